Background: an optimization exercise with open tools, aiming at small area, a short achievable clock period and few clock cycles. Do not read the settings as production practice. In this exercise RTL edits were held to simulation tests only and were not proved equivalent to the original. The runs stand in the order in which they began. Some may have run side by side, so a run need not build on the results above it, and the first need not be the original design. Not every run is shown, and edits may drop behaviour that the tests do not exercise.

==> design/flow/config.mk <==
export PLATFORM = sky130hd
export DESIGN_NAME = goertzel_tone_magnitude
export DESIGN_NICKNAME = goertzel_tone_magnitude
export VERILOG_FILES = /design/flow/design.v
export SDC_FILE = /design/flow/constraint.sdc
export NUM_CORES = 4
export LEC_CHECK = 0
export CAP_MARGIN = 20
export CORE_MARGIN = 2
export CORE_UTILIZATION = 40
export SLEW_MARGIN = 20
==> design/flow/constraint.sdc <==
create_clock -name core_clock -period 13.0 [get_ports {clk}]
set_input_delay 2.6000 -clock core_clock [delete_from_list [all_inputs] [get_ports {clk}]]
set_output_delay 2.6000 -clock core_clock [all_outputs]
set_load 0.01 [all_outputs]
==> design/flow/design.v <==
package gtm_pkg;
  localparam int SAMPLE_W    = 16;
  localparam int COEF_W      = 16;
  localparam int LEN_W       = 11;
  localparam int ACC_W       = 40;
  localparam int MAG_W       = 16;
  localparam int CFG_INDEX_W = 2;
  localparam int CFG_DATA_W  = 16;
  localparam int PROD_W = COEF_W + ACC_W;
  localparam int DEFAULT_MAX_BLOCK = 1024;
  localparam int QUEUE_DEPTH       = 2;
  typedef logic signed [COEF_W-1:0] coef_t;
  typedef logic signed [ACC_W-1:0]  acc_t;
  typedef enum logic [CFG_INDEX_W-1:0] {
    REG_TWO_COS_W    = 2'd0,
    REG_SIN_W        = 2'd1,
    REG_BLOCK_LENGTH = 2'd2
  } cfg_reg_t;
  localparam coef_t             TWO_COS_W_RESET    = 16'sd31652;
  localparam coef_t             SIN_W_RESET        = 16'sd8481;
  localparam logic [LEN_W-1:0]  BLOCK_LENGTH_RESET = 11'd960;
  localparam acc_t ACC_MAX = {1'b0, {(ACC_W-1){1'b1}}};
  localparam acc_t ACC_MIN = {1'b1, {(ACC_W-1){1'b0}}};
  typedef struct packed {
    acc_t  delay_one;
    acc_t  delay_two;
    coef_t two_cos_w;
    coef_t sin_w;
  } block_t;
  localparam int BLOCK_W = 2 * ACC_W + 2 * COEF_W;
  typedef enum logic {
    FRONT_IDLE,
    FRONT_ACCUM
  } front_state_t;
  typedef enum logic [3:0] {
    BACK_IDLE,
    BACK_MUL_RE,
    BACK_MUL_IM,
    BACK_ABS,
    BACK_SQ_RE,
    BACK_SQ_IM,
    BACK_SQRT,
    BACK_DIV,
    BACK_OUT
  } back_state_t;
endpackage
module gtm_fifo
#(
  parameter int WIDTH = 8,
  parameter int DEPTH = gtm_pkg::QUEUE_DEPTH
) (
  input  logic             clk,
  input  logic             rst,
  input  logic             push_valid,
  output logic             push_ready,
  input  logic [WIDTH-1:0] push_data,
  output logic             pop_valid,
  input  logic             pop_ready,
  output logic [WIDTH-1:0] pop_data
);
  localparam int PTR_W = (DEPTH > 1) ? $clog2(DEPTH) : 1;
  localparam int CNT_W = $clog2(DEPTH + 1);
  logic [WIDTH-1:0] entries [DEPTH];
  logic [PTR_W-1:0] wr_ptr, rd_ptr;
  logic [CNT_W-1:0] count;
  logic             push, pop;
  assign push_ready = (count != CNT_W'(DEPTH));
  assign pop_valid  = (count != '0);
  assign pop_data   = entries[rd_ptr];
  assign push       = push_valid && push_ready;
  assign pop        = pop_valid && pop_ready;
  function automatic logic [PTR_W-1:0] ptr_inc(input logic [PTR_W-1:0] p);
    if (p == PTR_W'(DEPTH - 1)) begin
      ptr_inc = '0;
    end else begin
      ptr_inc = p + PTR_W'(1);
    end
  endfunction
  always_ff @(posedge clk) begin
    if (rst) begin
      wr_ptr <= '0;
      rd_ptr <= '0;
      count  <= '0;
    end else begin
      if (push) begin
        wr_ptr <= ptr_inc(wr_ptr);
      end
      if (pop) begin
        rd_ptr <= ptr_inc(rd_ptr);
      end
      if (push && !pop) begin
        count <= count + CNT_W'(1);
      end else if (pop && !push) begin
        count <= count - CNT_W'(1);
      end
    end
  end
  always_ff @(posedge clk) begin
    if (push) begin
      entries[wr_ptr] <= push_data;
    end
  end
endmodule
module gtm_front
#(
  parameter int MAX_BLOCK = gtm_pkg::DEFAULT_MAX_BLOCK
) (
  input  logic                                 clk,
  input  logic                                 rst,
  input  logic                                 sample_valid,
  output logic                                 sample_ready,
  input  logic signed [gtm_pkg::SAMPLE_W-1:0]           sample,
  input  gtm_pkg::coef_t                                two_cos_w,
  input  gtm_pkg::coef_t                                sin_w,
  input  logic [gtm_pkg::LEN_W-1:0]                     block_length,
  output logic                                 push_valid,
  input  logic                                 push_ready,
  output gtm_pkg::block_t                               push_block,
  output logic [$clog2(MAX_BLOCK+1)-1:0]       push_count
);
  localparam int CNT_W  = $clog2(MAX_BLOCK + 1);
  localparam int FB_W   = gtm_pkg::PROD_W - 14;
  localparam int SUM_W  = FB_W + 2;
  localparam logic signed [gtm_pkg::PROD_W-1:0] HALF_Q14 = gtm_pkg::PROD_W'(1) << 13;
  gtm_pkg::front_state_t              state, state_next;
  logic signed [gtm_pkg::SAMPLE_W-1:0] sample_r;
  logic signed [gtm_pkg::PROD_W-1:0]  prod;
  gtm_pkg::acc_t                      delay_one, delay_two;
  logic [CNT_W-1:0]          count;
  logic signed [gtm_pkg::PROD_W-1:0]  prod_next, prod_round;
  logic signed [FB_W-1:0]    feedback;
  logic signed [SUM_W-1:0]   sum;
  gtm_pkg::acc_t                      q0;
  logic [CNT_W-1:0]          len_eff, taken;
  logic                      block_done, advance;
  assign prod_next  = gtm_pkg::PROD_W'(two_cos_w) * gtm_pkg::PROD_W'(delay_one);
  assign prod_round = prod + HALF_Q14;
  assign feedback   = FB_W'(prod_round >>> 14);
  assign sum        = SUM_W'(sample_r) + SUM_W'(feedback) - SUM_W'(delay_two);
  always_comb begin
    if (sum[SUM_W-1:gtm_pkg::ACC_W-1] == '0 || sum[SUM_W-1:gtm_pkg::ACC_W-1] == '1) begin
      q0 = sum[gtm_pkg::ACC_W-1:0];
    end else if (sum[SUM_W-1]) begin
      q0 = gtm_pkg::ACC_MIN;
    end else begin
      q0 = gtm_pkg::ACC_MAX;
    end
  end
  always_comb begin
    if (block_length == '0) begin
      len_eff = CNT_W'(1);
    end else if (32'(block_length) > MAX_BLOCK) begin
      len_eff = CNT_W'(MAX_BLOCK);
    end else begin
      len_eff = CNT_W'(block_length);
    end
  end
  assign taken      = count + CNT_W'(1);
  assign block_done = (taken >= len_eff);
  assign push_block.delay_one = q0;
  assign push_block.delay_two = delay_one;
  assign push_block.two_cos_w = two_cos_w;
  assign push_block.sin_w     = sin_w;
  assign push_count = taken;
  always_comb begin
    state_next   = state;
    sample_ready = 1'b0;
    push_valid   = 1'b0;
    advance      = 1'b0;
    unique case (state)
      gtm_pkg::FRONT_IDLE: begin
        sample_ready = 1'b1;
        if (sample_valid) begin
          state_next = gtm_pkg::FRONT_ACCUM;
        end
      end
      gtm_pkg::FRONT_ACCUM: begin
        if (block_done) begin
          push_valid = 1'b1;
          if (push_ready) begin
            advance    = 1'b1;
            state_next = gtm_pkg::FRONT_IDLE;
          end
        end else begin
          advance    = 1'b1;
          state_next = gtm_pkg::FRONT_IDLE;
        end
      end
    endcase
  end
  always_ff @(posedge clk) begin
    if (rst) begin
      state     <= gtm_pkg::FRONT_IDLE;
      delay_one <= '0;
      delay_two <= '0;
      count     <= '0;
    end else begin
      state <= state_next;
      if (advance) begin
        if (block_done) begin
          delay_one <= '0;
          delay_two <= '0;
          count     <= '0;
        end else begin
          delay_one <= q0;
          delay_two <= delay_one;
          count     <= taken;
        end
      end
    end
  end
  always_ff @(posedge clk) begin
    if (sample_valid && sample_ready) begin
      sample_r <= sample;
      prod     <= prod_next;
    end
  end
endmodule
module gtm_back
#(
  parameter int MAX_BLOCK = gtm_pkg::DEFAULT_MAX_BLOCK
) (
  input  logic                           clk,
  input  logic                           rst,
  input  logic                           pop_valid,
  output logic                           pop_ready,
  input  gtm_pkg::block_t                         pop_block,
  input  logic [$clog2(MAX_BLOCK+1)-1:0] pop_count,
  output logic                           magnitude_valid,
  input  logic                           magnitude_ready,
  output logic [gtm_pkg::MAG_W-1:0]               magnitude
);
  localparam int CNT_W  = $clog2(MAX_BLOCK + 1);
  localparam int RS_W   = gtm_pkg::PROD_W - 15;
  localparam int RE_W   = RS_W + 1;
  localparam int PART_W = 30;
  localparam int SQ_W   = 2 * PART_W;
  localparam int RAD_W  = 64;
  localparam int ROOT_W = 32;
  localparam int STEP_W = $clog2(ROOT_W);
  localparam logic signed [gtm_pkg::PROD_W-1:0] HALF_Q15 = gtm_pkg::PROD_W'(1) << 14;
  gtm_pkg::back_state_t              state, state_next;
  gtm_pkg::block_t                   blk;
  logic [CNT_W-1:0]         n;
  logic signed [gtm_pkg::PROD_W-1:0] prod;
  logic signed [RE_W-1:0]   re;
  logic [PART_W-1:0]        ar_part, ai_part;
  logic [SQ_W-1:0]          sq;
  logic [RAD_W-1:0]         rad, root, bitmask;
  logic [STEP_W-1:0]        step;
  logic [ROOT_W-1:0]        quo;
  logic [CNT_W-1:0]         rem;
  logic [gtm_pkg::MAG_W-1:0]         result;
  gtm_pkg::coef_t                    mul_coef;
  logic signed [gtm_pkg::PROD_W-1:0] prod_next, prod_round;
  logic signed [RS_W-1:0]   rounded;
  logic [RE_W-1:0]          ar;
  logic [RS_W-1:0]          ai;
  logic                     big;
  logic [PART_W-1:0]        sq_op;
  logic [SQ_W-1:0]          sq_prod;
  logic [RAD_W-1:0]         trial, root_next;
  logic                     root_take;
  logic [CNT_W:0]           div_trial;
  logic                     div_take;
  logic [ROOT_W-1:0]        quo_next;
  logic                     load_out, last_step;
  assign mul_coef   = (state == gtm_pkg::BACK_MUL_RE) ? blk.two_cos_w : blk.sin_w;
  assign prod_next  = gtm_pkg::PROD_W'(blk.delay_two) * gtm_pkg::PROD_W'(mul_coef);
  assign prod_round = prod + HALF_Q15;
  assign rounded    = RS_W'(prod_round >>> 15);
  assign ar  = re[RE_W-1] ? RE_W'(-re) : RE_W'(re);
  assign ai  = rounded[RS_W-1] ? RS_W'(-rounded) : RS_W'(rounded);
  assign big = (|ar[RE_W-1:PART_W]) || (|ai[RS_W-1:PART_W]);
  assign sq_op   = (state == gtm_pkg::BACK_SQ_RE) ? ar_part : ai_part;
  assign sq_prod = SQ_W'(sq_op) * SQ_W'(sq_op);
  assign trial     = root + bitmask;
  assign root_take = (rad >= trial);
  assign root_next = root_take ? ((root >> 1) + bitmask) : (root >> 1);
  assign div_trial = {rem, quo[ROOT_W-1]};
  assign div_take  = (div_trial >= {1'b0, n});
  assign quo_next  = {quo[ROOT_W-2:0], div_take};
  assign last_step = (step == STEP_W'(ROOT_W - 1));
  always_comb begin
    state_next = state;
    pop_ready  = 1'b0;
    load_out   = 1'b0;
    unique case (state)
      gtm_pkg::BACK_IDLE: begin
        pop_ready = 1'b1;
        if (pop_valid) begin
          state_next = gtm_pkg::BACK_MUL_RE;
        end
      end
      gtm_pkg::BACK_MUL_RE: state_next = gtm_pkg::BACK_MUL_IM;
      gtm_pkg::BACK_MUL_IM: state_next = gtm_pkg::BACK_ABS;
      gtm_pkg::BACK_ABS:    state_next = big ? gtm_pkg::BACK_OUT : gtm_pkg::BACK_SQ_RE;
      gtm_pkg::BACK_SQ_RE:  state_next = gtm_pkg::BACK_SQ_IM;
      gtm_pkg::BACK_SQ_IM:  state_next = gtm_pkg::BACK_SQRT;
      gtm_pkg::BACK_SQRT: begin
        if (last_step) begin
          state_next = gtm_pkg::BACK_DIV;
        end
      end
      gtm_pkg::BACK_DIV: begin
        if (last_step) begin
          state_next = gtm_pkg::BACK_OUT;
        end
      end
      gtm_pkg::BACK_OUT: begin
        if (!magnitude_valid || magnitude_ready) begin
          load_out   = 1'b1;
          state_next = gtm_pkg::BACK_IDLE;
        end
      end
      default: state_next = gtm_pkg::BACK_IDLE;
    endcase
  end
  always_ff @(posedge clk) begin
    if (rst) begin
      state           <= gtm_pkg::BACK_IDLE;
      magnitude_valid <= 1'b0;
    end else begin
      state <= state_next;
      if (load_out) begin
        magnitude_valid <= 1'b1;
      end else if (magnitude_ready) begin
        magnitude_valid <= 1'b0;
      end
    end
  end
  always_ff @(posedge clk) begin
    if (load_out) begin
      magnitude <= result;
    end
    unique case (state)
      gtm_pkg::BACK_IDLE: begin
        blk <= pop_block;
        n   <= pop_count;
      end
      gtm_pkg::BACK_MUL_RE: prod <= prod_next;
      gtm_pkg::BACK_MUL_IM: begin
        re   <= RE_W'(blk.delay_one) - RE_W'(rounded);
        prod <= prod_next;
      end
      gtm_pkg::BACK_ABS: begin
        ar_part <= ar[PART_W-1:0];
        ai_part <= ai[PART_W-1:0];
        result  <= '1;
      end
      gtm_pkg::BACK_SQ_RE: sq <= sq_prod;
      gtm_pkg::BACK_SQ_IM: begin
        rad     <= (RAD_W'(sq) + RAD_W'(sq_prod)) << 2;
        root    <= '0;
        bitmask <= RAD_W'(1) << (RAD_W - 2);
        step    <= '0;
      end
      gtm_pkg::BACK_SQRT: begin
        if (root_take) begin
          rad <= rad - trial;
        end
        root    <= root_next;
        bitmask <= bitmask >> 2;
        step    <= step + STEP_W'(1);
        if (last_step) begin
          quo <= root_next[ROOT_W-1:0];
          rem <= '0;
        end
      end
      gtm_pkg::BACK_DIV: begin
        rem  <= div_take ? CNT_W'(div_trial - {1'b0, n}) : div_trial[CNT_W-1:0];
        quo  <= quo_next;
        step <= step + STEP_W'(1);
        if (last_step) begin
          result <= (|quo_next[ROOT_W-1:gtm_pkg::MAG_W]) ? '1 : quo_next[gtm_pkg::MAG_W-1:0];
        end
      end
      default: begin
      end
    endcase
  end
endmodule
module goertzel_tone_magnitude
#(
  parameter int MAX_BLOCK = gtm_pkg::DEFAULT_MAX_BLOCK
) (
  input  logic                     clk,
  input  logic                     rst,
  input  logic                     sample_valid,
  output logic                     sample_ready,
  input  logic signed [gtm_pkg::SAMPLE_W-1:0] sample,
  output logic                     magnitude_valid,
  input  logic                     magnitude_ready,
  output logic [gtm_pkg::MAG_W-1:0]         magnitude,
  input  logic                     cfg_write,
  input  logic [gtm_pkg::CFG_INDEX_W-1:0]   cfg_index,
  input  logic [gtm_pkg::CFG_DATA_W-1:0]    cfg_data
);
  localparam int CNT_W    = $clog2(MAX_BLOCK + 1);
  localparam int QUEUE_W  = gtm_pkg::BLOCK_W + CNT_W;
  gtm_pkg::coef_t             two_cos_w;
  gtm_pkg::coef_t             sin_w;
  logic [gtm_pkg::LEN_W-1:0]  block_length;
  always_ff @(posedge clk) begin
    if (rst) begin
      two_cos_w    <= gtm_pkg::TWO_COS_W_RESET;
      sin_w        <= gtm_pkg::SIN_W_RESET;
      block_length <= gtm_pkg::BLOCK_LENGTH_RESET;
    end else if (cfg_write) begin
      unique case (cfg_index)
        gtm_pkg::REG_TWO_COS_W:    two_cos_w    <= gtm_pkg::coef_t'(cfg_data);
        gtm_pkg::REG_SIN_W:        sin_w        <= gtm_pkg::coef_t'(cfg_data);
        gtm_pkg::REG_BLOCK_LENGTH: block_length <= cfg_data[gtm_pkg::LEN_W-1:0];
        default: begin
        end
      endcase
    end
  end
  logic             push_valid, push_ready;
  gtm_pkg::block_t           push_block;
  logic [CNT_W-1:0] push_count;
  logic             pop_valid, pop_ready;
  logic [QUEUE_W-1:0] pop_data;
  gtm_pkg::block_t           pop_block;
  logic [CNT_W-1:0] pop_count;
  gtm_front #(
    .MAX_BLOCK(MAX_BLOCK)
  ) u_front (
    .clk          (clk),
    .rst          (rst),
    .sample_valid (sample_valid),
    .sample_ready (sample_ready),
    .sample       (sample),
    .two_cos_w    (two_cos_w),
    .sin_w        (sin_w),
    .block_length (block_length),
    .push_valid   (push_valid),
    .push_ready   (push_ready),
    .push_block   (push_block),
    .push_count   (push_count)
  );
  gtm_fifo #(
    .WIDTH(QUEUE_W),
    .DEPTH(gtm_pkg::QUEUE_DEPTH)
  ) u_fifo (
    .clk        (clk),
    .rst        (rst),
    .push_valid (push_valid),
    .push_ready (push_ready),
    .push_data  ({push_block, push_count}),
    .pop_valid  (pop_valid),
    .pop_ready  (pop_ready),
    .pop_data   (pop_data)
  );
  assign pop_block = pop_data[QUEUE_W-1:CNT_W];
  assign pop_count = pop_data[CNT_W-1:0];
  gtm_back #(
    .MAX_BLOCK(MAX_BLOCK)
  ) u_back (
    .clk             (clk),
    .rst             (rst),
    .pop_valid       (pop_valid),
    .pop_ready       (pop_ready),
    .pop_block       (pop_block),
    .pop_count       (pop_count),
    .magnitude_valid (magnitude_valid),
    .magnitude_ready (magnitude_ready),
    .magnitude       (magnitude)
  );
endmodule
==> design/flow/run.sh <==
#!/bin/bash
# synth_recipe.tcl (not shown) runs the flow's synth.tcl, then flattens the netlist and writes it again
# the make line also repeats each setting of config.mk as NAME=value (left out here)
make -C /OpenROAD-flow-scripts/flow DESIGN_CONFIG=/design/flow/config.mk WORK_HOME=/design/flow/orfs CLKGATE_MAP_FILE= SYNTH_SCRIPT=/design/flow/synth_recipe.tcl finish
==> flow_metrics.py, run 1 <==
metrics = {
    "clocking": {
        "numCtsBuffers": 109,
        "ctsResizeCount": 0,
        "tritoncts": "done",
        "clockBufferDepth": 3,
        "cts_setup_buffers": 0,
        "numClockSinks": 1015,
        "cts_htree_levels": 3,
        "ctsHoldBuffers": 0,
        "cts-root-buf": "clkbuf_16",
        "worstSkewPairLatency_ps": 800,
        "clk_pin_slew_ps": 70,
    },
    "sta": {
        "final_hold_viol_count": 0,
        "fin_crit_ps": 12190,
        "min_period_over_period": 0.938,
        "rsz0062_at_grt": "no",
        "tightestPinTransition_ps": 1130,
        "maxSlewViolCount": 0,
        "finalClockSkew_ps": 100,
        "setup_viol": 0,
        "finalSetupTns_ps": 0,
        "timing.slew.headroom": 0.238,
        "max_freq_ghz": 0.0820,
    },
    "cells_and_area": {
        "final_common_cell": "inv_1",
        "multi_input_area_sq_um": 83600,
        "syn2layout_area_growth_pct": 7.68,
        "fill_cells": 29500,
        "layout_common_cells": "2,254 x inv_1, 1,935 x fa_1, 1,569 x nand2_1",
        "seq_area_sq_um": 29100,
        "drive_gt1_frac": 0.0543,
        "layout.nets": 15200,
    },
    "setup_path": {
        "path_buf_inv": 9,
        "start_kind": "flip-flop",
        "end_kind": "flip-flop",
        "crit_fanout": 34,
        "slowest_delay_ps": 580,
        "worst-setup-path-type": "reg2reg",
        "cpMaxStageDelayCell": "or4_1",
        "crit_arrival_ps": 12670,
        "worstPathRequired_ps": 13470,
        "cp_common_cell": "fa_1",
        "critPathTopFamily": "adder cells",
    },
    "grt": {
        "grt_use_total": 0.218,
        "grt_first_pass_wirelength_mm": 527,
        "grt_pass1_vias": 89800,
        "antenna_found_initial": 5,
        "globalRouteOverflowTotal": 0,
        "grt_max_degree": 82,
    },
    "min_path": {
        "worstHoldPathType": "reg2reg",
    },
    "route": {
        "via_per_inst": 5.23,
        "first_pass_iters": 8,
        "wl_per_cell_um": 20.3,
        "ant_nets": 0,
        "wl_mm": 336,
        "drt_iter0_markers": 6081,
        "drc": 0,
        "num_vias": 86800,
    },
    "yosys": {
        "synth-edff-count": 871,
        "synth_area_sq_um": 123000,
        "synth_warnings": 4,
        "synth-seq-cells": 1015,
        "synth_cell_types": 88,
        "synth_fp_nets": 15300,
        "synth_seq_area_share": 0.236,
        "synth-main-ff-cell": "edfxtp_1",
        "avgSynthCellArea_sq_um": 9.79,
        "async_reset_ff_frac": 0,
        "syn_inst": 12500,
    },
    "placement": {
        "io_buffer_count": 56,
        "place_congestion": 0.929,
        "place_hpwl_mm": 261,
    },
    "outcome": {
        "status": "finished clean",
    },
    "die": {
        "rows": 203,
        "core_sq_um": 306000,
        "die_area_sq_um": 311000,
        "start_util": 0.402,
        "die_w_um": 558,
        "dieHeight_um": 558,
        "io_pins": 57,
    },
    "run": {
        "drv_cap": 0,
    },
}
==> logic make-up after synthesis <==
logic type,after synthesis,share of synthesized area
AO/OA/AOI/OAI,1623,0.0829
buffers and inverters,2784,0.0853
multiplexers,194,0.0174
flip-flops,1015,0.236
adder cells (fa/ha/maj),2748,0.398
XOR/XNOR,626,0.0446
AND/OR/NAND/NOR,3555,0.135
==> worst register-to-register path, delay by kind of cell (launching register included) <==
kind	cells	cell delay [ps]
adder cells (fa/ha/maj)	10	4730
AO/OA/AOI/OAI	12	2990
AND/OR/NAND/NOR	7	1610
buffers and inverters	9	1370
flip-flops	1	530
multiplexers	2	390
XOR/XNOR	2	280
==> layout make-up <==
class                      instances  share of cell area
multi-input combinational       8746               0.632
sequential                      1015               0.220
inverter                        2265              0.0643
tap                             4100              0.0388
clock buffer                     135              0.0225
timing repair buffer             245              0.0152
clock inverter                    72             0.00744
antenna                            1           0.0000189
==> synth_stat cells (all sizes together) (109+ instances only) <==
master,number,area [sq um]
nand2,1571,5900
nor2,662,2490
and2,302,1890
a31oi,109,682
a21o,195,1460
ha,813,10200
nand3,185,926
mux2,156,1760
o21ai,349,1750
inv,2255,8460
nand2b,126,788
clkbuf,481,1810
xor2,246,2150
nor2b,201,1260
dfxtp,144,2880
edfxtp,871,26200
xnor2,380,3330
fa,1935,38700
a21oi,502,2510
==> metal layers <==
metal / part of all wire / vias up / track usage / routed length (um)
met3: 0.059 / 509 / 0.0288 / 20000
met1: 0.42 / 43900 / 0.287 / 142000
met4: 0.032 / 2 / 0.0648 / 10800
met5: 0.000039 / - / 0 / 13
met2: 0.49 / 2599 / 0.374 / 164000
li1: - / 39800 / - / -
==> sequential cells by signal, indices dropped and copies added (netlist names), 42 cells and up <==
name	count
u_back.blk	112
u_back.prod	42
u_back.rad	64
u_back.re	42
u_back.root	64
u_back.sq	59
u_fifo.entries	246
u_front.prod	43
==> path summary, 6_finish.rpt <==
kind / startpoint / end / slack (ps) / depth (start not counted)
worst min-delay path: u_back.result[14] / u_back.magnitude[14] / 420 / 0
worst max-delay path: u_back.state[2] / u_back.rad[61] / 810 / 42
worst min register to register: u_back.result[14] / u_back.magnitude[14] / 420 / 0
worst max register to register: u_back.state[2] / u_back.rad[61] / 810 / 42
==> per-stage QoR <==
step / std cells / worst slack, ps / hold slack (ps) / area (sq um) / utilization
after global placement: 16400 / 1150 / 404 / 128000 / 0.420
final: 16600 / 809 / 418 / 132000 / 0.433
after global routing: 16600 / 200 / 435 / 132000 / 0.433
after CTS: 16600 / 876 / 419 / 132000 / 0.433
after detailed placement: 16400 / 950 / 405 / 128000 / 0.420
after floorplan: 12500 / 996 / 400 / 123000 / -
Testbench counts, summed over its fixed seeds: cycles 10,612.
Power of run 1 is left out: the tool's default activity adds up to more than one toggle a clock period on the data nets, which glitch-free logic cannot reach.
--- run 2: outline of the changes from run 1 ---
design/flow/design.v: 470 -> 1500 lines; modules unchanged: 0
  gtm_front: edited, 115 -> 1226 lines, shown in part
  gtm_back: edited, 164 -> 156 lines
  goertzel_tone_magnitude: edited, 88 -> 72 lines
  removed: gtm_fifo
==> module gtm_front, changes in run 2, first 38 of 1324 lines <==
@@ -1,115 +1,1226 @@
-module gtm_front
-#(
-  parameter int MAX_BLOCK = gtm_pkg::DEFAULT_MAX_BLOCK
-) (
-  input  logic                                 clk,
-  input  logic                                 rst,
-  input  logic                                 sample_valid,
-  output logic                                 sample_ready,
-  input  logic signed [gtm_pkg::SAMPLE_W-1:0]           sample,
-  input  gtm_pkg::coef_t                                two_cos_w,
-  input  gtm_pkg::coef_t                                sin_w,
-  input  logic [gtm_pkg::LEN_W-1:0]                     block_length,
-  output logic                                 push_valid,
-  input  logic                                 push_ready,
-  output gtm_pkg::block_t                               push_block,
-  output logic [$clog2(MAX_BLOCK+1)-1:0]       push_count
+module gtm_front (
+  input  logic               clk,
+  input  logic               rst,
+  input  logic               sample_valid,
+  output logic               sample_ready,
+  input  logic signed [15:0] sample,
+  input  logic [15:0]        coef_c_next,    
+  input  logic [15:0]        coef_s,         
+  input  logic [10:0]        block_length,
+  input  logic               slot_full,      
+  output logic               pass_c,         
+  output logic               pass_s,         
+  output logic [25:0]        pass_val,       
+  output logic               pass_big,       
+  output logic [10:0]        count           
 );
-  localparam int CNT_W  = $clog2(MAX_BLOCK + 1);
-  localparam int FB_W   = gtm_pkg::PROD_W - 14;
-  localparam int SUM_W  = FB_W + 2;
-  localparam logic signed [gtm_pkg::PROD_W-1:0] HALF_Q14 = gtm_pkg::PROD_W'(1) << 13;
-  gtm_pkg::front_state_t              state, state_next;
==> module gtm_back as of run 2 <==
module gtm_back (
  input  logic        clk,
  input  logic        rst,
  input  logic        pass_c,
  input  logic        pass_s,
  input  logic [25:0] pass_val,
  input  logic        pass_big,
  input  logic [10:0] count,
  output logic        slot_full,
  output logic        magnitude_valid,
  input  logic        magnitude_ready,
  output logic [15:0] magnitude
);
  localparam logic [1:0] E_IDLE = 2'd0, E_SQ = 2'd1, E_M = 2'd2, E_SAT = 2'd3;
  logic signed [25:0] nre, im;
  logic               big;
  logic [10:0]        k;
  logic [1:0]         state;
  logic [4:0]         step;
  logic signed [37:0] rem;       
  logic [31:0]        nlo;       
  logic [35:0]        u;
  logic [20:0]        k2;
  logic               mag_free;
  assign mag_free = !magnitude_valid || magnitude_ready;
  function automatic logic [2:0] digit_bits(input logic signed [25:0] v, input logic [4:0] i);
    logic [27:0] ext;
    ext = {v[25], v, 1'b0};         
    if (i > 5'd12) begin
      digit_bits = {3{v[25]}};
    end else begin
      digit_bits = ext[2*i +: 3];
    end
  endfunction
  function automatic logic signed [27:0] booth_pp(input logic signed [25:0] v, input logic [2:0] d);
    logic signed [27:0] v1, v2;
    v1 = 28'(v);
    v2 = v1 <<< 1;
    unique case (d)
      3'b001, 3'b010: booth_pp = v1;
      3'b011:         booth_pp = v2;
      3'b100:         booth_pp = -v2;
      3'b101, 3'b110: booth_pp = -v1;
      default:        booth_pp = '0;
    endcase
  endfunction
  logic signed [29:0] sq_sum;
  assign sq_sum = 30'(rem[29:0]) + 30'(booth_pp(nre, digit_bits(nre, step)))
                + 30'(booth_pp(im, digit_bits(im, step)));
  logic [20:0] k2_next;
  assign k2_next = {k2[19:0], 1'b0} + (k[4'd10 - step[3:0]] ? 21'(k) : 21'd0);
  logic [39:0]        rem4;
  logic [40:0]        trial;
  logic               take;
  assign rem4  = {rem[37:0], nlo[31:30]};
  assign trial = {1'b0, rem4} - {3'b0, u, 2'b00} - {20'b0, k2};
  assign take  = !trial[40];
  always_ff @(posedge clk) begin
    if (pass_c) begin
      nre <= pass_val;
      big <= pass_big;
    end
    if (pass_s) begin
      im  <= pass_val;
      big <= big | pass_big;
      k   <= count;
    end
  end
  always_ff @(posedge clk) begin
    if (rst) begin
      state           <= E_IDLE;
      slot_full       <= 1'b0;
      magnitude_valid <= 1'b0;
    end else begin
      if (magnitude_ready) begin
        magnitude_valid <= 1'b0;
      end
      if (pass_s) begin
        slot_full <= 1'b1;
      end
      unique case (state)
        E_IDLE: begin
          if (pass_s || slot_full) begin
            state <= E_SQ;
          end
        end
        E_SQ: begin
          if (step == 5'd0 && big) begin
            state <= E_SAT;
          end else if (step == 5'd15) begin
            slot_full <= 1'b0;
            state     <= E_M;
          end
        end
        E_M: begin
          if (mag_free) begin
            if ((step == 5'd0 && take) || step == 5'd16) begin
              magnitude_valid <= 1'b1;
              state           <= E_IDLE;
            end
          end
        end
        default: begin
          if (mag_free) begin
            magnitude_valid <= 1'b1;
            slot_full       <= 1'b0;
            state           <= E_IDLE;
          end
        end
      endcase
    end
  end
  always_ff @(posedge clk) begin
    unique case (state)
      E_IDLE: begin
        step <= '0;
        rem  <= '0;
        k2   <= '0;
      end
      E_SQ: begin
        rem  <= 38'(sq_sum >>> 2);
        nlo  <= {sq_sum[1:0], nlo[31:2]};
        if (step < 5'd11) begin
          k2 <= k2_next;
        end
        u    <= '0;
        step <= (step == 5'd15) ? 5'd0 : step + 5'd1;
      end
      E_M: begin
        if (mag_free) begin
          nlo  <= {nlo[29:0], 2'b00};
          step <= step + 5'd1;
          if (take) begin
            rem <= trial[37:0];
            u   <= {u[34:0], 1'b0} + 36'(k2);
          end else begin
            rem <= rem4[37:0];
            u   <= {u[34:0], 1'b0};
          end
          if (step == 5'd0) begin
            if (take) begin
              magnitude <= 16'hFFFF;
            end
          end else begin
            magnitude <= {magnitude[14:0], take};
          end
        end
      end
      default: begin
        if (mag_free) begin
          magnitude <= 16'hFFFF;
        end
      end
    endcase
  end
endmodule
==> module goertzel_tone_magnitude as of run 2 <==
module goertzel_tone_magnitude (
  input  logic                     clk,
  input  logic                     rst,
  input  logic                     sample_valid,
  output logic                     sample_ready,
  input  logic signed [gtm_pkg::SAMPLE_W-1:0] sample,
  output logic                     magnitude_valid,
  input  logic                     magnitude_ready,
  output logic [gtm_pkg::MAG_W-1:0]         magnitude,
  input  logic                     cfg_write,
  input  logic [gtm_pkg::CFG_INDEX_W-1:0]   cfg_index,
  input  logic [gtm_pkg::CFG_DATA_W-1:0]    cfg_data
);
  gtm_pkg::coef_t             two_cos_w, two_cos_w_next;
  gtm_pkg::coef_t             sin_w;
  logic [gtm_pkg::LEN_W-1:0]  block_length;
  always_comb begin
    if (rst) begin
      two_cos_w_next = gtm_pkg::TWO_COS_W_RESET;
    end else if (cfg_write && cfg_index == gtm_pkg::REG_TWO_COS_W) begin
      two_cos_w_next = gtm_pkg::coef_t'(cfg_data);
    end else begin
      two_cos_w_next = two_cos_w;
    end
  end
  always_ff @(posedge clk) begin
    two_cos_w <= two_cos_w_next;
    if (rst) begin
      sin_w        <= gtm_pkg::SIN_W_RESET;
      block_length <= gtm_pkg::BLOCK_LENGTH_RESET;
    end else if (cfg_write) begin
      unique case (cfg_index)
        gtm_pkg::REG_SIN_W:        sin_w        <= gtm_pkg::coef_t'(cfg_data);
        gtm_pkg::REG_BLOCK_LENGTH: block_length <= cfg_data[gtm_pkg::LEN_W-1:0];
        default: begin
        end
      endcase
    end
  end
  logic        slot_full, pass_c, pass_s, pass_big;
  logic [25:0] pass_val;
  logic [10:0] count;
  gtm_front u_front (
    .clk          (clk),
    .rst          (rst),
    .sample_valid (sample_valid),
    .sample_ready (sample_ready),
    .sample       (sample),
    .coef_c_next  (two_cos_w_next),
    .coef_s       (sin_w),
    .block_length (block_length),
    .slot_full    (slot_full),
    .pass_c       (pass_c),
    .pass_s       (pass_s),
    .pass_val     (pass_val),
    .pass_big     (pass_big),
    .count        (count)
  );
  gtm_back u_back (
    .clk             (clk),
    .rst             (rst),
    .pass_c          (pass_c),
    .pass_s          (pass_s),
    .pass_val        (pass_val),
    .pass_big        (pass_big),
    .count           (count),
    .slot_full       (slot_full),
    .magnitude_valid (magnitude_valid),
    .magnitude_ready (magnitude_ready),
    .magnitude       (magnitude)
  );
endmodule
==> flow_metrics.py, run 2 <==
metrics = {
    "yosys": {
        "avgSynthCellArea_sq_um": 8.76,
        "synth_most_common_cell": "inv_1",
        "syn_inst": 4878,
        "synth-main-ff-cell": "edfxtp_1",
        "synth-edff-count": 212,
        "synth_area_sq_um": 42700,
        "yosysTopAreaCellShare": 0.159,
        "async_reset_ff_frac": 0,
        "synth_largest_area_cell": "fa_1",
        "synth-seq-cells": 376,
        "synth_warnings": 3,
        "synth_seq_area_share": 0.226,
        "synthTopCellsByArea": "fa_1 16%, edfxtp_1 15%, ha_1 7.9%, dfxtp_1 7.7%, a22oi_1 6.3%",
        "synth_cell_types": 85,
        "synth_top_cells_by_count": "589 x inv_1, 396 x nand2_1, 359 x a22oi_1, 340 x fa_1, 279 x clkbuf_1",
        "synth_fp_nets": 5525,
    },
    "route": {
        "drc": 0,
        "wl_mm": 127,
        "dr_wl_met3_mm": 8.36,
        "wl_met2_mm": 60.5,
        "wl_met1_mm": 54.5,
        "num_vias": 35400,
        "first_pass_iters": 6,
        "wl_per_cell_um": 20.7,
        "ant_nets": 0,
        "drt_iter0_markers": 3544,
        "via_per_inst": 5.77,
        "highest_layer": "met4",
    },
    "die": {
        "rows": 119,
        "core_sq_um": 106000,
        "die_w_um": 331,
        "io_pins": 57,
        "die_area_sq_um": 109000,
        "start_util": 0.405,
        "dieHeight_um": 331,
    },
    "setup_path": {
        "ff2ff_path_depth": 26,
        "end_kind": "flip-flop",
        "rrSetupSlack_ps": 4710,
        "crit_fanout": 58,
        "crit_arrival_ps": 8730,
        "worstPathRequired_ps": 13440,
        "r2r_end": "u_front.d2[22]",
        "worst-setup-path-type": "reg2reg",
        "start_kind": "flip-flop",
        "reg2reg_from": "u_front.state[1]",
    },
    "clocking": {
        "worstSkewPairLatency_ps": 610,
        "clk_pin_slew_ps": 60,
        "tritoncts": "done",
        "ctsResizeCount": 0,
        "cts_setup_buffers": 0,
        "numCtsBuffers": 46,
        "ctsHoldBuffers": 0,
        "numClockSinks": 376,
        "cts_htree_levels": 2,
        "cts-root-buf": "clkbuf_16",
        "clockBufferDepth": 3,
    },
    "grt": {
        "grt_max_degree": 93,
        "globalRouteOverflowTotal": 0,
        "antenna_found_initial": 2,
        "grt_first_pass_wirelength_mm": 200,
        "grt_use_total": 0.230,
        "grt_pass1_vias": 35000,
    },
    "placement": {
        "place_hpwl_mm": 94.4,
        "place_congestion": 0.949,
        "io_buffer_count": 56,
        "dpl.cell_count": 6052,
    },
    "sta": {
        "setup_viol": 0,
        "maxSlewViolCount": 0,
        "tightestPinTransition_ps": 1140,
        "fin_crit_ps": 8290,
        "max_freq_ghz": 0.121,
        "min_period_over_period": 0.638,
        "finalSetupTns_ps": 0,
        "timing.slew.headroom": 0.242,
        "final_hold_viol_count": 0,
        "rsz0062_at_grt": "no",
        "finalClockSkew_ps": 25.8,
    },
    "min_path": {
        "worstHoldPathType": "reg2reg",
        "hold_depth": 2,
        "hold_path_end": "sin_w[14]",
        "min_from": "sin_w[14]",
    },
    "cells_and_area": {
        "drive_gt1_frac": 0.0660,
        "multi_input_area_sq_um": 29600,
        "fill_cells": 10400,
        "top_regs": "u_front.d1: 40 flops, u_front.d2: 40 flops, u_back.rem: 38 flops",
        "syn2layout_area_growth_pct": 7.68,
        "layout_common_cells": "589 x inv_1, 396 x nand2_1, 359 x a22oi_1",
        "final_common_cell": "inv_1",
        "layoutNonFillerInstCount": 6138,
        "seq_area_sq_um": 9660,
        "layout.nets": 5356,
    },
    "outcome": {
        "status": "finished clean",
    },
    "run": {
        "drv_cap": 0,
    },
}
[run 2: cell types whose count changed after synthesis, sizes merged, moves of 126 or more]
| cell | delta |
|---|---|
| and2 | -254 |
| clkbuf | -201 |
| nand3 | -127 |
| o21ai | -126 |
| nor2 | -416 |
| ha | -545 |
| fa | -1595 |
| a22oi | +353 |
| nand2 | -1175 |
| edfxtp | -659 |
| a21o | -133 |
| nor2b | -157 |
| a21oi | -273 |
| inv | -1664 |
[run 2: layer usage]
layer | vias up | global-route usage
met2 | 1255 | 0.386
met3 | 219 | 0.0359
met1 | 17500 | 0.304
li1 | 16500 | -
met5 | - | 0
met4 | 0 | 0.0705
[run 2: worst max path at each step]
| stage | start | end | slack, ps | cells past startpoint |
|---|---|---|---|---|
| after floorplan | u_front.state[1] | u_back.big | 4860 | 29 |
| after global placement | u_front.state[1] | u_front.d2[38] | 4970 | 26 |
| after detailed placement | u_front.state[1] | u_front.d2[22] | 4770 | 26 |
| after CTS | u_front.state[1] | u_front.d2[22] | 4740 | 26 |
| after global routing | u_front.state[1] | u_front.d2[33] | 4110 | 26 |
| final | u_front.state[1] | u_front.d2[22] | 4710 | 26 |
[run 2: area by class of cell]
cell class / count / share of cell area
antenna: 1 / 0.0000544
clock inverter: 24 / 0.00631
clock buffer: 61 / 0.0285
multi-input combinational: 3558 / 0.644
inverter: 592 / 0.0483
tap: 1391 / 0.0378
sequential: 376 / 0.210
timing repair buffer: 135 / 0.0250
[run 2: critical path, stage by stage, from the launching register on]
cell and delay (ps):
dfxtp_1 330, inv_1 150, ha_4 290, buf_4 720, mux2i_1 270, ha_1 270
fa_1 480, inv_1 50, fa_1 380, inv_1 80, fa_1 420, fa_1 500
inv_1 60, fa_1 490, inv_1 50, ha_1 380, and3_1 240, and3_1 210
o211ai_1 100, a21oi_1 100, nor3_1 620, o211ai_1 220, xnor2_1 550, o41ai_2 160
buf_4 250, nand2b_1 560, o22ai_1 170
[run 2: logic make-up after synthesis]
family	after synthesis	synth area share
AND/OR/NAND/NOR	1081	0.121
buffers and inverters	944	0.0833
adder cells (fa/ha/maj)	608	0.238
flip-flops	376	0.226
multiplexers	134	0.0376
AO/OA/AOI/OAI	1234	0.192
XOR/XNOR	501	0.103
[run 2: stage by stage]
step	area [sq um]	setup WS (ps)	hold slack, ps	util
2_1_floorplan	42700	4860	428	-
3_3_place_gp	44400	4970	440	0.420
3_5_place_dp	44400	4770	447	0.420
4_1_cts	46000	4740	455	0.436
5_1_grt	46000	4110	470	0.436
6_report	46000	4710	454	0.436
Testbench counts for the RTL of run 2, summed over its fixed seeds: cycles 5,351.
Power of run 2 is left out for the same reason.
==> run 3: changes to the inputs <==
--- a/design/flow/design.v
+++ b/design/flow/design.v
@@ -1283,19 +1283,20 @@
   input  logic        magnitude_ready,
   output logic [15:0] magnitude
 );
-  localparam logic [1:0] E_IDLE = 2'd0, E_SQ = 2'd1, E_M = 2'd2, E_SAT = 2'd3;
-  logic signed [25:0] nre, im;
+  localparam logic [1:0] E_IDLE = 2'd0, E_SQ = 2'd1, E_M = 2'd2;
+  logic [25:0]        nre, im;
   logic               big;
   logic [10:0]        k;
   logic [1:0]         state;
   logic [4:0]         step;
-  logic signed [37:0] rem;       
+  logic [37:0]        rem;       
   logic [31:0]        nlo;       
-  logic [35:0]        u;
+  logic [35:0]        u;         
   logic [20:0]        k2;
-  logic               mag_free;
-  assign mag_free = !magnitude_valid || magnitude_ready;
-  function automatic logic [2:0] digit_bits(input logic signed [25:0] v, input logic [4:0] i);
+  logic               out_free, start;
+  assign out_free = !magnitude_valid || magnitude_ready;
+  assign start    = (state == E_IDLE) && (slot_full || pass_s) && out_free;
+  function automatic logic [2:0] digit_bits(input logic [25:0] v, input logic [4:0] i);
     logic [27:0] ext;
     ext = {v[25], v, 1'b0};         
     if (i > 5'd12) begin
@@ -1304,29 +1305,36 @@
       digit_bits = ext[2*i +: 3];
     end
   endfunction
-  function automatic logic signed [27:0] booth_pp(input logic signed [25:0] v, input logic [2:0] d);
-    logic signed [27:0] v1, v2;
-    v1 = 28'(v);
-    v2 = v1 <<< 1;
-    unique case (d)
-      3'b001, 3'b010: booth_pp = v1;
-      3'b011:         booth_pp = v2;
-      3'b100:         booth_pp = -v2;
-      3'b101, 3'b110: booth_pp = -v1;
-      default:        booth_pp = '0;
-    endcase
+  function automatic logic [29:0] booth_row(input logic [25:0] v, input logic [2:0] d);
+    logic [29:0] v1, v2, sel;
+    logic        one, two, neg;
+    v1  = {{4{v[25]}}, v};
+    v2  = {{3{v[25]}}, v, 1'b0};
+    one = d[0] ^ d[1];
+    two = (d == 3'b011) || (d == 3'b100);
+    neg = d[2];
+    sel = ({30{one}} & v1) | ({30{two}} & v2);
+    booth_row = sel ^ {30{neg}};
   endfunction
-  logic signed [29:0] sq_sum;
-  assign sq_sum = 30'(rem[29:0]) + 30'(booth_pp(nre, digit_bits(nre, step)))
-                + 30'(booth_pp(im, digit_bits(im, step)));
-  logic [20:0] k2_next;
-  assign k2_next = {k2[19:0], 1'b0} + (k[4'd10 - step[3:0]] ? 21'(k) : 21'd0);
+  logic [2:0]  dre, dim;
+  logic [29:0] sq_sum;
+  assign dre    = digit_bits(nre, step);
+  assign dim    = digit_bits(im, step);
+  assign sq_sum = rem[29:0] + booth_row(nre, dre) + booth_row(im, dim)
+                + 30'(dre[2]) + 30'(dim[2]);
   logic [39:0]        rem4;
   logic [40:0]        trial;
   logic               take;
-  assign rem4  = {rem[37:0], nlo[31:30]};
+  assign rem4  = {rem, nlo[31:30]};
   assign trial = {1'b0, rem4} - {3'b0, u, 2'b00} - {20'b0, k2};
   assign take  = !trial[40];
+  logic [15:0] k16;
+  logic [20:0] u_add;
+  logic [35:0] u_sum;
+  assign k16   = {5'd0, k};
+  assign u_add = (state == E_SQ) ? (k16[4'd15 - step[3:0]] ? 21'(k) : 21'd0)
+                                 : (take ? k2 : 21'd0);
+  assign u_sum = {u[34:0], 1'b0} + 36'(u_add);
   always_ff @(posedge clk) begin
     if (pass_c) begin
       nre <= pass_val;
@@ -1352,30 +1360,23 @@
       end
       unique case (state)
         E_IDLE: begin
-          if (pass_s || slot_full) begin
+          if (start) begin
             state <= E_SQ;
           end
         end
         E_SQ: begin
           if (step == 5'd0 && big) begin
-            state <= E_SAT;
+            magnitude_valid <= 1'b1;
+            slot_full       <= 1'b0;
+            state           <= E_IDLE;
           end else if (step == 5'd15) begin
             slot_full <= 1'b0;
             state     <= E_M;
           end
         end
-        E_M: begin
-          if (mag_free) begin
-            if ((step == 5'd0 && take) || step == 5'd16) begin
-              magnitude_valid <= 1'b1;
-              state           <= E_IDLE;
-            end
-          end
-        end
         default: begin
-          if (mag_free) begin
+          if ((step == 5'd0 && take) || step == 5'd16) begin
             magnitude_valid <= 1'b1;
-            slot_full       <= 1'b0;
             state           <= E_IDLE;
           end
         end
@@ -1387,43 +1388,38 @@
       E_IDLE: begin
         step <= '0;
         rem  <= '0;
-        k2   <= '0;
+        u    <= '0;
+        nlo  <= {nlo[29:0], 2'b00};
       end
       E_SQ: begin
-        rem  <= 38'(sq_sum >>> 2);
+        rem  <= {{8{sq_sum[29]}}, sq_sum[29:2]};
         nlo  <= {sq_sum[1:0], nlo[31:2]};
-        if (step < 5'd11) begin
-          k2 <= k2_next;
-        end
-        u    <= '0;
+        u    <= (step == 5'd15) ? 36'd0 : u_sum;
         step <= (step == 5'd15) ? 5'd0 : step + 5'd1;
       end
-      E_M: begin
-        if (mag_free) begin
-          nlo  <= {nlo[29:0], 2'b00};
-          step <= step + 5'd1;
-          if (take) begin
-            rem <= trial[37:0];
-            u   <= {u[34:0], 1'b0} + 36'(k2);
-          end else begin
-            rem <= rem4[37:0];
-            u   <= {u[34:0], 1'b0};
-          end
-          if (step == 5'd0) begin
-            if (take) begin
-              magnitude <= 16'hFFFF;
-            end
-          end else begin
-            magnitude <= {magnitude[14:0], take};
-          end
-        end
-      end
       default: begin
-        if (mag_free) begin
+        nlo  <= {nlo[29:0], 2'b00};
+        step <= step + 5'd1;
+        rem  <= take ? trial[37:0] : rem4[37:0];
+        u    <= u_sum;
+      end
+    endcase
+  end
+  always_ff @(posedge clk) begin
+    if (state == E_SQ && step == 5'd15) begin
+      k2 <= u_sum[20:0];
+    end
+    if (state == E_SQ && step == 5'd0 && big) begin
+      magnitude <= 16'hFFFF;
+    end else if (state == E_M) begin
+      if (step == 5'd0) begin
+        if (take) begin
           magnitude <= 16'hFFFF;
         end
+      end else begin
+        magnitude <= {magnitude[14:0], take};
       end
-    endcase
+    end
   end
 endmodule
 module goertzel_tone_magnitude (
==> flow_metrics.py, run 3 <==
metrics = {
    "placement": {
        "preCtsSetupSlack_ps": 5280,
        "placed_cell_area_sq_um": 40000,
        "place_hpwl_mm": 83.1,
        "place_congestion": 0.936,
        "io_buffer_count": 56,
    },
    "min_path": {
        "worstHoldPathType": "reg2reg",
        "min_from": "u_back.nlo[1]",
    },
    "yosys": {
        "avgSynthCellArea_sq_um": 8.95,
        "synth-seq-cells": 376,
        "syn_inst": 4289,
        "synth_largest_area_cell": "fa_1",
        "yosysTopAreaCellShare": 0.177,
        "synth_area_sq_um": 38400,
        "synthTopCellsByArea": "fa_1 18%, dfxtp_1 15%, ha_1 8.3%, a22oi_1 8.0%, xnor2_1 7.2%",
        "synth_warnings": 3,
        "synth_cell_types": 97,
        "synth-edff-count": 85,
        "synth_fp_nets": 4921,
        "synth_most_common_cell": "inv_1",
        "synth_top_cells_by_count": "495 x inv_1, 408 x a22oi_1, 359 x nand2_1, 339 x fa_1, 317 x xnor2_1",
        "synth-main-ff-cell": "dfxtp_1",
        "synth_seq_area_share": 0.218,
        "async_reset_ff_frac": 0,
    },
    "sta": {
        "fin_crit_ps": 7960,
        "maxSlewViolCount": 0,
        "timing.slew.headroom": 0.262,
        "min_period_over_period": 0.612,
        "finalClockSkew_ps": 35.1,
        "tightestPinTransition_ps": 1100,
        "layout_setup_ws_ps": 5040,
        "setup_viol": 0,
        "finalSetupTns_ps": 0,
        "rsz0062_at_grt": "no",
        "final_hold_viol_count": 0,
        "max_freq_ghz": 0.126,
    },
    "clocking": {
        "clockBufferDepth": 3,
        "numCtsBuffers": 45,
        "worstSkewPairLatency_ps": 610,
        "cts_htree_levels": 2,
        "tritoncts": "done",
        "clk_pin_slew_ps": 60,
        "cts_setup_buffers": 0,
        "cts-root-buf": "clkbuf_16",
        "numClockSinks": 376,
        "ctsResizeCount": 0,
        "ctsHoldBuffers": 0,
    },
    "die": {
        "io_pins": 57,
        "die_area_sq_um": 98500,
        "rows": 113,
        "dieHeight_um": 314,
        "die_w_um": 314,
        "core_sq_um": 95000,
        "start_util": 0.404,
    },
    "route": {
        "wl_mm": 113,
        "drc": 0,
        "drt_iter0_markers": 2547,
        "ant_nets": 0,
        "via_per_inst": 5.59,
        "first_pass_iters": 5,
        "num_vias": 30500,
        "wl_per_cell_um": 20.6,
    },
    "grt": {
        "grt_first_pass_wirelength_mm": 180,
        "grt_max_degree": 59,
        "grt_pass1_vias": 31100,
        "grt_use_total": 0.229,
        "antenna_found_initial": 3,
        "globalRouteOverflowTotal": 0,
    },
    "setup_path": {
        "cpMaxStageDelayCell": "nor4_1",
        "crit_chain": "buf_4, xor2_1, ha_1, fa_1, inv_1, fa_1, inv_1, fa_1, fa_1, inv_1, ha_1, ha_1, nand4_1, nor4_1, a2111oi_4, a21oi_2, a21oi_4, xnor2_1, or2_1, nand2_1, nand3b_2, o21ai_0",
        "crit_arrival_ps": 8450,
        "crit_start": "u_front.bneg[0]",
        "worst-setup-path-type": "reg2reg",
        "cp_common_cell": "fa_1",
        "end_kind": "flip-flop",
        "slowest_delay_ps": 950,
        "worstPathRequired_ps": 13490,
        "crit_fanout": 34,
        "start_kind": "flip-flop",
        "reg2reg_from": "u_front.bneg[0]",
    },
    "cells_and_area": {
        "syn2layout_area_growth_pct": 8.10,
        "layout_common_cells": "495 x inv_1, 408 x a22oi_1, 358 x nand2_1",
        "layout.nets": 4790,
        "top_regs": "u_front.d1: 40 flops, u_front.d2: 40 flops, u_back.rem: 38 flops",
        "final_area_sq_um": 41500,
        "final_common_cell": "inv_1",
        "drive_gt1_frac": 0.0615,
    },
    "run": {
        "drv_cap": 0,
    },
    "outcome": {
        "status": "finished clean",
    },
}
==> run 3: cell type report <==
class	instances	area [sq um]
Antenna cell	1	2.50
Clock buffer	63	1340
Clock inverter	20	174
Fill cell	9325	53500
Inverter	499	1870
Multi-Input combinational cell	3105	27000
Sequential cell	376	8390
Tap cell	1265	1580
Timing Repair Buffer	131	1130
==> run 3: worst max-delay path: cells and delay by family (launching register included) <==
kind / cells / cell delay [ps]
adder cells (fa/ha/maj): 7 / 2910
AND/OR/NAND/NOR: 5 / 2160
AO/OA/AOI/OAI: 4 / 850
buffers and inverters: 4 / 780
flip-flops: 1 / 730
XOR/XNOR: 2 / 400
==> run 3: stage by stage <==
| step | cells | util | hold slack [ps] |
|---|---|---|---|
| final | 5460 | 0.437 | 429 |
| after global routing | 5459 | 0.437 | 457 |
| after CTS | 5458 | 0.437 | 433 |
| after detailed placement | 5375 | 0.421 | 412 |
| after global placement | 5375 | 0.421 | 413 |
| after floorplan | 4289 | - | 399 |
==> run 3: kinds of logic after synthesis <==
kind of cell,Yosys count,synth area share
simple gates,817,0.100
fa+ha+maj,593,0.259
xor+xnor,524,0.120
mux,91,0.0310
buf+inv,808,0.0803
flops,376,0.218
compound gates,1080,0.191
==> run 3: final timing paths <==
check        slack, ps  cells after the start       endpoint
max reg2reg       5040                     22  u_front.d1[9]
min                430                      2  u_back.nlo[3]
max               5040                     22  u_front.d1[9]
min reg2reg        430                      2  u_back.nlo[3]
==> run 3: metal layers <==
metal  vias to the layer above  wire (um)  global-route usage
met3                       191       6820              0.0328
li1                      14400          -                   -
met5                         -         42                   0
met2                       940      53100               0.386
met1                     15000      48600               0.300
met4                         6       4170              0.0845
Testbench counts for the RTL of run 3, summed over its fixed seeds: cycles 5,351.
Power of run 3 is left out for the same reason.
==> run 4: changes to the inputs <==
--- a/design/flow/config.mk
+++ b/design/flow/config.mk
@@ -5,6 +5,7 @@
 export SDC_FILE = /design/flow/constraint.sdc
 export NUM_CORES = 4
 export LEC_CHECK = 0
+export ABC_AREA = 1
 export CAP_MARGIN = 20
 export CORE_MARGIN = 2
 export CORE_UTILIZATION = 40
==> flow_metrics.py, run 4 <==
metrics = {
    "setup_path": {
        "worst-setup-path-type": "reg2reg",
        "slowest_delay_ps": 700,
        "reg2reg_from": "u_front.state[1]",
        "critPathTopFamily": "adder cells",
        "r2r_end": "u_front.d1[26]",
        "start_kind": "flip-flop",
        "crit_arrival_ps": 8390,
        "ff2ff_path_depth": 29,
        "cpMaxStageDelayCell": "nand2_2",
        "cp_common_cell": "inv_1",
        "crit_fanout": 57,
        "worstPathRequired_ps": 13420,
        "rrSetupSlack_ps": 5030,
        "end_kind": "flip-flop",
        "path_buf_inv": 7,
    },
    "cells_and_area": {
        "layout.nets": 6364,
        "insertedDiodeCount": 0,
        "layout_common_cells": "1,084 x nand2_1, 1,071 x inv_1, 432 x xor2_1",
        "top_regs": "u_front.d1: 40 flops, u_front.d2: 40 flops, u_back.rem: 38 flops",
        "drive_gt1_frac": 0.0387,
        "fin_util": 0.434,
        "syn2layout_area_growth_pct": 7.91,
        "final_common_cell": "nand2_1",
    },
    "placement": {
        "place_hpwl_mm": 119,
        "place_congestion": 1.00,
        "io_buffer_count": 56,
    },
    "route": {
        "num_vias": 38900,
        "wl_per_cell_um": 21.2,
        "drc": 0,
        "dr_wl_met3_mm": 8.64,
        "via_per_inst": 5.44,
        "drt_iter0_markers": 2946,
        "highest_layer": "met4",
        "first_pass_iters": 6,
        "wl_met1_mm": 61.8,
        "wl_met2_mm": 74.0,
        "wl_mm": 151,
        "ant_nets": 0,
    },
    "yosys": {
        "yosysTopAreaCellShare": 0.161,
        "synth_most_common_cell": "nand2_1",
        "synth_comb_area_leader": "adder cells",
        "synth-xor-area-share": 0.0992,
        "synth_seq_area_share": 0.198,
        "synth_compound_area_frac": 0.157,
        "avgSynthCellArea_sq_um": 7.23,
        "synthAdderAreaFrac": 0.236,
        "synthSimpleGateAreaFrac": 0.183,
        "synth_largest_area_cell": "fa_1",
        "synth_fp_nets": 6472,
        "synth-edff-count": 85,
        "synth_top_cells_by_count": "1,084 x nand2_1, 1,077 x inv_1, 432 x xor2_1, 355 x o22ai_1, 339 x fa_1",
        "synth_cell_types": 58,
        "synth-main-ff-cell": "dfxtp_1",
        "syn_inst": 5840,
        "synthMuxAreaShare": 0.000237,
        "synth_warnings": 3,
        "synth-seq-cells": 376,
        "synthTopCellsByArea": "fa_1 16%, dfxtp_1 14%, nand2_1 9.6%, inv_1 9.6%, xor2_1 9.0%",
        "synth_area_sq_um": 42200,
        "async_reset_ff_frac": 0,
    },
    "die": {
        "start_util": 0.402,
        "core_sq_um": 105000,
        "dieHeight_um": 329,
        "rows": 119,
        "die_w_um": 329,
        "io_pins": 57,
        "die_area_sq_um": 108000,
    },
    "clocking": {
        "cts_setup_buffers": 0,
        "cts_htree_levels": 2,
        "clk_pin_slew_ps": 70,
        "cts-root-buf": "clkbuf_16",
        "worstSkewPairLatency_ps": 610,
        "tritoncts": "done",
        "ctsResizeCount": 0,
        "numCtsBuffers": 45,
        "clockBufferDepth": 3,
        "ctsHoldBuffers": 0,
        "numClockSinks": 376,
    },
    "sta": {
        "rsz0062_at_grt": "no",
        "setup_viol": 0,
        "finalClockSkew_ps": 28.8,
        "timing.slew.headroom": 0.229,
        "final_hold_viol_count": 0,
        "finalSetupTns_ps": 0,
        "fin_crit_ps": 7970,
        "tightestPinTransition_ps": 1160,
        "maxSlewViolCount": 0,
        "min_period_over_period": 0.613,
        "max_freq_ghz": 0.125,
    },
    "min_path": {
        "min_from": "u_back.step[0]",
        "hold_path_end": "u_back.step[0]",
        "hold_depth": 1,
        "worstHoldPathType": "reg2reg",
    },
    "run": {
        "drv_cap": 0,
    },
    "grt": {
        "globalRouteOverflowTotal": 0,
        "grt_use_total": 0.277,
        "grt_first_pass_wirelength_mm": 232,
        "antenna_found_initial": 3,
        "grt_pass1_vias": 39200,
        "grt_max_degree": 83,
    },
    "outcome": {
        "status": "finished clean",
    },
}
## run 4: worst max-delay path by stage
| stage | cells past startpoint | from | to | slack (ps) |
|---|---|---|---|---|
| floorplan | 35 | u_front.state[1] | u_front.d2[0] | 5830 |
| global placement | 29 | u_front.state[1] | u_front.d2[5] | 5260 |
| detailed placement | 29 | u_front.state[1] | u_front.d2[23] | 5150 |
| CTS | 29 | u_front.state[1] | u_front.d2[23] | 5110 |
| global route | 29 | u_front.state[1] | u_front.d1[27] | 4660 |
| finish | 29 | u_front.state[1] | u_front.d1[26] | 5030 |
## run 4: area by class of cell
type / count / area, sq um
Clock buffer: 51 / 1180
Multi-Input combinational cell: 4084 / 28600
Sequential cell: 376 / 8380
Clock inverter: 30 / 498
Tap cell: 1391 / 1740
Timing Repair Buffer: 116 / 1010
Inverter: 1109 / 4170
Fill cell: 10900 / 59400
## run 4: kinds of logic (layout without fill, tap and decap cells)
family                   count (synthesis)  after routing
buffers and inverters                 1380           1306
multiplexers                             1              1
XOR/XNOR                               478            478
flip-flops                             376            376
AO/OA/AOI/OAI                         1155           1155
AND/OR/NAND/NOR                       1857           1857
adder cells (fa/ha/maj)                593            593
## run 4: through the flow
stage,hold WS (ps),instances,setup WS (ps),cell area [sq um]
floorplan,406,5840,5830,42200
global placement,400,7076,5260,43900
detailed placement,408,7076,5150,43900
CTS,416,7157,5110,45600
global route,436,7157,4660,45600
finish,410,7157,5030,45600
## run 4: routing by layer
layer / track usage / vias up
met5: 0 / -
met4: 0.118 / 0
met3: 0.0370 / 333
met2: 0.486 / 1361
met1: 0.339 / 18700
li1: - / 18500
Power of run 4 is left out for the same reason.
==> run 5: changes to the inputs <==
--- a/design/flow/design.v
+++ b/design/flow/design.v
@@ -60,16 +60,15 @@
   output logic               pass_big,       
   output logic [10:0]        count           
 );
-  localparam logic [1:0] F_RUN = 2'd0, F_PC = 2'd1, F_PS = 2'd2;
-  logic [1:0]         state;
-  logic signed [39:0] d1, d2;
+  logic               run, pc, ps;        
+  logic signed [39:0] d1;
+  logic signed [40:0] d2;                 
   logic [10:0]        cnt;
   logic [7:0]         bone, btwo, bneg;    
   logic [10:0]        len_eff, taken;
-  logic               last, accept, run;
+  logic               last, accept;
   logic [39:0]        opnd;
   logic [15:0]        xg;
-  logic [40:0]        dd;
   logic [56:0]        r0, r1, sum;
   logic signed [39:0] qsat;
   logic [15:0]        coef_next;
@@ -127,11 +126,11 @@
   logic fs336, fc336, fs337, fc337, fs338, fc338, fs339, fc339, fs340, fc340, fs341, fc341, fs342, fc342, fs343, fc343;
   logic fs344, fc344, fs345, fc345, fs346, fc346, fs347, fc347, fs348, fc348, fs349, fc349, fs350, fc350, fs351, fc351;
   logic fs352, fc352, fs353, fc353, fs354, fc354, fs355, fc355, fs356, fc356, fs357, fc357, fs358, fc358, fs359, fc359;
-  logic fs360, fc360, fs361, fc361, fs362, fc362, fs363, fc363, fs364, fc364;
-  assign run  = (state == F_RUN);
+  logic fs360, fc360, fs361, fc361, fs362, fc362, fs363, fc363, fs364, fc364, fs365, fc365, fs366, fc366, fs367, fc367;
+  logic fs368, fc368, fs369, fc369, fs370, fc370, fs371, fc371, fs372, fc372, fs373, fc373, fs374, fc374, fs375, fc375;
+  logic fs376, fc376, fs377, fc377, fs378, fc378, fs379, fc379;
   assign opnd = d1;
   assign xg   = run ? sample : 16'd0;
-  assign dd   = (state == F_PC) ? {d2, 1'b0} : {d2[39], d2};
   assign pp0_0 = ((bone[0] & opnd[0]) | (btwo[0] & 1'b0)) ^ bneg[0];
   assign pp0_1 = ((bone[0] & opnd[1]) | (btwo[0] & opnd[0])) ^ bneg[0];
   assign pp0_2 = ((bone[0] & opnd[2]) | (btwo[0] & opnd[1])) ^ bneg[0];
@@ -462,62 +461,62 @@
   assign pp7_40 = ((bone[7] & opnd[39]) | (btwo[7] & opnd[39])) ^ bneg[7];
   assign fs0 = 1'b1 ^ ~run ^ bneg[7];
   assign fc0 = (1'b1 & ~run) | (1'b1 & bneg[7]) | (~run & bneg[7]);
-  assign fs1 = ~dd[0] ^ pp0_14;
-  assign fc1 = ~dd[0] & pp0_14;
-  assign fs2 = ~dd[1] ^ pp0_15 ^ pp1_13;
-  assign fc2 = (~dd[1] & pp0_15) | (~dd[1] & pp1_13) | (pp0_15 & pp1_13);
-  assign fs3 = ~dd[2] ^ pp0_16;
-  assign fc3 = ~dd[2] & pp0_16;
-  assign fs4 = ~dd[3] ^ pp0_17;
-  assign fc4 = ~dd[3] & pp0_17;
-  assign fs5 = ~dd[4] ^ pp0_18;
-  assign fc5 = ~dd[4] & pp0_18;
-  assign fs6 = ~dd[5] ^ pp0_19;
-  assign fc6 = ~dd[5] & pp0_19;
-  assign fs7 = ~dd[6] ^ pp0_20;
-  assign fc7 = ~dd[6] & pp0_20;
-  assign fs8 = ~dd[7] ^ pp0_21;
-  assign fc8 = ~dd[7] & pp0_21;
-  assign fs9 = ~dd[8] ^ pp0_22;
-  assign fc9 = ~dd[8] & pp0_22;
-  assign fs10 = ~dd[9] ^ pp0_23;
-  assign fc10 = ~dd[9] & pp0_23;
-  assign fs11 = ~dd[10] ^ pp0_24;
-  assign fc11 = ~dd[10] & pp0_24;
-  assign fs12 = ~dd[11] ^ pp0_25;
-  assign fc12 = ~dd[11] & pp0_25;
-  assign fs13 = ~dd[12] ^ pp0_26;
-  assign fc13 = ~dd[12] & pp0_26;
-  assign fs14 = ~dd[13] ^ pp0_27;
-  assign fc14 = ~dd[13] & pp0_27;
-  assign fs15 = ~dd[14] ^ pp0_28;
-  assign fc15 = ~dd[14] & pp0_28;
-  assign fs16 = 1'b1 ^ ~dd[15] ^ pp0_29;
-  assign fc16 = (1'b1 & ~dd[15]) | (1'b1 & pp0_29) | (~dd[15] & pp0_29);
-  assign fs17 = 1'b1 ^ ~dd[16] ^ pp0_30;
-  assign fc17 = (1'b1 & ~dd[16]) | (1'b1 & pp0_30) | (~dd[16] & pp0_30);
-  assign fs18 = 1'b1 ^ ~dd[17] ^ pp0_31;
-  assign fc18 = (1'b1 & ~dd[17]) | (1'b1 & pp0_31) | (~dd[17] & pp0_31);
-  assign fs19 = 1'b1 ^ ~dd[18] ^ pp0_32;
-  assign fc19 = (1'b1 & ~dd[18]) | (1'b1 & pp0_32) | (~dd[18] & pp0_32);
-  assign fs20 = 1'b1 ^ ~dd[19] ^ pp0_33;
-  assign fc20 = (1'b1 & ~dd[19]) | (1'b1 & pp0_33) | (~dd[19] & pp0_33);
-  assign fs21 = 1'b1 ^ ~dd[20] ^ pp0_34;
-  assign fc21 = (1'b1 & ~dd[20]) | (1'b1 & pp0_34) | (~dd[20] & pp0_34);
-  assign fs22 = 1'b1 ^ ~dd[21] ^ pp0_35;
-  assign fc22 = (1'b1 & ~dd[21]) | (1'b1 & pp0_35) | (~dd[21] & pp0_35);
-  assign fs23 = 1'b1 ^ ~dd[22] ^ pp0_36;
-  assign fc23 = (1'b1 & ~dd[22]) | (1'b1 & pp0_36) | (~dd[22] & pp0_36);
-  assign fs24 = 1'b1 ^ ~dd[23] ^ pp0_37;
-  assign fc24 = (1'b1 & ~dd[23]) | (1'b1 & pp0_37) | (~dd[23] & pp0_37);
-  assign fs25 = 1'b1 ^ ~dd[24] ^ pp0_38;
-  assign fc25 = (1'b1 & ~dd[24]) | (1'b1 & pp0_38) | (~dd[24] & pp0_38);
-  assign fs26 = 1'b1 ^ ~dd[25] ^ pp0_39;
-  assign fc26 = (1'b1 & ~dd[25]) | (1'b1 & pp0_39) | (~dd[25] & pp0_39);
-  assign fs27 = ~dd[26] ^ ~pp0_40;
-  assign fc27 = ~dd[26] & ~pp0_40;
-  assign fs28 = 1'b1 ^ ~dd[27];
-  assign fc28 = 1'b1 & ~dd[27];
+  assign fs1 = ~d2[0] ^ pp0_14;
+  assign fc1 = ~d2[0] & pp0_14;
+  assign fs2 = ~d2[1] ^ pp0_15 ^ pp1_13;
+  assign fc2 = (~d2[1] & pp0_15) | (~d2[1] & pp1_13) | (pp0_15 & pp1_13);
+  assign fs3 = ~d2[2] ^ pp0_16;
+  assign fc3 = ~d2[2] & pp0_16;
+  assign fs4 = ~d2[3] ^ pp0_17;
+  assign fc4 = ~d2[3] & pp0_17;
+  assign fs5 = ~d2[4] ^ pp0_18;
+  assign fc5 = ~d2[4] & pp0_18;
+  assign fs6 = ~d2[5] ^ pp0_19;
+  assign fc6 = ~d2[5] & pp0_19;
+  assign fs7 = ~d2[6] ^ pp0_20;
+  assign fc7 = ~d2[6] & pp0_20;
+  assign fs8 = ~d2[7] ^ pp0_21;
+  assign fc8 = ~d2[7] & pp0_21;
+  assign fs9 = ~d2[8] ^ pp0_22;
+  assign fc9 = ~d2[8] & pp0_22;
+  assign fs10 = ~d2[9] ^ pp0_23;
+  assign fc10 = ~d2[9] & pp0_23;
+  assign fs11 = ~d2[10] ^ pp0_24;
+  assign fc11 = ~d2[10] & pp0_24;
+  assign fs12 = ~d2[11] ^ pp0_25;
+  assign fc12 = ~d2[11] & pp0_25;
+  assign fs13 = ~d2[12] ^ pp0_26;
+  assign fc13 = ~d2[12] & pp0_26;
+  assign fs14 = ~d2[13] ^ pp0_27;
+  assign fc14 = ~d2[13] & pp0_27;
+  assign fs15 = ~d2[14] ^ pp0_28;
+  assign fc15 = ~d2[14] & pp0_28;
+  assign fs16 = 1'b1 ^ ~d2[15] ^ pp0_29;
+  assign fc16 = (1'b1 & ~d2[15]) | (1'b1 & pp0_29) | (~d2[15] & pp0_29);
+  assign fs17 = 1'b1 ^ ~d2[16] ^ pp0_30;
+  assign fc17 = (1'b1 & ~d2[16]) | (1'b1 & pp0_30) | (~d2[16] & pp0_30);
+  assign fs18 = 1'b1 ^ ~d2[17] ^ pp0_31;
+  assign fc18 = (1'b1 & ~d2[17]) | (1'b1 & pp0_31) | (~d2[17] & pp0_31);
+  assign fs19 = 1'b1 ^ ~d2[18] ^ pp0_32;
+  assign fc19 = (1'b1 & ~d2[18]) | (1'b1 & pp0_32) | (~d2[18] & pp0_32);
+  assign fs20 = 1'b1 ^ ~d2[19] ^ pp0_33;
+  assign fc20 = (1'b1 & ~d2[19]) | (1'b1 & pp0_33) | (~d2[19] & pp0_33);
+  assign fs21 = 1'b1 ^ ~d2[20] ^ pp0_34;
+  assign fc21 = (1'b1 & ~d2[20]) | (1'b1 & pp0_34) | (~d2[20] & pp0_34);
+  assign fs22 = 1'b1 ^ ~d2[21] ^ pp0_35;
+  assign fc22 = (1'b1 & ~d2[21]) | (1'b1 & pp0_35) | (~d2[21] & pp0_35);
+  assign fs23 = 1'b1 ^ ~d2[22] ^ pp0_36;
+  assign fc23 = (1'b1 & ~d2[22]) | (1'b1 & pp0_36) | (~d2[22] & pp0_36);
+  assign fs24 = 1'b1 ^ ~d2[23] ^ pp0_37;
+  assign fc24 = (1'b1 & ~d2[23]) | (1'b1 & pp0_37) | (~d2[23] & pp0_37);
+  assign fs25 = 1'b1 ^ ~d2[24] ^ pp0_38;
+  assign fc25 = (1'b1 & ~d2[24]) | (1'b1 & pp0_38) | (~d2[24] & pp0_38);
+  assign fs26 = 1'b1 ^ ~d2[25] ^ pp0_39;
+  assign fc26 = (1'b1 & ~d2[25]) | (1'b1 & pp0_39) | (~d2[25] & pp0_39);
+  assign fs27 = ~d2[26] ^ ~pp0_40;
+  assign fc27 = ~d2[26] & ~pp0_40;
+  assign fs28 = 1'b1 ^ ~d2[27];
+  assign fc28 = 1'b1 & ~d2[27];
   assign fs29 = bneg[5] ^ pp0_10;
   assign fc29 = bneg[5] & pp0_10;
   assign fs30 = pp0_11 ^ pp1_9;
@@ -698,30 +697,30 @@
   assign fc117 = (pp4_33 & pp5_31) | (pp4_33 & pp6_29) | (pp5_31 & pp6_29);
   assign fs118 = pp7_27 ^ fs28 ^ fc27;
   assign fc118 = (pp7_27 & fs28) | (pp7_27 & fc27) | (fs28 & fc27);
-  assign fs119 = ~dd[28] ^ ~pp1_40 ^ pp2_38;
-  assign fc119 = (~dd[28] & ~pp1_40) | (~dd[28] & pp2_38) | (~pp1_40 & pp2_38);
+  assign fs119 = ~d2[28] ^ ~pp1_40 ^ pp2_38;
+  assign fc119 = (~d2[28] & ~pp1_40) | (~d2[28] & pp2_38) | (~pp1_40 & pp2_38);
   assign fs120 = pp3_36 ^ pp4_34 ^ pp5_32;
   assign fc120 = (pp3_36 & pp4_34) | (pp3_36 & pp5_32) | (pp4_34 & pp5_32);
   assign fs121 = pp6_30 ^ pp7_28 ^ fc28;
   assign fc121 = (pp6_30 & pp7_28) | (pp6_30 & fc28) | (pp7_28 & fc28);
-  assign fs122 = 1'b1 ^ ~dd[29] ^ pp2_39;
-  assign fc122 = (1'b1 & ~dd[29]) | (1'b1 & pp2_39) | (~dd[29] & pp2_39);
+  assign fs122 = 1'b1 ^ ~d2[29] ^ pp2_39;
+  assign fc122 = (1'b1 & ~d2[29]) | (1'b1 & pp2_39) | (~d2[29] & pp2_39);
   assign fs123 = pp3_37 ^ pp4_35 ^ pp5_33;
   assign fc123 = (pp3_37 & pp4_35) | (pp3_37 & pp5_33) | (pp4_35 & pp5_33);
   assign fs124 = pp6_31 ^ pp7_29;
   assign fc124 = pp6_31 & pp7_29;
-  assign fs125 = ~dd[30] ^ ~pp2_40 ^ pp3_38;
-  assign fc125 = (~dd[30] & ~pp2_40) | (~dd[30] & pp3_38) | (~pp2_40 & pp3_38);
+  assign fs125 = ~d2[30] ^ ~pp2_40 ^ pp3_38;
+  assign fc125 = (~d2[30] & ~pp2_40) | (~d2[30] & pp3_38) | (~pp2_40 & pp3_38);
   assign fs126 = pp4_36 ^ pp5_34 ^ pp6_32;
   assign fc126 = (pp4_36 & pp5_34) | (pp4_36 & pp6_32) | (pp5_34 & pp6_32);
-  assign fs127 = 1'b1 ^ ~dd[31] ^ pp3_39;
-  assign fc127 = (1'b1 & ~dd[31]) | (1'b1 & pp3_39) | (~dd[31] & pp3_39);
+  assign fs127 = 1'b1 ^ ~d2[31] ^ pp3_39;
+  assign fc127 = (1'b1 & ~d2[31]) | (1'b1 & pp3_39) | (~d2[31] & pp3_39);
   assign fs128 = pp4_37 ^ pp5_35;
   assign fc128 = pp4_37 & pp5_35;
-  assign fs129 = ~dd[32] ^ ~pp3_40 ^ pp4_38;
-  assign fc129 = (~dd[32] & ~pp3_40) | (~dd[32] & pp4_38) | (~pp3_40 & pp4_38);
-  assign fs130 = 1'b1 ^ ~dd[33];
-  assign fc130 = 1'b1 & ~dd[33];
+  assign fs129 = ~d2[32] ^ ~pp3_40 ^ pp4_38;
+  assign fc129 = (~d2[32] & ~pp3_40) | (~d2[32] & pp4_38) | (~pp3_40 & pp4_38);
+  assign fs130 = 1'b1 ^ ~d2[33];
+  assign fc130 = 1'b1 & ~d2[33];
   assign fs131 = bneg[3] ^ pp0_6;
   assign fc131 = bneg[3] & pp0_6;
   assign fs132 = pp0_7 ^ pp1_5;
@@ -886,18 +885,18 @@
   assign fc211 = (pp4_39 & pp5_37) | (pp4_39 & pp6_35) | (pp5_37 & pp6_35);
   assign fs212 = pp7_33 ^ fs130 ^ fc129;
   assign fc212 = (pp7_33 & fs130) | (pp7_33 & fc129) | (fs130 & fc129);
-  assign fs213 = ~dd[34] ^ ~pp4_40 ^ pp5_38;
-  assign fc213 = (~dd[34] & ~pp4_40) | (~dd[34] & pp5_38) | (~pp4_40 & pp5_38);
+  assign fs213 = ~d2[34] ^ ~pp4_40 ^ pp5_38;
+  assign fc213 = (~d2[34] & ~pp4_40) | (~d2[34] & pp5_38) | (~pp4_40 & pp5_38);
   assign fs214 = pp6_36 ^ pp7_34 ^ fc130;
   assign fc214 = (pp6_36 & pp7_34) | (pp6_36 & fc130) | (pp7_34 & fc130);
-  assign fs215 = 1'b1 ^ ~dd[35] ^ pp5_39;
-  assign fc215 = (1'b1 & ~dd[35]) | (1'b1 & pp5_39) | (~dd[35] & pp5_39);
+  assign fs215 = 1'b1 ^ ~d2[35] ^ pp5_39;
+  assign fc215 = (1'b1 & ~d2[35]) | (1'b1 & pp5_39) | (~d2[35] & pp5_39);
   assign fs216 = pp6_37 ^ pp7_35;
   assign fc216 = pp6_37 & pp7_35;
-  assign fs217 = ~dd[36] ^ ~pp5_40 ^ pp6_38;
-  assign fc217 = (~dd[36] & ~pp5_40) | (~dd[36] & pp6_38) | (~pp5_40 & pp6_38);
-  assign fs218 = 1'b1 ^ ~dd[37];
-  assign fc218 = 1'b1 & ~dd[37];
+  assign fs217 = ~d2[36] ^ ~pp5_40 ^ pp6_38;
+  assign fc217 = (~d2[36] & ~pp5_40) | (~d2[36] & pp6_38) | (~pp5_40 & pp6_38);
+  assign fs218 = 1'b1 ^ ~d2[37];
+  assign fc218 = 1'b1 & ~d2[37];
   assign fs219 = bneg[2] ^ pp0_4;
   assign fc219 = bneg[2] & pp0_4;
   assign fs220 = pp0_5 ^ pp1_3;
@@ -920,278 +919,308 @@
   assign fc228 = (fc141 & fs143) | (fc141 & fc142) | (fs143 & fc142);
   assign fs229 = fc143 ^ fs145 ^ fc144;
   assign fc229 = (fc143 & fs145) | (fc143 & fc144) | (fs145 & fc144);
-  assign fs230 = fc145 ^ fs147 ^ fc146;
-  assign fc230 = (fc145 & fs147) | (fc145 & fc146) | (fs147 & fc146);
-  assign fs231 = fc147 ^ fs149 ^ fc148;
-  assign fc231 = (fc147 & fs149) | (fc147 & fc148) | (fs149 & fc148);
-  assign fs232 = fc149 ^ fs151 ^ fc150;
-  assign fc232 = (fc149 & fs151) | (fc149 & fc150) | (fs151 & fc150);
-  assign fs233 = fc151 ^ fs153 ^ fc152;
-  assign fc233 = (fc151 & fs153) | (fc151 & fc152) | (fs153 & fc152);
-  assign fs234 = fc153 ^ fs155 ^ fc154;
-  assign fc234 = (fc153 & fs155) | (fc153 & fc154) | (fs155 & fc154);
-  assign fs235 = fc155 ^ fs157 ^ fc156;
-  assign fc235 = (fc155 & fs157) | (fc155 & fc156) | (fs157 & fc156);
-  assign fs236 = fc157 ^ fs159 ^ fc158;
-  assign fc236 = (fc157 & fs159) | (fc157 & fc158) | (fs159 & fc158);
-  assign fs237 = fc159 ^ fs161 ^ fc160;
-  assign fc237 = (fc159 & fs161) | (fc159 & fc160) | (fs161 & fc160);
-  assign fs238 = fc161 ^ fs163 ^ fc162;
-  assign fc238 = (fc161 & fs163) | (fc161 & fc162) | (fs163 & fc162);
-  assign fs239 = fc163 ^ fs165 ^ fc164;
-  assign fc239 = (fc163 & fs165) | (fc163 & fc164) | (fs165 & fc164);
-  assign fs240 = fc165 ^ fs167 ^ fc166;
-  assign fc240 = (fc165 & fs167) | (fc165 & fc166) | (fs167 & fc166);
-  assign fs241 = fc167 ^ fs169 ^ fc168;
-  assign fc241 = (fc167 & fs169) | (fc167 & fc168) | (fs169 & fc168);
-  assign fs242 = fc169 ^ fs171 ^ fc170;
-  assign fc242 = (fc169 & fs171) | (fc169 & fc170) | (fs171 & fc170);
-  assign fs243 = fc171 ^ fs173 ^ fc172;
-  assign fc243 = (fc171 & fs173) | (fc171 & fc172) | (fs173 & fc172);
-  assign fs244 = fc173 ^ fs175 ^ fc174;
-  assign fc244 = (fc173 & fs175) | (fc173 & fc174) | (fs175 & fc174);
-  assign fs245 = fc175 ^ fs177 ^ fc176;
-  assign fc245 = (fc175 & fs177) | (fc175 & fc176) | (fs177 & fc176);
-  assign fs246 = fc177 ^ fs179 ^ fc178;
-  assign fc246 = (fc177 & fs179) | (fc177 & fc178) | (fs179 & fc178);
-  assign fs247 = fc179 ^ fs181 ^ fc180;
-  assign fc247 = (fc179 & fs181) | (fc179 & fc180) | (fs181 & fc180);
-  assign fs248 = fc181 ^ fs183 ^ fc182;
-  assign fc248 = (fc181 & fs183) | (fc181 & fc182) | (fs183 & fc182);
-  assign fs249 = fc183 ^ fs185 ^ fc184;
-  assign fc249 = (fc183 & fs185) | (fc183 & fc184) | (fs185 & fc184);
-  assign fs250 = fc185 ^ fs187 ^ fc186;
-  assign fc250 = (fc185 & fs187) | (fc185 & fc186) | (fs187 & fc186);
-  assign fs251 = fc187 ^ fs189 ^ fc188;
-  assign fc251 = (fc187 & fs189) | (fc187 & fc188) | (fs189 & fc188);
-  assign fs252 = fc189 ^ fs191 ^ fc190;
-  assign fc252 = (fc189 & fs191) | (fc189 & fc190) | (fs191 & fc190);
-  assign fs253 = fc191 ^ fs193 ^ fc192;
-  assign fc253 = (fc191 & fs193) | (fc191 & fc192) | (fs193 & fc192);
-  assign fs254 = fc193 ^ fs195 ^ fc194;
-  assign fc254 = (fc193 & fs195) | (fc193 & fc194) | (fs195 & fc194);
-  assign fs255 = fc195 ^ fs197 ^ fc196;
-  assign fc255 = (fc195 & fs197) | (fc195 & fc196) | (fs197 & fc196);
-  assign fs256 = fc197 ^ fs199 ^ fc198;
-  assign fc256 = (fc197 & fs199) | (fc197 & fc198) | (fs199 & fc198);
-  assign fs257 = fc199 ^ fs201 ^ fs202;
-  assign fc257 = (fc199 & fs201) | (fc199 & fs202) | (fs201 & fs202);
-  assign fs258 = fs203 ^ fc201 ^ fs204;
-  assign fc258 = (fs203 & fc201) | (fs203 & fs204) | (fc201 & fs204);
-  assign fs259 = fc203 ^ fs205 ^ fs206;
-  assign fc259 = (fc203 & fs205) | (fc203 & fs206) | (fs205 & fs206);
-  assign fs260 = fs207 ^ fc205 ^ fc206;
-  assign fc260 = (fs207 & fc205) | (fs207 & fc206) | (fc205 & fc206);
-  assign fs261 = fs209 ^ fc207 ^ fc208;
-  assign fc261 = (fs209 & fc207) | (fs209 & fc208) | (fc207 & fc208);
-  assign fs262 = fc209 ^ fs211 ^ fs212;
-  assign fc262 = (fc209 & fs211) | (fc209 & fs212) | (fs211 & fs212);
-  assign fs263 = fc211 ^ fs213 ^ fs214;
-  assign fc263 = (fc211 & fs213) | (fc211 & fs214) | (fs213 & fs214);
-  assign fs264 = fs216 ^ fc213 ^ fs215;
-  assign fc264 = (fs216 & fc213) | (fs216 & fs215) | (fc213 & fs215);
-  assign fs265 = pp7_36 ^ fc216 ^ fc215;
-  assign fc265 = (pp7_36 & fc216) | (pp7_36 & fc215) | (fc216 & fc215);
-  assign fs266 = pp6_39 ^ pp7_37 ^ fs218;
-  assign fc266 = (pp6_39 & pp7_37) | (pp6_39 & fs218) | (pp7_37 & fs218);
-  assign fs267 = ~dd[38] ^ ~pp6_40 ^ pp7_38;
-  assign fc267 = (~dd[38] & ~pp6_40) | (~dd[38] & pp7_38) | (~pp6_40 & pp7_38);
-  assign fs268 = 1'b1 ^ ~dd[39];
-  assign fc268 = 1'b1 & ~dd[39];
-  assign fs269 = 1'b1 ^ dd[40];
-  assign fc269 = 1'b1 & dd[40];
-  assign fs270 = bneg[1] ^ pp0_2;
-  assign fc270 = bneg[1] & pp0_2;
-  assign fs271 = pp0_3 ^ pp1_1;
-  assign fc271 = pp0_3 & pp1_1;
-  assign fs272 = pp1_2 ^ pp2_0 ^ fs219;
-  assign fc272 = (pp1_2 & pp2_0) | (pp1_2 & fs219) | (pp2_0 & fs219);
-  assign fs273 = pp2_1 ^ fc219 ^ fs220;
-  assign fc273 = (pp2_1 & fc219) | (pp2_1 & fs220) | (fc219 & fs220);
-  assign fs274 = fc220 ^ fs131 ^ fs221;
-  assign fc274 = (fc220 & fs131) | (fc220 & fs221) | (fs131 & fs221);
-  assign fs275 = fs132 ^ fc221 ^ fs222;
-  assign fc275 = (fs132 & fc221) | (fs132 & fs222) | (fc221 & fs222);
-  assign fs276 = fs133 ^ fc222 ^ fs223;
-  assign fc276 = (fs133 & fc222) | (fs133 & fs223) | (fc222 & fs223);
-  assign fs277 = fs135 ^ fc223 ^ fs224;
-  assign fc277 = (fs135 & fc223) | (fs135 & fs224) | (fc223 & fs224);
-  assign fs278 = fs138 ^ fc224 ^ fs225;
-  assign fc278 = (fs138 & fc224) | (fs138 & fs225) | (fc224 & fs225);
-  assign fs279 = fs140 ^ fc225 ^ fs226;
-  assign fc279 = (fs140 & fc225) | (fs140 & fs226) | (fc225 & fs226);
-  assign fs280 = fs142 ^ fc226 ^ fs227;
-  assign fc280 = (fs142 & fc226) | (fs142 & fs227) | (fc226 & fs227);
-  assign fs281 = fs144 ^ fc227 ^ fs228;
-  assign fc281 = (fs144 & fc227) | (fs144 & fs228) | (fc227 & fs228);
-  assign fs282 = fs146 ^ fc228 ^ fs229;
-  assign fc282 = (fs146 & fc228) | (fs146 & fs229) | (fc228 & fs229);
-  assign fs283 = fc229 ^ fs230 ^ fs148;
-  assign fc283 = (fc229 & fs230) | (fc229 & fs148) | (fs230 & fs148);
-  assign fs284 = fc230 ^ fs150 ^ fs231;
-  assign fc284 = (fc230 & fs150) | (fc230 & fs231) | (fs150 & fs231);
-  assign fs285 = fs152 ^ fc231 ^ fs232;
-  assign fc285 = (fs152 & fc231) | (fs152 & fs232) | (fc231 & fs232);
-  assign fs286 = fs154 ^ fc232 ^ fs233;
-  assign fc286 = (fs154 & fc232) | (fs154 & fs233) | (fc232 & fs233);
-  assign fs287 = fs156 ^ fc233 ^ fs234;
-  assign fc287 = (fs156 & fc233) | (fs156 & fs234) | (fc233 & fs234);
-  assign fs288 = fs158 ^ fc234 ^ fs235;
-  assign fc288 = (fs158 & fc234) | (fs158 & fs235) | (fc234 & fs235);
-  assign fs289 = fs160 ^ fc235 ^ fs236;
-  assign fc289 = (fs160 & fc235) | (fs160 & fs236) | (fc235 & fs236);
-  assign fs290 = fs162 ^ fc236 ^ fs237;
-  assign fc290 = (fs162 & fc236) | (fs162 & fs237) | (fc236 & fs237);
-  assign fs291 = fs164 ^ fc237 ^ fs238;
-  assign fc291 = (fs164 & fc237) | (fs164 & fs238) | (fc237 & fs238);
-  assign fs292 = fs166 ^ fc238 ^ fs239;
-  assign fc292 = (fs166 & fc238) | (fs166 & fs239) | (fc238 & fs239);
-  assign fs293 = fs168 ^ fc239 ^ fs240;
-  assign fc293 = (fs168 & fc239) | (fs168 & fs240) | (fc239 & fs240);
-  assign fs294 = fs170 ^ fc240 ^ fs241;
-  assign fc294 = (fs170 & fc240) | (fs170 & fs241) | (fc240 & fs241);
-  assign fs295 = fs172 ^ fc241 ^ fs242;
-  assign fc295 = (fs172 & fc241) | (fs172 & fs242) | (fc241 & fs242);
-  assign fs296 = fs174 ^ fc242 ^ fs243;
-  assign fc296 = (fs174 & fc242) | (fs174 & fs243) | (fc242 & fs243);
-  assign fs297 = fs176 ^ fc243 ^ fs244;
-  assign fc297 = (fs176 & fc243) | (fs176 & fs244) | (fc243 & fs244);
-  assign fs298 = fs178 ^ fc244 ^ fs245;
-  assign fc298 = (fs178 & fc244) | (fs178 & fs245) | (fc244 & fs245);
-  assign fs299 = fs180 ^ fc245 ^ fs246;
-  assign fc299 = (fs180 & fc245) | (fs180 & fs246) | (fc245 & fs246);
-  assign fs300 = fs182 ^ fc246 ^ fs247;
-  assign fc300 = (fs182 & fc246) | (fs182 & fs247) | (fc246 & fs247);
-  assign fs301 = fs184 ^ fc247 ^ fs248;
-  assign fc301 = (fs184 & fc247) | (fs184 & fs248) | (fc247 & fs248);
-  assign fs302 = fs186 ^ fc248 ^ fs249;
-  assign fc302 = (fs186 & fc248) | (fs186 & fs249) | (fc248 & fs249);
-  assign fs303 = fs188 ^ fc249 ^ fs250;
-  assign fc303 = (fs188 & fc249) | (fs188 & fs250) | (fc249 & fs250);
-  assign fs304 = fs190 ^ fc250 ^ fs251;
-  assign fc304 = (fs190 & fc250) | (fs190 & fs251) | (fc250 & fs251);
-  assign fs305 = fs192 ^ fc251 ^ fs252;
-  assign fc305 = (fs192 & fc251) | (fs192 & fs252) | (fc251 & fs252);
-  assign fs306 = fs194 ^ fc252 ^ fs253;
-  assign fc306 = (fs194 & fc252) | (fs194 & fs253) | (fc252 & fs253);
-  assign fs307 = fs196 ^ fc253 ^ fs254;
-  assign fc307 = (fs196 & fc253) | (fs196 & fs254) | (fc253 & fs254);
-  assign fs308 = fs198 ^ fc254 ^ fs255;
-  assign fc308 = (fs198 & fc254) | (fs198 & fs255) | (fc254 & fs255);
-  assign fs309 = fs200 ^ fc255 ^ fs256;
-  assign fc309 = (fs200 & fc255) | (fs200 & fs256) | (fc255 & fs256);
-  assign fs310 = fc200 ^ fs257 ^ fc256;
-  assign fc310 = (fc200 & fs257) | (fc200 & fc256) | (fs257 & fc256);
-  assign fs311 = fc202 ^ fs258 ^ fc257;
-  assign fc311 = (fc202 & fs258) | (fc202 & fc257) | (fs258 & fc257);
-  assign fs312 = fc204 ^ fs259 ^ fc258;
-  assign fc312 = (fc204 & fs259) | (fc204 & fc258) | (fs259 & fc258);
-  assign fs313 = fs208 ^ fc259 ^ fs260;
-  assign fc313 = (fs208 & fc259) | (fs208 & fs260) | (fc259 & fs260);
-  assign fs314 = fs210 ^ fc260 ^ fs261;
-  assign fc314 = (fs210 & fc260) | (fs210 & fs261) | (fc260 & fs261);
-  assign fs315 = fc210 ^ fc261 ^ fs262;
-  assign fc315 = (fc210 & fc261) | (fc210 & fs262) | (fc261 & fs262);
-  assign fs316 = fc212 ^ fs263 ^ fc262;
-  assign fc316 = (fc212 & fs263) | (fc212 & fc262) | (fs263 & fc262);
-  assign fs317 = fc214 ^ fs264 ^ fc263;
-  assign fc317 = (fc214 & fs264) | (fc214 & fc263) | (fs264 & fc263);
-  assign fs318 = fs217 ^ fs265 ^ fc264;
-  assign fc318 = (fs217 & fs265) | (fs217 & fc264) | (fs265 & fc264);
-  assign fs319 = fc217 ^ fs266 ^ fc265;
-  assign fc319 = (fc217 & fs266) | (fc217 & fc265) | (fs266 & fc265);
-  assign fs320 = fc218 ^ fs267 ^ fc266;
-  assign fc320 = (fc218 & fs267) | (fc218 & fc266) | (fs267 & fc266);
-  assign fs321 = pp7_39 ^ fs268 ^ fc267;
-  assign fc321 = (pp7_39 & fs268) | (pp7_39 & fc267) | (fs268 & fc267);
-  assign fs322 = ~pp7_40 ^ fc268 ^ fs269;
-  assign fc322 = (~pp7_40 & fc268) | (~pp7_40 & fs269) | (fc268 & fs269);
-  assign fs323 = fc281 ^ fs282;
-  assign fc323 = fc281 & fs282;
-  assign fs324 = fc282 ^ fs283 ^ xg[1];
-  assign fc324 = (fc282 & fs283) | (fc282 & xg[1]) | (fs283 & xg[1]);
-  assign fs325 = fc283 ^ xg[2] ^ fs284;
-  assign fc325 = (fc283 & xg[2]) | (fc283 & fs284) | (xg[2] & fs284);
-  assign fs326 = xg[3] ^ fc284 ^ fs285;
-  assign fc326 = (xg[3] & fc284) | (xg[3] & fs285) | (fc284 & fs285);
-  assign fs327 = xg[4] ^ fc285 ^ fs286;
-  assign fc327 = (xg[4] & fc285) | (xg[4] & fs286) | (fc285 & fs286);
-  assign fs328 = xg[5] ^ fc286 ^ fs287;
-  assign fc328 = (xg[5] & fc286) | (xg[5] & fs287) | (fc286 & fs287);
-  assign fs329 = fc287 ^ xg[6] ^ fs288;
-  assign fc329 = (fc287 & xg[6]) | (fc287 & fs288) | (xg[6] & fs288);
-  assign fs330 = fc288 ^ xg[7] ^ fs289;
-  assign fc330 = (fc288 & xg[7]) | (fc288 & fs289) | (xg[7] & fs289);
-  assign fs331 = fc289 ^ xg[8] ^ fs290;
-  assign fc331 = (fc289 & xg[8]) | (fc289 & fs290) | (xg[8] & fs290);
-  assign fs332 = fc290 ^ xg[9] ^ fs291;
-  assign fc332 = (fc290 & xg[9]) | (fc290 & fs291) | (xg[9] & fs291);
-  assign fs333 = fc291 ^ xg[10] ^ fs292;
-  assign fc333 = (fc291 & xg[10]) | (fc291 & fs292) | (xg[10] & fs292);
-  assign fs334 = fc292 ^ xg[11] ^ fs293;
-  assign fc334 = (fc292 & xg[11]) | (fc292 & fs293) | (xg[11] & fs293);
-  assign fs335 = fc293 ^ xg[12] ^ fs294;
-  assign fc335 = (fc293 & xg[12]) | (fc293 & fs294) | (xg[12] & fs294);
-  assign fs336 = fc294 ^ xg[13] ^ fs295;
-  assign fc336 = (fc294 & xg[13]) | (fc294 & fs295) | (xg[13] & fs295);
-  assign fs337 = fc295 ^ xg[14] ^ fs296;
-  assign fc337 = (fc295 & xg[14]) | (fc295 & fs296) | (xg[14] & fs296);
-  assign fs338 = fc296 ^ ~xg[15] ^ fs297;
-  assign fc338 = (fc296 & ~xg[15]) | (fc296 & fs297) | (~xg[15] & fs297);
-  assign fs339 = fc297 ^ fs298;
-  assign fc339 = fc297 & fs298;
-  assign fs340 = fc298 ^ fs299;
-  assign fc340 = fc298 & fs299;
-  assign fs341 = fc299 ^ fs300;
-  assign fc341 = fc299 & fs300;
-  assign fs342 = fc300 ^ fs301;
-  assign fc342 = fc300 & fs301;
-  assign fs343 = fc301 ^ fs302;
-  assign fc343 = fc301 & fs302;
-  assign fs344 = fc302 ^ fs303;
-  assign fc344 = fc302 & fs303;
-  assign fs345 = fc303 ^ fs304;
-  assign fc345 = fc303 & fs304;
-  assign fs346 = fc304 ^ fs305;
-  assign fc346 = fc304 & fs305;
-  assign fs347 = fc305 ^ fs306;
-  assign fc347 = fc305 & fs306;
-  assign fs348 = fc306 ^ fs307;
-  assign fc348 = fc306 & fs307;
-  assign fs349 = fc307 ^ fs308;
-  assign fc349 = fc307 & fs308;
-  assign fs350 = fc308 ^ fs309;
-  assign fc350 = fc308 & fs309;
-  assign fs351 = fc309 ^ fs310;
-  assign fc351 = fc309 & fs310;
-  assign fs352 = fs311 ^ fc310;
-  assign fc352 = fs311 & fc310;
-  assign fs353 = fs312 ^ fc311;
-  assign fc353 = fs312 & fc311;
-  assign fs354 = fs313 ^ fc312;
-  assign fc354 = fs313 & fc312;
-  assign fs355 = fc313 ^ fs314;
-  assign fc355 = fc313 & fs314;
-  assign fs356 = fc314 ^ fs315;
-  assign fc356 = fc314 & fs315;
-  assign fs357 = fc315 ^ fs316;
-  assign fc357 = fc315 & fs316;
-  assign fs358 = fs317 ^ fc316;
-  assign fc358 = fs317 & fc316;
-  assign fs359 = fs318 ^ fc317;
-  assign fc359 = fs318 & fc317;
-  assign fs360 = fc318 ^ fs319;
-  assign fc360 = fc318 & fs319;
-  assign fs361 = fs320 ^ fc319;
-  assign fc361 = fs320 & fc319;
-  assign fs362 = fs321 ^ fc320;
-  assign fc362 = fs321 & fc320;
-  assign fs363 = fs322 ^ fc321;
-  assign fc363 = fs322 & fc321;
-  assign fs364 = fc269 ^ fc322;
-  assign fc364 = fc269 & fc322;
-  assign r0 = {fc364, fc363, fc362, fc361, fc360, fc359, fc358, fc357, fc356, fc355, fc354, fc353, fc352, fc351, fc350, fc349, fc348, fc347, fc346, fc345, fc344, fc343, fc342, fc341, fc340, fc339, fc338, fc337, fc336, fc335, fc334, fc333, fc332, fc331, fc330, fc329, fc328, fc327, fc326, fc325, fc324, fc323, fs323, fc280, fc279, fc278, fc277, fc276, fc275, fc274, fc273, fc272, fc271, fc270, pp1_0, pp0_1, bneg[0]};
-  assign r1 = {1'b1, fs364, fs363, fs362, fs361, fs360, fs359, fs358, fs357, fs356, fs355, fs354, fs353, fs352, fs351, fs350, fs349, fs348, fs347, fs346, fs345, fs344, fs343, fs342, fs341, fs340, fs339, fs338, fs337, fs336, fs335, fs334, fs333, fs332, fs331, fs330, fs329, fs328, fs327, fs326, fs325, fs324, xg[0], fs281, fs280, fs279, fs278, fs277, fs276, fs275, fs274, fs273, fs272, fs271, fs270, 1'b0, pp0_0};
+  assign fs230 = fs146 ^ xg[0];
+  assign fc230 = fs146 & xg[0];
+  assign fs231 = fc145 ^ fs147 ^ fc146;
+  assign fc231 = (fc145 & fs147) | (fc145 & fc146) | (fs147 & fc146);
+  assign fs232 = fs148 ^ xg[1];
+  assign fc232 = fs148 & xg[1];
+  assign fs233 = fc147 ^ fs149 ^ fc148;
+  assign fc233 = (fc147 & fs149) | (fc147 & fc148) | (fs149 & fc148);
+  assign fs234 = fs150 ^ xg[2];
+  assign fc234 = fs150 & xg[2];
+  assign fs235 = fc149 ^ fs151 ^ fc150;
+  assign fc235 = (fc149 & fs151) | (fc149 & fc150) | (fs151 & fc150);
+  assign fs236 = fs152 ^ xg[3];
+  assign fc236 = fs152 & xg[3];
+  assign fs237 = fc151 ^ fs153 ^ fc152;
+  assign fc237 = (fc151 & fs153) | (fc151 & fc152) | (fs153 & fc152);
+  assign fs238 = fs154 ^ xg[4];
+  assign fc238 = fs154 & xg[4];
+  assign fs239 = fc153 ^ fs155 ^ fc154;
+  assign fc239 = (fc153 & fs155) | (fc153 & fc154) | (fs155 & fc154);
+  assign fs240 = fs156 ^ xg[5];
+  assign fc240 = fs156 & xg[5];
+  assign fs241 = fc155 ^ fs157 ^ fc156;
+  assign fc241 = (fc155 & fs157) | (fc155 & fc156) | (fs157 & fc156);
+  assign fs242 = fs158 ^ xg[6];
+  assign fc242 = fs158 & xg[6];
+  assign fs243 = fc157 ^ fs159 ^ fc158;
+  assign fc243 = (fc157 & fs159) | (fc157 & fc158) | (fs159 & fc158);
+  assign fs244 = fs160 ^ xg[7];
+  assign fc244 = fs160 & xg[7];
+  assign fs245 = fc159 ^ fs161 ^ fc160;
+  assign fc245 = (fc159 & fs161) | (fc159 & fc160) | (fs161 & fc160);
+  assign fs246 = fs162 ^ xg[8];
+  assign fc246 = fs162 & xg[8];
+  assign fs247 = fc161 ^ fs163 ^ fc162;
+  assign fc247 = (fc161 & fs163) | (fc161 & fc162) | (fs163 & fc162);
+  assign fs248 = fs164 ^ xg[9];
+  assign fc248 = fs164 & xg[9];
+  assign fs249 = fc163 ^ fs165 ^ fc164;
+  assign fc249 = (fc163 & fs165) | (fc163 & fc164) | (fs165 & fc164);
+  assign fs250 = fs166 ^ xg[10];
+  assign fc250 = fs166 & xg[10];
+  assign fs251 = fc165 ^ fs167 ^ fc166;
+  assign fc251 = (fc165 & fs167) | (fc165 & fc166) | (fs167 & fc166);
+  assign fs252 = fs168 ^ xg[11];
+  assign fc252 = fs168 & xg[11];
+  assign fs253 = fc167 ^ fs169 ^ fc168;
+  assign fc253 = (fc167 & fs169) | (fc167 & fc168) | (fs169 & fc168);
+  assign fs254 = fs170 ^ xg[12];
+  assign fc254 = fs170 & xg[12];
+  assign fs255 = fc169 ^ fs171 ^ fc170;
+  assign fc255 = (fc169 & fs171) | (fc169 & fc170) | (fs171 & fc170);
+  assign fs256 = fs172 ^ xg[13];
+  assign fc256 = fs172 & xg[13];
+  assign fs257 = fc171 ^ fs173 ^ fc172;
+  assign fc257 = (fc171 & fs173) | (fc171 & fc172) | (fs173 & fc172);
+  assign fs258 = fs174 ^ xg[14];
+  assign fc258 = fs174 & xg[14];
+  assign fs259 = fc173 ^ fs175 ^ fc174;
+  assign fc259 = (fc173 & fs175) | (fc173 & fc174) | (fs175 & fc174);
+  assign fs260 = fs176 ^ ~xg[15];
+  assign fc260 = fs176 & ~xg[15];
+  assign fs261 = fc175 ^ fs177 ^ fc176;
+  assign fc261 = (fc175 & fs177) | (fc175 & fc176) | (fs177 & fc176);
+  assign fs262 = fc177 ^ fs179 ^ fc178;
+  assign fc262 = (fc177 & fs179) | (fc177 & fc178) | (fs179 & fc178);
+  assign fs263 = fc179 ^ fs181 ^ fc180;
+  assign fc263 = (fc179 & fs181) | (fc179 & fc180) | (fs181 & fc180);
+  assign fs264 = fc181 ^ fs183 ^ fc182;
+  assign fc264 = (fc181 & fs183) | (fc181 & fc182) | (fs183 & fc182);
+  assign fs265 = fc183 ^ fs185 ^ fc184;
+  assign fc265 = (fc183 & fs185) | (fc183 & fc184) | (fs185 & fc184);
+  assign fs266 = fc185 ^ fs187 ^ fc186;
+  assign fc266 = (fc185 & fs187) | (fc185 & fc186) | (fs187 & fc186);
+  assign fs267 = fc187 ^ fs189 ^ fc188;
+  assign fc267 = (fc187 & fs189) | (fc187 & fc188) | (fs189 & fc188);
+  assign fs268 = fc189 ^ fs191 ^ fc190;
+  assign fc268 = (fc189 & fs191) | (fc189 & fc190) | (fs191 & fc190);
+  assign fs269 = fc191 ^ fs193 ^ fc192;
+  assign fc269 = (fc191 & fs193) | (fc191 & fc192) | (fs193 & fc192);
+  assign fs270 = fc193 ^ fs195 ^ fc194;
+  assign fc270 = (fc193 & fs195) | (fc193 & fc194) | (fs195 & fc194);
+  assign fs271 = fc195 ^ fs197 ^ fc196;
+  assign fc271 = (fc195 & fs197) | (fc195 & fc196) | (fs197 & fc196);
+  assign fs272 = fc197 ^ fs199 ^ fc198;
+  assign fc272 = (fc197 & fs199) | (fc197 & fc198) | (fs199 & fc198);
+  assign fs273 = fc199 ^ fs201 ^ fs202;
+  assign fc273 = (fc199 & fs201) | (fc199 & fs202) | (fs201 & fs202);
+  assign fs274 = fs203 ^ fc201 ^ fs204;
+  assign fc274 = (fs203 & fc201) | (fs203 & fs204) | (fc201 & fs204);
+  assign fs275 = fc203 ^ fs205 ^ fs206;
+  assign fc275 = (fc203 & fs205) | (fc203 & fs206) | (fs205 & fs206);
+  assign fs276 = fs207 ^ fc205 ^ fc206;
+  assign fc276 = (fs207 & fc205) | (fs207 & fc206) | (fc205 & fc206);
+  assign fs277 = fs209 ^ fc207 ^ fc208;
+  assign fc277 = (fs209 & fc207) | (fs209 & fc208) | (fc207 & fc208);
+  assign fs278 = fc209 ^ fs211 ^ fs212;
+  assign fc278 = (fc209 & fs211) | (fc209 & fs212) | (fs211 & fs212);
+  assign fs279 = fc211 ^ fs213 ^ fs214;
+  assign fc279 = (fc211 & fs213) | (fc211 & fs214) | (fs213 & fs214);
+  assign fs280 = fs216 ^ fc213 ^ fs215;
+  assign fc280 = (fs216 & fc213) | (fs216 & fs215) | (fc213 & fs215);
+  assign fs281 = pp7_36 ^ fc216 ^ fc215;
+  assign fc281 = (pp7_36 & fc216) | (pp7_36 & fc215) | (fc216 & fc215);
+  assign fs282 = pp6_39 ^ pp7_37 ^ fs218;
+  assign fc282 = (pp6_39 & pp7_37) | (pp6_39 & fs218) | (pp7_37 & fs218);
+  assign fs283 = ~d2[38] ^ ~pp6_40 ^ pp7_38;
+  assign fc283 = (~d2[38] & ~pp6_40) | (~d2[38] & pp7_38) | (~pp6_40 & pp7_38);
+  assign fs284 = 1'b1 ^ ~d2[39];
+  assign fc284 = 1'b1 & ~d2[39];
+  assign fs285 = 1'b1 ^ d2[40];
+  assign fc285 = 1'b1 & d2[40];
+  assign fs286 = bneg[1] ^ pp0_2;
+  assign fc286 = bneg[1] & pp0_2;
+  assign fs287 = pp0_3 ^ pp1_1;
+  assign fc287 = pp0_3 & pp1_1;
+  assign fs288 = pp1_2 ^ pp2_0 ^ fs219;
+  assign fc288 = (pp1_2 & pp2_0) | (pp1_2 & fs219) | (pp2_0 & fs219);
+  assign fs289 = pp2_1 ^ fc219 ^ fs220;
+  assign fc289 = (pp2_1 & fc219) | (pp2_1 & fs220) | (fc219 & fs220);
+  assign fs290 = fc220 ^ fs131 ^ fs221;
+  assign fc290 = (fc220 & fs131) | (fc220 & fs221) | (fs131 & fs221);
+  assign fs291 = fs132 ^ fc221 ^ fs222;
+  assign fc291 = (fs132 & fc221) | (fs132 & fs222) | (fc221 & fs222);
+  assign fs292 = fs133 ^ fc222 ^ fs223;
+  assign fc292 = (fs133 & fc222) | (fs133 & fs223) | (fc222 & fs223);
+  assign fs293 = fs135 ^ fc223 ^ fs224;
+  assign fc293 = (fs135 & fc223) | (fs135 & fs224) | (fc223 & fs224);
+  assign fs294 = fs138 ^ fc224 ^ fs225;
+  assign fc294 = (fs138 & fc224) | (fs138 & fs225) | (fc224 & fs225);
+  assign fs295 = fs140 ^ fc225 ^ fs226;
+  assign fc295 = (fs140 & fc225) | (fs140 & fs226) | (fc225 & fs226);
+  assign fs296 = fs142 ^ fc226 ^ fs227;
+  assign fc296 = (fs142 & fc226) | (fs142 & fs227) | (fc226 & fs227);
+  assign fs297 = fs144 ^ fc227 ^ fs228;
+  assign fc297 = (fs144 & fc227) | (fs144 & fs228) | (fc227 & fs228);
+  assign fs298 = fc228 ^ fs229 ^ fs230;
+  assign fc298 = (fc228 & fs229) | (fc228 & fs230) | (fs229 & fs230);
+  assign fs299 = fc229 ^ fs231 ^ fc230;
+  assign fc299 = (fc229 & fs231) | (fc229 & fc230) | (fs231 & fc230);
+  assign fs300 = fc231 ^ fs233 ^ fc232;
+  assign fc300 = (fc231 & fs233) | (fc231 & fc232) | (fs233 & fc232);
+  assign fs301 = fc233 ^ fs235 ^ fc234;
+  assign fc301 = (fc233 & fs235) | (fc233 & fc234) | (fs235 & fc234);
+  assign fs302 = fc235 ^ fs237 ^ fc236;
+  assign fc302 = (fc235 & fs237) | (fc235 & fc236) | (fs237 & fc236);
+  assign fs303 = fc237 ^ fs239 ^ fc238;
+  assign fc303 = (fc237 & fs239) | (fc237 & fc238) | (fs239 & fc238);
+  assign fs304 = fc239 ^ fs241 ^ fc240;
+  assign fc304 = (fc239 & fs241) | (fc239 & fc240) | (fs241 & fc240);
+  assign fs305 = fc241 ^ fs243 ^ fc242;
+  assign fc305 = (fc241 & fs243) | (fc241 & fc242) | (fs243 & fc242);
+  assign fs306 = fc243 ^ fs245 ^ fc244;
+  assign fc306 = (fc243 & fs245) | (fc243 & fc244) | (fs245 & fc244);
+  assign fs307 = fc245 ^ fs247 ^ fc246;
+  assign fc307 = (fc245 & fs247) | (fc245 & fc246) | (fs247 & fc246);
+  assign fs308 = fc247 ^ fs249 ^ fc248;
+  assign fc308 = (fc247 & fs249) | (fc247 & fc248) | (fs249 & fc248);
+  assign fs309 = fc249 ^ fs251 ^ fc250;
+  assign fc309 = (fc249 & fs251) | (fc249 & fc250) | (fs251 & fc250);
+  assign fs310 = fc251 ^ fs253 ^ fc252;
+  assign fc310 = (fc251 & fs253) | (fc251 & fc252) | (fs253 & fc252);
+  assign fs311 = fc253 ^ fs255 ^ fc254;
+  assign fc311 = (fc253 & fs255) | (fc253 & fc254) | (fs255 & fc254);
+  assign fs312 = fc255 ^ fs257 ^ fc256;
+  assign fc312 = (fc255 & fs257) | (fc255 & fc256) | (fs257 & fc256);
+  assign fs313 = fc257 ^ fs259 ^ fc258;
+  assign fc313 = (fc257 & fs259) | (fc257 & fc258) | (fs259 & fc258);
+  assign fs314 = fs178 ^ fc259 ^ fs261;
+  assign fc314 = (fs178 & fc259) | (fs178 & fs261) | (fc259 & fs261);
+  assign fs315 = fs180 ^ fc261 ^ fs262;
+  assign fc315 = (fs180 & fc261) | (fs180 & fs262) | (fc261 & fs262);
+  assign fs316 = fs182 ^ fc262 ^ fs263;
+  assign fc316 = (fs182 & fc262) | (fs182 & fs263) | (fc262 & fs263);
+  assign fs317 = fs184 ^ fc263 ^ fs264;
+  assign fc317 = (fs184 & fc263) | (fs184 & fs264) | (fc263 & fs264);
+  assign fs318 = fs186 ^ fc264 ^ fs265;
+  assign fc318 = (fs186 & fc264) | (fs186 & fs265) | (fc264 & fs265);
+  assign fs319 = fs188 ^ fc265 ^ fs266;
+  assign fc319 = (fs188 & fc265) | (fs188 & fs266) | (fc265 & fs266);
+  assign fs320 = fs190 ^ fc266 ^ fs267;
+  assign fc320 = (fs190 & fc266) | (fs190 & fs267) | (fc266 & fs267);
+  assign fs321 = fs192 ^ fc267 ^ fs268;
+  assign fc321 = (fs192 & fc267) | (fs192 & fs268) | (fc267 & fs268);
+  assign fs322 = fs194 ^ fc268 ^ fs269;
+  assign fc322 = (fs194 & fc268) | (fs194 & fs269) | (fc268 & fs269);
+  assign fs323 = fs196 ^ fc269 ^ fs270;
+  assign fc323 = (fs196 & fc269) | (fs196 & fs270) | (fc269 & fs270);
+  assign fs324 = fs198 ^ fc270 ^ fs271;
+  assign fc324 = (fs198 & fc270) | (fs198 & fs271) | (fc270 & fs271);
+  assign fs325 = fs200 ^ fc271 ^ fs272;
+  assign fc325 = (fs200 & fc271) | (fs200 & fs272) | (fc271 & fs272);
+  assign fs326 = fc200 ^ fs273 ^ fc272;
+  assign fc326 = (fc200 & fs273) | (fc200 & fc272) | (fs273 & fc272);
+  assign fs327 = fc202 ^ fs274 ^ fc273;
+  assign fc327 = (fc202 & fs274) | (fc202 & fc273) | (fs274 & fc273);
+  assign fs328 = fc204 ^ fs275 ^ fc274;
+  assign fc328 = (fc204 & fs275) | (fc204 & fc274) | (fs275 & fc274);
+  assign fs329 = fs208 ^ fc275 ^ fs276;
+  assign fc329 = (fs208 & fc275) | (fs208 & fs276) | (fc275 & fs276);
+  assign fs330 = fs210 ^ fc276 ^ fs277;
+  assign fc330 = (fs210 & fc276) | (fs210 & fs277) | (fc276 & fs277);
+  assign fs331 = fc210 ^ fc277 ^ fs278;
+  assign fc331 = (fc210 & fc277) | (fc210 & fs278) | (fc277 & fs278);
+  assign fs332 = fc212 ^ fs279 ^ fc278;
+  assign fc332 = (fc212 & fs279) | (fc212 & fc278) | (fs279 & fc278);
+  assign fs333 = fc214 ^ fs280 ^ fc279;
+  assign fc333 = (fc214 & fs280) | (fc214 & fc279) | (fs280 & fc279);
+  assign fs334 = fs217 ^ fs281 ^ fc280;
+  assign fc334 = (fs217 & fs281) | (fs217 & fc280) | (fs281 & fc280);
+  assign fs335 = fc217 ^ fs282 ^ fc281;
+  assign fc335 = (fc217 & fs282) | (fc217 & fc281) | (fs282 & fc281);
+  assign fs336 = fc218 ^ fs283 ^ fc282;
+  assign fc336 = (fc218 & fs283) | (fc218 & fc282) | (fs283 & fc282);
+  assign fs337 = pp7_39 ^ fs284 ^ fc283;
+  assign fc337 = (pp7_39 & fs284) | (pp7_39 & fc283) | (fs284 & fc283);
+  assign fs338 = ~pp7_40 ^ fc284 ^ fs285;
+  assign fc338 = (~pp7_40 & fc284) | (~pp7_40 & fs285) | (fc284 & fs285);
+  assign fs339 = fs232 ^ fc298;
+  assign fc339 = fs232 & fc298;
+  assign fs340 = fs234 ^ fc299 ^ fs300;
+  assign fc340 = (fs234 & fc299) | (fs234 & fs300) | (fc299 & fs300);
+  assign fs341 = fs236 ^ fc300 ^ fs301;
+  assign fc341 = (fs236 & fc300) | (fs236 & fs301) | (fc300 & fs301);
+  assign fs342 = fs238 ^ fc301 ^ fs302;
+  assign fc342 = (fs238 & fc301) | (fs238 & fs302) | (fc301 & fs302);
+  assign fs343 = fs240 ^ fc302 ^ fs303;
+  assign fc343 = (fs240 & fc302) | (fs240 & fs303) | (fc302 & fs303);
+  assign fs344 = fs242 ^ fc303 ^ fs304;
+  assign fc344 = (fs242 & fc303) | (fs242 & fs304) | (fc303 & fs304);
+  assign fs345 = fs244 ^ fc304 ^ fs305;
+  assign fc345 = (fs244 & fc304) | (fs244 & fs305) | (fc304 & fs305);
+  assign fs346 = fs246 ^ fc305 ^ fs306;
+  assign fc346 = (fs246 & fc305) | (fs246 & fs306) | (fc305 & fs306);
+  assign fs347 = fs248 ^ fc306 ^ fs307;
+  assign fc347 = (fs248 & fc306) | (fs248 & fs307) | (fc306 & fs307);
+  assign fs348 = fs250 ^ fc307 ^ fs308;
+  assign fc348 = (fs250 & fc307) | (fs250 & fs308) | (fc307 & fs308);
+  assign fs349 = fs252 ^ fc308 ^ fs309;
+  assign fc349 = (fs252 & fc308) | (fs252 & fs309) | (fc308 & fs309);
+  assign fs350 = fs254 ^ fc309 ^ fs310;
+  assign fc350 = (fs254 & fc309) | (fs254 & fs310) | (fc309 & fs310);
+  assign fs351 = fs256 ^ fc310 ^ fs311;
+  assign fc351 = (fs256 & fc310) | (fs256 & fs311) | (fc310 & fs311);
+  assign fs352 = fs258 ^ fc311 ^ fs312;
+  assign fc352 = (fs258 & fc311) | (fs258 & fs312) | (fc311 & fs312);
+  assign fs353 = fs260 ^ fc312 ^ fs313;
+  assign fc353 = (fs260 & fc312) | (fs260 & fs313) | (fc312 & fs313);
+  assign fs354 = fs314 ^ fc260 ^ fc313;
+  assign fc354 = (fs314 & fc260) | (fs314 & fc313) | (fc260 & fc313);
+  assign fs355 = fc314 ^ fs315;
+  assign fc355 = fc314 & fs315;
+  assign fs356 = fc315 ^ fs316;
+  assign fc356 = fc315 & fs316;
+  assign fs357 = fc316 ^ fs317;
+  assign fc357 = fc316 & fs317;
+  assign fs358 = fc317 ^ fs318;
+  assign fc358 = fc317 & fs318;
+  assign fs359 = fc318 ^ fs319;
+  assign fc359 = fc318 & fs319;
+  assign fs360 = fc319 ^ fs320;
+  assign fc360 = fc319 & fs320;
+  assign fs361 = fc320 ^ fs321;
+  assign fc361 = fc320 & fs321;
+  assign fs362 = fc321 ^ fs322;
+  assign fc362 = fc321 & fs322;
+  assign fs363 = fc322 ^ fs323;
+  assign fc363 = fc322 & fs323;
+  assign fs364 = fc323 ^ fs324;
+  assign fc364 = fc323 & fs324;
+  assign fs365 = fc324 ^ fs325;
+  assign fc365 = fc324 & fs325;
+  assign fs366 = fc325 ^ fs326;
+  assign fc366 = fc325 & fs326;
+  assign fs367 = fs327 ^ fc326;
+  assign fc367 = fs327 & fc326;
+  assign fs368 = fs328 ^ fc327;
+  assign fc368 = fs328 & fc327;
+  assign fs369 = fs329 ^ fc328;
+  assign fc369 = fs329 & fc328;
+  assign fs370 = fc329 ^ fs330;
+  assign fc370 = fc329 & fs330;
+  assign fs371 = fc330 ^ fs331;
+  assign fc371 = fc330 & fs331;
+  assign fs372 = fc331 ^ fs332;
+  assign fc372 = fc331 & fs332;
+  assign fs373 = fs333 ^ fc332;
+  assign fc373 = fs333 & fc332;
+  assign fs374 = fs334 ^ fc333;
+  assign fc374 = fs334 & fc333;
+  assign fs375 = fc334 ^ fs335;
+  assign fc375 = fc334 & fs335;
+  assign fs376 = fs336 ^ fc335;
+  assign fc376 = fs336 & fc335;
+  assign fs377 = fs337 ^ fc336;
+  assign fc377 = fs337 & fc336;
+  assign fs378 = fs338 ^ fc337;
+  assign fc378 = fs338 & fc337;
+  assign fs379 = fc285 ^ fc338;
+  assign fc379 = fc285 & fc338;
+  assign r0 = {fc379, fc378, fc377, fc376, fc375, fc374, fc373, fc372, fc371, fc370, fc369, fc368, fc367, fc366, fc365, fc364, fc363, fc362, fc361, fc360, fc359, fc358, fc357, fc356, fc355, fc354, fc353, fc352, fc351, fc350, fc349, fc348, fc347, fc346, fc345, fc344, fc343, fc342, fc341, fc340, fc339, fs339, fc297, fc296, fc295, fc294, fc293, fc292, fc291, fc290, fc289, fc288, fc287, fc286, pp1_0, pp0_1, bneg[0]};
+  assign r1 = {1'b1, fs379, fs378, fs377, fs376, fs375, fs374, fs373, fs372, fs371, fs370, fs369, fs368, fs367, fs366, fs365, fs364, fs363, fs362, fs361, fs360, fs359, fs358, fs357, fs356, fs355, fs354, fs353, fs352, fs351, fs350, fs349, fs348, fs347, fs346, fs345, fs344, fs343, fs342, fs341, fs340, fs299, fs298, fs297, fs296, fs295, fs294, fs293, fs292, fs291, fs290, fs289, fs288, fs287, fs286, 1'b0, pp0_0};
   assign sum = r0 + r1;
   always_comb begin
     if (sum[55:53] == 3'b000 || sum[55:53] == 3'b111) begin
@@ -1202,8 +1231,8 @@
       qsat = {1'b0, {39{1'b1}}};
     end
   end
-  assign pass_c   = (state == F_PC);
-  assign pass_s   = (state == F_PS);
+  assign pass_c   = pc;
+  assign pass_s   = ps;
   assign pass_val = sum[40:15];
   assign pass_big = !(sum[56:40] == 17'd0 || sum[56:40] == {17{1'b1}});
   assign count    = cnt;
@@ -1220,7 +1249,7 @@
   assign last         = (taken >= len_eff);
   assign sample_ready = run && !(last && slot_full);
   assign accept       = sample_valid && sample_ready;
-  assign coef_next = (state == F_PC) ? coef_s : coef_c_next;
+  assign coef_next = pc ? coef_s : coef_c_next;
   always_comb begin
     for (int i = 0; i < 8; i++) begin
       logic bh, bm, bl;
@@ -1239,34 +1268,37 @@
   end
   always_ff @(posedge clk) begin
     if (rst) begin
-      state <= F_RUN;
-      d1    <= '0;
-      d2    <= '0;
-      cnt   <= '0;
+      run <= 1'b1;
+      pc  <= 1'b0;
+      ps  <= 1'b0;
+      d1  <= '0;
+      d2  <= '0;
+      cnt <= '0;
     end else begin
-      unique case (state)
-        F_RUN: begin
-          if (accept) begin
-            cnt <= taken;
-            if (last) begin
-              d2    <= qsat;      
-              state <= F_PC;
-            end else begin
-              d1 <= qsat;
-              d2 <= d1;
-            end
+      if (run) begin
+        if (accept) begin
+          cnt <= taken;
+          if (last) begin
+            d2  <= {qsat, 1'b0};    
+            run <= 1'b0;
+            pc  <= 1'b1;
+          end else begin
+            d1 <= qsat;
+            d2 <= {d1[39], d1};
           end
         end
-        F_PC: begin
-          d2    <= '0;
-          state <= F_PS;
-        end
-        default: begin
-          d1    <= '0;
-          cnt   <= '0;
-          state <= F_RUN;
-        end
-      endcase
+      end
+      if (pc) begin
+        d2 <= '0;
+        pc <= 1'b0;
+        ps <= 1'b1;
+      end
+      if (ps) begin
+        d1  <= '0;
+        cnt <= '0;
+        ps  <= 1'b0;
+        run <= 1'b1;
+      end
     end
   end
 endmodule
--- a/design/flow/config.mk
+++ b/design/flow/config.mk
@@ -5,7 +5,6 @@
 export SDC_FILE = /design/flow/constraint.sdc
 export NUM_CORES = 4
 export LEC_CHECK = 0
-export ABC_AREA = 1
 export CAP_MARGIN = 20
 export CORE_MARGIN = 2
 export CORE_UTILIZATION = 40
==> flow_metrics.py, run 5 <==
metrics = {
    "sta": {
        "setup_viol": 0,
        "finalSetupTns_ps": 0,
        "maxSlewViolCount": 0,
        "min_period_over_period": 0.696,
        "finalClockSkew_ps": 23.5,
        "max_freq_ghz": 0.110,
        "final_hold_viol_count": 0,
        "timing.slew.headroom": 0.223,
        "tightestPinTransition_ps": 1160,
        "fin_crit_ps": 9050,
        "layout_setup_ws_ps": 3950,
        "rsz0062_at_grt": "no",
    },
    "setup_path": {
        "crit_fanout": 29,
        "end_kind": "flip-flop",
        "critPathTopFamily": "adder cells",
        "path_buf_inv": 3,
        "crit_arrival_ps": 9530,
        "crit_chain": "buf_4, clkinv_1, ha_1, fa_1, fa_1, fa_1, inv_1, fa_1, fa_1, ha_1, nand4_1, a2111oi_0, o21ai_1, a21oi_1, o21ai_1, o21ai_1, a211oi_4, a211oi_2, a31oi_1, and3_1, a221o_1",
        "cp_common_cell": "fa_1",
        "reg2reg_from": "u_front.bneg[7]",
        "crit_start": "u_front.bneg[7]",
        "ff2ff_path_depth": 21,
        "worstPathRequired_ps": 13480,
        "rrSetupSlack_ps": 3950,
        "cpMaxStageDelayCell": "clkinv_1",
        "start_kind": "flip-flop",
        "worst-setup-path-type": "reg2reg",
        "r2r_end": "u_front.d1[17]",
        "slowest_delay_ps": 870,
    },
    "route": {
        "first_pass_iters": 6,
        "drt_iter0_markers": 2469,
        "drc": 0,
        "ant_nets": 0,
        "wl_per_cell_um": 21.6,
        "via_per_inst": 5.74,
        "num_vias": 30500,
        "wl_mm": 115,
    },
    "cells_and_area": {
        "top_regs": "u_front.d2: 41 flops, u_front.d1: 40 flops, u_back.rem: 38 flops",
        "insertedDiodeCount": 0,
        "layout.nets": 4666,
        "final_common_cell": "inv_1",
        "syn2layout_area_growth_pct": 8.34,
        "final_area_sq_um": 40800,
        "drive_gt1_frac": 0.0565,
        "fill_cells": 9091,
        "top_register": "u_front.d2",
        "largest_register_ffs": 41,
        "layout_common_cells": "441 x inv_1, 384 x a22oi_1, 339 x fa_1",
    },
    "clocking": {
        "clk_pin_slew_ps": 60,
        "ctsHoldBuffers": 0,
        "numCtsBuffers": 42,
        "tritoncts": "done",
        "worstSkewPairLatency_ps": 600,
        "cts_htree_levels": 2,
        "clockBufferDepth": 3,
        "cts_setup_buffers": 0,
        "cts-root-buf": "clkbuf_16",
        "ctsResizeCount": 0,
        "numClockSinks": 378,
    },
    "grt": {
        "globalRouteOverflowTotal": 0,
        "grt_use_total": 0.235,
        "grt_first_pass_wirelength_mm": 181,
        "grt_max_degree": 57,
        "grt_pass1_vias": 30700,
        "antenna_found_initial": 1,
    },
    "yosys": {
        "synth_largest_area_cell": "fa_1",
        "synth_cell_types": 79,
        "synth_seq_area_share": 0.223,
        "yosysTopAreaCellShare": 0.180,
        "synth-main-ff-cell": "dfxtp_1",
        "synth-seq-cells": 378,
        "synthTopCellsByArea": "fa_1 18%, dfxtp_1 16%, ha_1 8.9%, a22oi_1 7.7%, xnor2_1 6.8%",
        "synth_most_common_cell": "inv_1",
        "synth_fp_nets": 4783,
        "synth_top_cells_by_count": "440 x inv_1, 385 x a22oi_1, 339 x fa_1, 323 x nand2_1, 294 x xnor2_1",
        "avgSynthCellArea_sq_um": 9.11,
        "synth_area_sq_um": 37700,
        "syn_inst": 4138,
        "synth_warnings": 3,
        "synth-edff-count": 85,
        "async_reset_ff_frac": 0,
    },
    "min_path": {
        "min_from": "u_back.nlo[0]",
        "hold_depth": 2,
        "hold_path_end": "u_back.nlo[2]",
        "worstHoldPathType": "reg2reg",
    },
    "outcome": {
        "status": "finished clean",
    },
    "placement": {
        "place_hpwl_mm": 82.5,
        "placed_cell_area_sq_um": 39400,
        "preCtsSetupSlack_ps": 4070,
        "place_congestion": 0.946,
        "io_buffer_count": 56,
    },
    "die": {
        "start_util": 0.404,
        "io_pins": 57,
        "die_area_sq_um": 96700,
        "die_w_um": 311,
        "dieHeight_um": 311,
        "rows": 112,
        "core_sq_um": 93300,
    },
    "run": {
        "drv_cap": 0,
    },
}
## run 5: tightest hold or removal path: stages, from the launching register on
cell	delay (ps)
dfxtp_1	300
nand2_1	50
nand2_1	40
## run 5: final cells by class
cell class	count	area, sq um	area share
Timing Repair Buffer	142	1210	0.0295
Multi-Input combinational cell	3012	26500	0.649
Clock inverter	15	201	0.00493
Tap cell	1254	1570	0.0384
Sequential cell	378	8430	0.206
Clock buffer	62	1260	0.0309
Inverter	445	1670	0.0409
## run 5: worst max-delay path by stage
| stage | cells after the start | slack [ps] | endpoint |
|---|---|---|---|
| 4_1_cts | 21 | 4030 | u_front.d1[28] |
| 2_1_floorplan | 28 | 5720 | u_front.d1[25] |
| 5_1_grt | 21 | 3430 | u_front.d1[28] |
| 6_report | 21 | 3950 | u_front.d1[17] |
| 3_5_place_dp | 21 | 4070 | u_front.d1[28] |
| 3_3_place_gp | 21 | 4310 | u_front.d1[14] |
## run 5: logic make-up (layout without fill, tap and decap cells)
family,Yosys count,after routing,synth area share
compound gates,1020,1020,0.190
xor+xnor,530,530,0.123
fa+ha+maj,606,606,0.269
buf+inv,748,664,0.0753
flops,378,378,0.223
mux,52,52,0.0208
simple gates,804,804,0.0981
## run 5: per-layer routing
metal	vias up	track usage	routed length [um]
li1	14000	-	-
met1	15200	0.317	49700
met2	1083	0.389	53600
met3	228	0.0298	7310
met4	2	0.0836	3920
met5	-	0	13
## run 5: per-stage QoR
stage / hold WS (ps) / utilization / cells
after detailed placement: 410 / 0.422 / 5231
after floorplan: 399 / - / 4138
after global placement: 414 / 0.422 / 5231
after global routing: 444 / 0.437 / 5308
final: 426 / 0.437 / 5308
after CTS: 429 / 0.437 / 5308
Testbench counts for the RTL of run 5, summed over its fixed seeds: cycles 5,351.
Power of run 5 is left out for the same reason.

[afterwards: timing with drivers on the ports]
In the flow no input, the clock included, has a driving cell. The finished layouts below were timed again as built, in two steps.
Step 1: set_driving_cell puts a clkbuf_16 on clk and a buf_2 on each other input, an assumption about the parent block.
Step 2, shift: input delay + t, output delay - t, t = (earliest + latest rising clock arrival at the registers) / 2. This alone moves slack from input paths to output paths.
Three values: ideal ports, drivers, drivers and shift; two values: the first two.
| run | t (ns) | setup WS [ns] | hold slack, ns | worst setup path at the end | worst register clock-pin slew, ns |
|---|---|---|---|---|---|
| run 1 | 0.833 | 0.809 / 0.809 / 0.809 | 0.418 / 0.418 / 0.418 | register to register | 0.08 / 0.08 |
| run 2 | 0.671 | 4.707 / 4.707 / 4.707 | 0.454 / 0.454 / 0.454 | register to register | 0.07 / 0.07 |
| run 3 | 0.655 | 5.038 / 5.038 / 5.038 | 0.429 / 0.429 / 0.429 | register to register | 0.07 / 0.07 |
| run 4 | 0.659 | 5.030 / 5.030 / 5.030 | 0.410 / 0.410 / 0.410 | register to register | 0.07 / 0.07 |
| run 5 | 0.659 | 3.950 / 3.950 / 3.950 | 0.426 / 0.426 / 0.426 | register to register | 0.07 / 0.07 |
After both steps every run listed still meets setup and hold.
